This is an optimization exercise on Yosys and OpenROAD, whose aim is small area, a short achievable clock period and few clock cycles, not a production implementation. The RTL was checked by simulation tests, not by an equivalence proof against the original design. The runs stand in the order in which they began. Some may have run side by side, so a run need not build on the results above it, and the first need not be the original design. Some runs may be left out. An edit can pass the tests and still lose a function that they never use. Power figures rest on the tool's default switching activity, not on a simulated workload.

==> flow/design.v <==
`timescale 1ns / 1ps
package pbts_pkg;
	localparam int ID_W    = 6;
	localparam int PRIO_W  = 6;
	localparam int AGE_W   = 6;
	localparam int DLY_W   = 32;
	localparam int SLICE_W = 8;
	localparam int LOCK_W  = 8;
	localparam logic [SLICE_W-1:0] SLICE_RESET = 8'd10;
	localparam logic [LOCK_W-1:0]  LOCK_MAX    = 8'd255;
	typedef enum logic [2:0] {
		FN_CREATE  = 3'd0,
		FN_TICK    = 3'd1,
		FN_DELAY   = 3'd2,
		FN_SUSPEND = 3'd3,
		FN_RESUME  = 3'd4,
		FN_LOCK    = 3'd5,
		FN_UNLOCK  = 3'd6,
		FN_NOP     = 3'd7
	} func_t;
	typedef enum logic [1:0] {
		ST_OK        = 2'd0,
		ST_LOCKED    = 2'd1,
		ST_NONE_RDY  = 2'd2,
		ST_NO_SCHED  = 2'd3
	} status_t;
	typedef enum logic [2:0] {
		CMD_NONE    = 3'd0,
		CMD_CREATE  = 3'd1,
		CMD_SWEEP   = 3'd2,
		CMD_ROT     = 3'd3,
		CMD_DELAY   = 3'd4,
		CMD_SUSPEND = 3'd5,
		CMD_RESUME  = 3'd6
	} cmd_kind_t;
	typedef struct packed {
		cmd_kind_t            kind;
		logic [ID_W-1:0]      id;
		logic [PRIO_W-1:0]    prio;
		logic [DLY_W-1:0]     dly;
		logic [SLICE_W-1:0]   slice_len;
	} cmd_t;
	typedef struct packed {
		logic                 found;
		logic [PRIO_W-1:0]    prio;
		logic [AGE_W-1:0]     age;
		logic [ID_W-1:0]      id;
	} tok_t;
	typedef struct packed {
		logic                 enq;
		logic                 deq;
		logic                 hit;
		logic [AGE_W-1:0]     age;
	} cell_stat_t;
endpackage
`timescale 1ns / 1ps
module pbts_cell #(
	parameter int CELL_ID    = 0,
	parameter int PRIO_BITS  = 5,
	parameter int AGE_BITS   = 4,
	parameter int DELAY_BITS = 16
) (
	input  logic                  clk,
	input  logic                  arst_n,
	input  pbts_pkg::cmd_t        cmd,
	input  logic                  sweep_in,
	output logic                  sweep_q,
	input  logic                  bump,
	input  logic                  deq_any,
	input  logic [AGE_BITS-1:0]   deq_age,
	input  pbts_pkg::tok_t        tok_in,
	output pbts_pkg::tok_t        tok_q,
	output pbts_pkg::cell_stat_t  stat
);
	logic                          created_q, delayed_q, susp_q;
	logic [PRIO_BITS-1:0]          prio_q;
	logic [DELAY_BITS-1:0]         delay_q;
	logic [pbts_pkg::SLICE_W-1:0]  slice_q;
	logic [AGE_BITS-1:0]           age_q;
	logic                          n_created, n_delayed, n_susp;
	logic [PRIO_BITS-1:0]          n_prio;
	logic [DELAY_BITS-1:0]         n_delay;
	logic [pbts_pkg::SLICE_W-1:0]  n_slice;
	logic [AGE_BITS-1:0]           n_age;
	logic                          enq, deq, hit_eff, dec;
	logic                          rdy, hit, better;
	assign rdy = created_q & ~delayed_q & ~susp_q;
	assign hit = (cmd.id == pbts_pkg::ID_W'(CELL_ID));
	assign dec = deq_any && (age_q > deq_age);
	always_comb begin
		n_created = created_q;
		n_delayed = delayed_q;
		n_susp    = susp_q;
		n_prio    = prio_q;
		n_delay   = delay_q;
		n_slice   = slice_q;
		enq       = 1'b0;
		deq       = 1'b0;
		hit_eff   = 1'b0;
		unique case (cmd.kind)
			pbts_pkg::CMD_CREATE: begin
				if (hit && !created_q) begin
					n_created = 1'b1;
					n_delayed = 1'b0;
					n_susp    = 1'b0;
					n_delay   = '0;
					n_prio    = cmd.prio[PRIO_BITS-1:0];
					n_slice   = cmd.slice_len;
					enq       = 1'b1;
				end
			end
			pbts_pkg::CMD_SWEEP: begin
				if (sweep_in && created_q && delayed_q && !susp_q) begin
					if (delay_q != '0) begin
						n_delay = delay_q - 1'b1;
					end else begin
						n_delayed = 1'b0;
						enq       = 1'b1;
					end
				end
			end
			pbts_pkg::CMD_ROT: begin
				if (hit) begin
					if (slice_q <= 8'd1) begin
						n_slice = cmd.slice_len;
						if (rdy) begin
							deq = 1'b1;
							enq = 1'b1;
						end
					end else begin
						n_slice = slice_q - 1'b1;
					end
				end
			end
			pbts_pkg::CMD_DELAY: begin
				if (hit) begin
					deq       = rdy;
					n_delay   = cmd.dly[DELAY_BITS-1:0];
					n_delayed = 1'b1;
				end
			end
			pbts_pkg::CMD_SUSPEND: begin
				if (hit && created_q && !susp_q) begin
					hit_eff = 1'b1;
					deq     = rdy;
					n_susp  = 1'b1;
				end
			end
			pbts_pkg::CMD_RESUME: begin
				if (hit && created_q && susp_q) begin
					n_susp = 1'b0;
					enq    = !delayed_q;
				end
			end
			default: begin
			end
		endcase
		if (enq) begin
			n_age = '0;
		end else if (rdy && !deq) begin
			n_age = age_q + AGE_BITS'(bump) - AGE_BITS'(dec);
		end else begin
			n_age = age_q;
		end
	end
	assign stat.enq = enq;
	assign stat.deq = deq;
	assign stat.hit = hit_eff;
	assign stat.age = pbts_pkg::AGE_W'(age_q);
	assign better = rdy && (!tok_in.found ||
		(pbts_pkg::PRIO_W'(prio_q) < tok_in.prio) ||
		((pbts_pkg::PRIO_W'(prio_q) == tok_in.prio) &&
		 (pbts_pkg::AGE_W'(age_q) > tok_in.age)));
	always_ff @(posedge clk or negedge arst_n) begin
		if (!arst_n) begin
			created_q <= 1'b0;
			delayed_q <= 1'b0;
			susp_q    <= 1'b0;
			sweep_q   <= 1'b0;
			tok_q     <= '0;
		end else begin
			created_q <= n_created;
			delayed_q <= n_delayed;
			susp_q    <= n_susp;
			sweep_q   <= sweep_in;
			if (better) begin
				tok_q.found <= 1'b1;
				tok_q.prio  <= pbts_pkg::PRIO_W'(prio_q);
				tok_q.age   <= pbts_pkg::AGE_W'(age_q);
				tok_q.id    <= pbts_pkg::ID_W'(CELL_ID);
			end else begin
				tok_q <= tok_in;
			end
		end
	end
	always_ff @(posedge clk) begin
		prio_q  <= n_prio;
		delay_q <= n_delay;
		slice_q <= n_slice;
		age_q   <= n_age;
	end
endmodule
`timescale 1ns / 1ps
module priority_bitmap_task_scheduler #(
	parameter int NUM_TASKS  = 16,
	parameter int NUM_PRIO   = 32,
	parameter int DELAY_BITS = 16
) (
	input  logic                            clk,
	input  logic                            arst_n,
	input  logic                            req_valid,
	output logic                            req_ready,
	input  logic [2:0]                      req_func,
	input  logic [3:0]                      req_task_id,
	input  logic [4:0]                      req_priority,
	input  logic [15:0]                     req_delay_ticks,
	output logic                            rsp_valid,
	input  logic                            rsp_ready,
	output logic [3:0]                      rsp_next_task,
	output logic                            rsp_switch_request,
	output logic [3:0]                      rsp_current_task,
	output logic [1:0]                      rsp_status,
	input  logic                            cfg_wr_en,
	input  logic [pbts_pkg::SLICE_W-1:0]    cfg_wr_data
);
	localparam int TW = $clog2(NUM_TASKS);
	localparam int PW = $clog2(NUM_PRIO);
	localparam logic [32:0] DLY_MAX = 33'((64'(1) << DELAY_BITS) - 64'(1));
	typedef enum logic [2:0] {
		S_IDLE, S_EXEC, S_SWEEP, S_ROT, S_SEARCH, S_PICK, S_WAIT
	} state_t;
	state_t                           state_q;
	logic [TW-1:0]                    cnt_q;
	logic [2:0]                       fn_q;
	logic [pbts_pkg::ID_W-1:0]        id_q;
	logic                             id_ok_q;
	logic [PW-1:0]                    prio_q;
	logic [DELAY_BITS-1:0]            dly_q;
	logic [pbts_pkg::SLICE_W-1:0]     slice_len_q;
	logic [pbts_pkg::LOCK_W-1:0]      lock_q;
	logic [TW-1:0]                    running_q;
	logic                             running_valid_q;
	logic [3:0]                       nx_q, cur_q;
	logic                             sw_q;
	pbts_pkg::status_t                status_q;
	pbts_pkg::cmd_t                   cmd;
	localparam int TOKW = 1 + pbts_pkg::PRIO_W + pbts_pkg::AGE_W + pbts_pkg::ID_W;
	logic [NUM_TASKS*TOKW-1:0]        tok_flat;
	logic [NUM_TASKS-1:0]             deq_vec;
	logic [NUM_TASKS-1:0]             hit_vec;
	logic [NUM_TASKS*pbts_pkg::AGE_W-1:0] age_flat;
	logic [NUM_TASKS-1:0]             sweep_vec;
	logic [NUM_TASKS-1:0]             enq_vec;
	logic                             bump, deq_any, hit_any;
	logic [TW-1:0]                    deq_age;
	logic [pbts_pkg::AGE_W-1:0]       deq_age_w;
	logic                             sweep_start;
	logic                             sched_exec;
	pbts_pkg::tok_t                   best;
	logic [32:0]                      dly_in;
	assign dly_in = 33'(req_delay_ticks);
	assign best   = tok_flat[(NUM_TASKS-1)*TOKW +: TOKW];
	always_ff @(posedge clk or negedge arst_n) begin
		if (!arst_n) begin
			slice_len_q <= pbts_pkg::SLICE_RESET;
		end else if (cfg_wr_en) begin
			slice_len_q <= cfg_wr_data;
		end
	end
	always_comb begin
		cmd           = '0;
		cmd.kind      = pbts_pkg::CMD_NONE;
		cmd.id        = id_q;
		cmd.prio      = pbts_pkg::PRIO_W'(prio_q);
		cmd.dly       = pbts_pkg::DLY_W'(dly_q);
		cmd.slice_len = slice_len_q;
		unique case (state_q)
			S_EXEC: begin
				unique case (fn_q)
					pbts_pkg::FN_CREATE:  if (id_ok_q) cmd.kind = pbts_pkg::CMD_CREATE;
					pbts_pkg::FN_SUSPEND: if (id_ok_q) cmd.kind = pbts_pkg::CMD_SUSPEND;
					pbts_pkg::FN_RESUME:  if (id_ok_q) cmd.kind = pbts_pkg::CMD_RESUME;
					pbts_pkg::FN_DELAY: begin
						if (running_valid_q) begin
							cmd.kind = pbts_pkg::CMD_DELAY;
							cmd.id   = pbts_pkg::ID_W'(running_q);
						end
					end
					default: begin
					end
				endcase
			end
			S_SWEEP: cmd.kind = pbts_pkg::CMD_SWEEP;
			S_ROT: begin
				if (running_valid_q) begin
					cmd.kind = pbts_pkg::CMD_ROT;
					cmd.id   = pbts_pkg::ID_W'(running_q);
				end
			end
			default: begin
			end
		endcase
	end
	assign sweep_start = (state_q == S_SWEEP) && (cnt_q == '0);
	for (genvar i = 0; i < NUM_TASKS; i++) begin : g_cell
		pbts_pkg::tok_t       tok_prev;
		pbts_pkg::tok_t       tok_here;
		pbts_pkg::cell_stat_t stat;
		logic                 sweep_prev;
		if (i == 0) begin : g_first
			assign tok_prev   = '0;
			assign sweep_prev = sweep_start;
		end else begin : g_next
			assign tok_prev   = tok_flat[(i-1)*TOKW +: TOKW];
			assign sweep_prev = sweep_vec[i-1];
		end
		pbts_cell #(
			.CELL_ID    (i),
			.PRIO_BITS  (PW),
			.AGE_BITS   (TW),
			.DELAY_BITS (DELAY_BITS)
		) u_cell (
			.clk      (clk),
			.arst_n   (arst_n),
			.cmd      (cmd),
			.sweep_in (sweep_prev),
			.sweep_q  (sweep_vec[i]),
			.bump     (bump),
			.deq_any  (deq_any),
			.deq_age  (deq_age),
			.tok_in   (tok_prev),
			.tok_q    (tok_here),
			.stat     (stat)
		);
		assign tok_flat[i*TOKW +: TOKW] = tok_here;
		assign enq_vec[i] = stat.enq;
		assign deq_vec[i] = stat.deq;
		assign hit_vec[i] = stat.hit;
		assign age_flat[i*pbts_pkg::AGE_W +: pbts_pkg::AGE_W] = stat.age;
	end
	always_comb begin
		deq_any   = 1'b0;
		hit_any   = 1'b0;
		deq_age_w = '0;
		for (int i = 0; i < NUM_TASKS; i++) begin
			deq_any   = deq_any | deq_vec[i];
			hit_any   = hit_any | hit_vec[i];
			deq_age_w = deq_age_w | (age_flat[i*pbts_pkg::AGE_W +: pbts_pkg::AGE_W] &
				{pbts_pkg::AGE_W{deq_vec[i]}});
		end
	end
	assign bump    = |enq_vec;
	assign deq_age = deq_age_w[TW-1:0];
	assign sched_exec = (fn_q == pbts_pkg::FN_DELAY) ||
		((fn_q == pbts_pkg::FN_SUSPEND) && hit_any && running_valid_q &&
		 (pbts_pkg::ID_W'(running_q) == id_q));
	assign req_ready          = (state_q == S_IDLE);
	assign rsp_valid          = (state_q == S_WAIT);
	assign rsp_next_task      = nx_q;
	assign rsp_switch_request = sw_q;
	assign rsp_current_task   = cur_q;
	assign rsp_status         = status_q;
	always_ff @(posedge clk or negedge arst_n) begin
		if (!arst_n) begin
			state_q         <= S_IDLE;
			cnt_q           <= '0;
			fn_q            <= pbts_pkg::FN_NOP;
			id_q            <= '0;
			id_ok_q         <= 1'b0;
			prio_q          <= '0;
			dly_q           <= '0;
			lock_q          <= '0;
			running_q       <= '0;
			running_valid_q <= 1'b0;
			nx_q            <= '0;
			cur_q           <= '0;
			sw_q            <= 1'b0;
			status_q        <= pbts_pkg::ST_NO_SCHED;
		end else begin
			unique case (state_q)
				S_IDLE: begin
					if (req_valid) begin
						fn_q     <= req_func;
						id_q     <= pbts_pkg::ID_W'(req_task_id);
						id_ok_q  <= (32'(req_task_id) < NUM_TASKS);
						prio_q   <= (32'(req_priority) >= NUM_PRIO) ?
							PW'(NUM_PRIO - 1) : PW'(req_priority);
						dly_q    <= (dly_in > DLY_MAX) ? DELAY_BITS'(DLY_MAX) :
							DELAY_BITS'(dly_in);
						cnt_q    <= '0;
						nx_q     <= '0;
						sw_q     <= 1'b0;
						cur_q    <= 4'(running_q);
						status_q <= pbts_pkg::ST_NO_SCHED;
						unique case (req_func)
							pbts_pkg::FN_TICK: state_q <= S_SWEEP;
							pbts_pkg::FN_CREATE, pbts_pkg::FN_DELAY,
							pbts_pkg::FN_SUSPEND, pbts_pkg::FN_RESUME: state_q <= S_EXEC;
							pbts_pkg::FN_LOCK: begin
								if (lock_q != pbts_pkg::LOCK_MAX) lock_q <= lock_q + 1'b1;
								state_q <= S_WAIT;
							end
							pbts_pkg::FN_UNLOCK: begin
								if (lock_q != '0) lock_q <= lock_q - 1'b1;
								state_q <= S_WAIT;
							end
							default: state_q <= S_WAIT;
						endcase
					end
				end
				S_EXEC: begin
					if (!sched_exec) begin
						state_q <= S_WAIT;
					end else if (lock_q != '0) begin
						status_q <= pbts_pkg::ST_LOCKED;
						state_q  <= S_WAIT;
					end else begin
						cnt_q   <= '0;
						state_q <= S_SEARCH;
					end
				end
				S_SWEEP: begin
					cnt_q <= cnt_q + 1'b1;
					if (cnt_q == TW'(NUM_TASKS - 1)) state_q <= S_ROT;
				end
				S_ROT: begin
					cnt_q <= '0;
					if (lock_q != '0) begin
						status_q <= pbts_pkg::ST_LOCKED;
						state_q  <= S_WAIT;
					end else begin
						state_q <= S_SEARCH;
					end
				end
				S_SEARCH: begin
					cnt_q <= cnt_q + 1'b1;
					if (cnt_q == TW'(NUM_TASKS - 1)) state_q <= S_PICK;
				end
				S_PICK: begin
					if (!best.found) begin
						status_q <= pbts_pkg::ST_NONE_RDY;
					end else begin
						status_q        <= pbts_pkg::ST_OK;
						nx_q            <= 4'(best.id);
						sw_q            <= !running_valid_q ||
							(best.id != pbts_pkg::ID_W'(running_q));
						running_q       <= TW'(best.id);
						running_valid_q <= 1'b1;
						cur_q           <= 4'(best.id);
					end
					state_q <= S_WAIT;
				end
				S_WAIT: begin
					if (rsp_ready) state_q <= S_IDLE;
				end
				default: state_q <= S_IDLE;
			endcase
		end
	end
endmodule
==> flow/run.sh <==
#!/bin/bash
# synth_recipe.tcl (not shown) runs the flow's synth.tcl, then flattens the netlist and writes it again
# the make line also repeats each setting of config.mk as NAME=value (left out here)
make -C /OpenROAD-flow-scripts/flow DESIGN_CONFIG=/design/flow/config.mk WORK_HOME=/design/flow/orfs CLKGATE_MAP_FILE= SYNTH_SCRIPT=/design/flow/synth_recipe.tcl finish
==> flow/config.mk <==
export PLATFORM = sky130hd
export DESIGN_NAME = priority_bitmap_task_scheduler
export DESIGN_NICKNAME = priority_bitmap_task_scheduler
export VERILOG_FILES = /design/flow/design.v
export SDC_FILE = /design/flow/constraint.sdc
export NUM_CORES = 4
export LEC_CHECK = 0
export CAP_MARGIN = 20
export CORE_MARGIN = 2
export CORE_UTILIZATION = 40
export SLEW_MARGIN = 20
==> flow/constraint.sdc <==
create_clock -name core_clock -period 8.0 [get_ports {clk}]
set_input_delay 1.6000 -clock core_clock [delete_from_list [all_inputs] [get_ports {clk}]]
set_output_delay 1.6000 -clock core_clock [all_outputs]
set_load 0.01 [all_outputs]
==> results of run 1 <==
power breakdown:
| group | switching (mW) | leakage (nW) | internal [mW] |
|---|---|---|---|
| sequential | 0.659 | 9.22 | 5.37 |
| clock | 1.94 | 1.62 | 2.72 |
| combinational | 1.73 | 10.2 | 1.33 |
| total | 4.34 | 21.0 | 9.41 |
sequential cells by signal (all words and copies together), names as in the netlist:
register                 cells
cnt_q                        4
cur_q                        4
dly_q                       16
fn_q                         3
g_cell.u_cell.age_q         64
g_cell.u_cell.created_q     16
g_cell.u_cell.delay_q      256
g_cell.u_cell.delayed_q     16
g_cell.u_cell.prio_q        80
g_cell.u_cell.slice_q      128
g_cell.u_cell.susp_q        16
g_cell.u_cell.sweep_q       15
g_cell.u_cell.tok_q        200
id_ok_q                      1
id_q                         4
lock_q                       8
nx_q                         4
prio_q                       5
running_q                    4
running_valid_q              1
slice_len_q                  8
state_q                      3
status_q                     2
sw_q                         1
layout by cell type (no fill, tap or decap), types with 31 or more instances in the layout:
cell type        netlist  routed
a21o_1                32      32
a21oi_1              145     145
and2_1                38      38
and3_1                37      37
buf_4                  8      73
clkbuf_1             153      31
clkbuf_16              0     100
clkdlybuf4s50_1        0      52
dfrtp_1              324     324
dfxtp_1               64      64
edfxtp_1             464     464
ha_1                 303     303
inv_1                324     324
mux2_2                65      65
mux2i_1               32      32
nand2_1              500     497
nand2b_1              63      63
nand3_1               47      47
nor2_1               309     308
nor2b_1               92      92
nor3_1               113     110
nor4_1                67      67
o21ai_0              559     559
or2_2                 63      63
or3_1                 49      49
xnor2_1              260     260
xor2_1               126     126
cell families (layout without fill, tap and decap cells):
group	Yosys count	count (layout)	synth area share, %
and+or+nand+nor	1549	1549	16.11
AOI/OAI and AO/OA	1070	1070	13.61
DFF	859	859	48.49
buffers and inverters	509	639	4.119
xor gates and xnor gates	386	386	6.974
adders and majority gates	320	320	8.523
muxes	97	97	2.171
other	0	2	0
per-stage QoR:
| step | hold WS, ns | util [%] | instance area [µm²] | power (mW) |
|---|---|---|---|---|
| final | 0.3709 | 45.24 | 54340 | 13.75 |
| after global routing | 0.3796 | 45.23 | 54340 | 14.50 |
| after detailed placement | 0.3664 | 42.39 | 50920 | 9.149 |
| after floorplan | 0.3466 | - | 48480 | 8.064 |
| after CTS | 0.3605 | 45.18 | 54270 | 13.85 |
| after global placement | 0.3594 | 42.36 | 50890 | 9.069 |
worst max-delay path: stages (launching register included):
cell and delay, ns:
dfrtp_1 0.80, and3b_1 0.75, o21ai_1 0.44, o22a_1 0.37, a211oi_1 0.85, a22oi_1 0.24
and4_1 0.25, nand3_1 0.60, ha_1 0.29, nor2b_1 0.06, o21ai_0 0.16, a2111oi_0 0.12
nor3_1 0.27, a211oi_2 0.07, ha_1 0.22, inv_1 0.07, ha_1 0.22, a21o_1 0.17
a21oi_1 0.18, xnor2_1 0.15, nand2_1 0.08, xor2_1 0.17, nor2_1 0.05
routing by layer:
metal	vias up	share of wire [%]
li1	17160	-
met1	17660	45
met2	980	46
met3	242	5.8
met4	2	3.3
met5	-	0.0074
final cells by class:
| cell class | count | area [µm²] | area share [%] |
|---|---|---|---|
| antenna | 2 | 5.005 | 0.009209 |
| clock buffer | 141 | 2756 | 5.072 |
| clock inverter | 44 | 593.1 | 1.091 |
| inverter | 324 | 1216 | 2.238 |
| multi-input combinational | 3422 | 23080 | 42.48 |
| sequential | 859 | 23510 | 43.25 |
| tap | 1612 | 2017 | 3.711 |
| timing repair buffer | 130 | 1166 | 2.146 |
path summary, 6_finish.rpt:
path                                                     endpoint  slack, ns                                start  cells after the start
max                        g_cell[5].u_cell.age_q[3]$_SDFFE_PP0P_       1.19               state_q[0]$_DFFE_PN0P_                     22
min                           g_cell[14].u_cell.sweep_q$_DFF_PN0_       0.37  g_cell[13].u_cell.sweep_q$_DFF_PN0_                      0
max reg2reg                g_cell[5].u_cell.age_q[3]$_SDFFE_PP0P_       1.19               state_q[0]$_DFFE_PN0P_                     22
min reg2reg                   g_cell[14].u_cell.sweep_q$_DFF_PN0_       0.37  g_cell[13].u_cell.sweep_q$_DFF_PN0_                      0
max in group asynchronous                   prio_q[0]$_DFFE_PN0P_       5.56                               arst_n                      2
min in group asynchronous   g_cell[14].u_cell.tok_q[15]$_DFF_PN0_       0.97                               arst_n                      1
==> results_dict.tcl, run 1 <==
set metrics [dict create \
    grt_overflow 0 \
    fin_cells 6534 \
    syn-num-nets 5151 \
    viasPerCell 5.517 \
    yosys_warnings 17 \
    maxCapViolCount 0 \
    syn_area_per_cell_um2 10.12 \
    cts_max_level 3 \
    grt_pass1_wl_um 209400 \
    required_ns 8.54 \
    clk_latency_ns 0.72 \
    grt_util_met2_pct 34.74 \
    synth_top_cell_area_share_pct 28.74 \
    min_period_ns 6.806 \
    ant_nets 0 \
    slew_headroom_pct 19.58 \
    cts-buffers-inserted 98 \
    cts.clk_slew.worst_paths_ns 0.06 \
    synth_cells 4790 \
    rows 127 \
    hold_viol_final 0 \
    drive_gt1_share_pct 9.085 \
    drv_slew 0 \
    status "finished clean" \
    area_growth_pct 12.11 \
    finalCritPeriodShare_pct 85.07 \
    cts_root_buf "clkbuf_16" \
    track_usage_pct 21.39 \
    fin_tns_setup_ns 0 \
    num_io_pins 54 \
    yosysTopAreaCell "edfxtp_1" \
    ys_seq_area_share_pct 48.49 \
    die_area_um2 124000 \
    ys_ff_latch 859 \
    dp_slack_ns 1.266 \
    min_path_type "reg -> reg" \
    synth.distinct_cells 100 \
    grt_pass1_vias 35400 \
    rsz0062_at_grt "no" \
    worstMarginPinSlew_ns 1.203 \
    synthFlopType "edfxtp_1" \
    setup.worst_path.end_class "register" \
    fp.coreArea_um2 120100 \
    synth_common_cells "o21ai_0, nand2_1, edfxtp_1" \
    setup_violations 0 \
    gp_congestion 0.9347 \
    fillCellCount 11340 \
    fin_skew_ns 0.04833 \
    start_util_pct 40.35 \
    synth_area_leaders "edfxtp_1, dfrtp_1, ha_1" \
    p_leak_nw 21.02 \
    die_height_um 352.1 \
    ir_drop_mv 0.1712 \
    cts.path.max_buffers 3 \
    met3_usage_pct 3.322 \
    yosysMostFrequentCell "o21ai_0" \
    netlist_area_um2 48480 \
    dp_hpwl_um 93800 \
    path_max_fanout 25 \
    setup_ws_ns 1.194 \
    grt_busiest_layer "met2" \
    startpoint_type "register" \
    numPortBuffers 53 \
    synth-edff-count 464 \
    nets 5196 \
    power_density_nw_per_um2 252.9 \
    routed_wl_um 134700 \
    first_pass_iters 6 \
    postCtsSetupBuffers 0 \
    cts_sinks 859 \
    place_inst 6346 \
    grt_max_degree 173 \
    async_flop_share_pct 38.53 \
    globalRouteMet1Util_pct 29.26 \
    cts_resized 0 \
    antenna_found_initial 2 \
    crit_arrival_ns 7.35 \
    tritoncts "done" \
    vias 36050 \
    wl_per_cell_um 20.61 \
    hold_buffers 0 \
    fmax_mhz 146.9 \
    fp.dieW_um 352.1 \
    drc_errors 0 \
    crit_type "reg -> reg" \
    drt_iter0_drc 3254 \
]
Testbench counts, summed over its fixed seeds: cycles 106,639.
==> inputs of run 2 (changes only) <==
==> flow/design.v (replaced) <==
`timescale 1ns / 1ps
package pbts_pkg;
	localparam int SLICE_W = 8;
	localparam int LOCK_W  = 8;
	localparam logic [SLICE_W-1:0] SLICE_RESET = 8'd10;
	localparam logic [LOCK_W-1:0]  LOCK_MAX    = 8'd255;
	localparam logic [2:0] FN_CREATE  = 3'd0;
	localparam logic [2:0] FN_TICK    = 3'd1;
	localparam logic [2:0] FN_DELAY   = 3'd2;
	localparam logic [2:0] FN_SUSPEND = 3'd3;
	localparam logic [2:0] FN_RESUME  = 3'd4;
	localparam logic [2:0] FN_LOCK    = 3'd5;
	localparam logic [2:0] FN_UNLOCK  = 3'd6;
	localparam logic [2:0] FN_NOP     = 3'd7;
	localparam logic [1:0] ST_OK       = 2'd0;
	localparam logic [1:0] ST_LOCKED   = 2'd1;
	localparam logic [1:0] ST_NONE_RDY = 2'd2;
	localparam logic [1:0] ST_NO_SCHED = 2'd3;
endpackage
`timescale 1ns / 1ps
module pbts_cell #(
	parameter int PRIO_BITS  = 5,
	parameter int DELAY_BITS = 16
) (
	input  logic                          clk,
	input  logic                          arst_n,
	input  logic                          cre,       
	input  logic                          sus,       
	input  logic                          res,       
	input  logic                          dly,       
	input  logic                          tick,      
	input  logic                          sl_we,     
	input  logic [PRIO_BITS-1:0]          prio_in,
	input  logic [DELAY_BITS-1:0]         dly_in,
	input  logic [pbts_pkg::SLICE_W-1:0]  sl_in,
	output logic                          created,
	output logic                          delayed,
	output logic                          susp,
	output logic                          ready,     
	output logic                          wake,      
	output logic [PRIO_BITS-1:0]          prio,
	output logic [pbts_pkg::SLICE_W-1:0]  slice
);
	logic [DELAY_BITS-1:0] dcnt_q;
	logic                  counting, dz;
	assign dz       = (dcnt_q == '0);
	assign counting = created & delayed & ~susp;
	assign ready    = created & ~delayed & ~susp;
	assign wake     = counting & dz;
	always_ff @(posedge clk or negedge arst_n) begin
		if (!arst_n) created <= 1'b0;
		else if (cre) created <= 1'b1;
	end
	always_ff @(posedge clk) begin
		if (cre)              delayed <= 1'b0;
		else if (dly)         delayed <= 1'b1;
		else if (tick & wake) delayed <= 1'b0;
		if (cre | res)        susp <= 1'b0;
		else if (sus)         susp <= 1'b1;
		if (cre)              prio <= prio_in;
		if (dly)                    dcnt_q <= dly_in;
		else if (tick & counting & ~dz) dcnt_q <= dcnt_q - 1'b1;
		if (sl_we)            slice <= sl_in;
	end
endmodule
`timescale 1ns / 1ps
module priority_bitmap_task_scheduler #(
	parameter int NUM_TASKS  = 16,
	parameter int NUM_PRIO   = 32,
	parameter int DELAY_BITS = 16
) (
	input  logic                            clk,
	input  logic                            arst_n,
	input  logic                            req_valid,
	output logic                            req_ready,
	input  logic [2:0]                      req_func,
	input  logic [3:0]                      req_task_id,
	input  logic [4:0]                      req_priority,
	input  logic [15:0]                     req_delay_ticks,
	output logic                            rsp_valid,
	input  logic                            rsp_ready,
	output logic [3:0]                      rsp_next_task,
	output logic                            rsp_switch_request,
	output logic [3:0]                      rsp_current_task,
	output logic [1:0]                      rsp_status,
	input  logic                            cfg_wr_en,
	input  logic [pbts_pkg::SLICE_W-1:0]    cfg_wr_data
);
	localparam int NT = NUM_TASKS;
	localparam int TW = $clog2(NUM_TASKS);
	localparam int PW = $clog2(NUM_PRIO);
	localparam int SW = pbts_pkg::SLICE_W;
	logic                         rsp_valid_q;
	logic [SW-1:0]                slice_len_q;
	logic [pbts_pkg::LOCK_W-1:0]  lock_q;
	logic [TW-1:0]                running_q;
	logic                         running_valid_q;
	logic [1:0]                   status_q;
	logic                         sw_q;
	logic                         ord_q  [NT][NT];
	logic                         same_q [NT][NT];
	logic acc;
	logic f_cre, f_tick, f_dly, f_sus, f_res, f_lock, f_unl;
	assign acc    = req_valid & ~rsp_valid_q;
	assign f_cre  = acc & (req_func == pbts_pkg::FN_CREATE);
	assign f_tick = acc & (req_func == pbts_pkg::FN_TICK);
	assign f_dly  = acc & (req_func == pbts_pkg::FN_DELAY);
	assign f_sus  = acc & (req_func == pbts_pkg::FN_SUSPEND);
	assign f_res  = acc & (req_func == pbts_pkg::FN_RESUME);
	assign f_lock = acc & (req_func == pbts_pkg::FN_LOCK);
	assign f_unl  = acc & (req_func == pbts_pkg::FN_UNLOCK);
	logic [NT-1:0] idh, run1, created, delayed, susp, rdy, wake;
	logic [NT-1:0] cre, sus, res, dly, sl_we, enq1;
	logic [PW-1:0] prio [NT];
	logic [SW-1:0] slice [NT];
	logic [SW-1:0] slice_run, slice_next, sl_in;
	logic          reload;
	for (genvar i = 0; i < NT; i++) begin : g_task
		assign idh[i]  = (req_task_id == TW'(i));
		assign run1[i] = running_valid_q & (running_q == TW'(i));
		assign cre[i]  = f_cre & idh[i] & ~created[i];
		assign sus[i]  = f_sus & idh[i] & created[i] & ~susp[i];
		assign res[i]  = f_res & idh[i] & created[i] & susp[i];
		assign dly[i]  = f_dly & run1[i];
		assign sl_we[i] = cre[i] | (f_tick & run1[i]);
		assign enq1[i] = cre[i] | (res[i] & ~delayed[i]);
		pbts_cell #(
			.PRIO_BITS  (PW),
			.DELAY_BITS (DELAY_BITS)
		) u_cell (
			.clk     (clk),
			.arst_n  (arst_n),
			.cre     (cre[i]),
			.sus     (sus[i]),
			.res     (res[i]),
			.dly     (dly[i]),
			.tick    (f_tick),
			.sl_we   (sl_we[i]),
			.prio_in (req_priority),
			.dly_in  (req_delay_ticks),
			.sl_in   (sl_in),
			.created (created[i]),
			.delayed (delayed[i]),
			.susp    (susp[i]),
			.ready   (rdy[i]),
			.wake    (wake[i]),
			.prio    (prio[i]),
			.slice   (slice[i])
		);
	end
	always_comb begin
		slice_run = '0;
		for (int i = 0; i < NT; i++) slice_run = slice_run | (slice[i] & {SW{run1[i]}});
	end
	assign reload     = (slice_run <= SW'(1));
	assign slice_next = reload ? slice_len_q : slice_run - 1'b1;
	assign sl_in      = f_tick ? slice_next : slice_len_q;
	logic [NT-1:0] rdy_t, rot1, rdy_m;
	logic          rot;
	logic          ord_t [NT][NT];    
	assign rdy_t = rdy | wake;
	assign rot   = reload & |(rdy_t & run1);
	assign rot1  = run1 & {NT{rot}};
	assign rdy_m = rdy & ~run1;
	for (genvar i = 0; i < NT; i++) begin : g_ot
		for (genvar j = 0; j < NT; j++) begin : g_otj
			if (i < j) begin : g_lo
				assign ord_t[i][j] = same_q[i][j] ?
					(rot1[j] | (~rot1[i] & (wake[j] | (~wake[i] & ord_q[i][j])))) :
					ord_q[i][j];
			end else if (i > j) begin : g_hi
				assign ord_t[i][j] = ~ord_t[j][i];
			end else begin : g_eq
				assign ord_t[i][j] = 1'b1;
			end
		end
	end
	logic [NT-1:0] win_t, win_m;
	logic [TW-1:0] id_t, id_m;
	logic [1:0]    st_t, st_m;
	logic          sw_t;
	logic          lk;
	assign lk = (lock_q != '0);
	always_comb begin
		for (int i = 0; i < NT; i++) begin
			win_t[i] = rdy_t[i];
			win_m[i] = rdy_m[i];
			for (int j = 0; j < NT; j++) begin
				if (j != i) begin
					win_t[i] = win_t[i] & (~rdy_t[j] | ord_t[i][j]);
					win_m[i] = win_m[i] & (~rdy_m[j] | ((i < j) ? ord_q[i][j] : ~ord_q[j][i]));
				end
			end
		end
		id_t = '0;
		id_m = '0;
		for (int i = 0; i < NT; i++) begin
			id_t = id_t | (TW'(i) & {TW{win_t[i]}});
			id_m = id_m | (TW'(i) & {TW{win_m[i]}});
		end
	end
	assign st_t = lk ? pbts_pkg::ST_LOCKED : (|rdy_t) ? pbts_pkg::ST_OK : pbts_pkg::ST_NONE_RDY;
	assign st_m = lk ? pbts_pkg::ST_LOCKED : (|rdy_m) ? pbts_pkg::ST_OK : pbts_pkg::ST_NONE_RDY;
	assign sw_t = ~lk & (|rdy_t) & (~running_valid_q | (id_t != running_q));
	logic [TW-1:0] id_t_q, id_m_q;
	logic [1:0]    st_t_q, st_m_q;
	logic          sw_t_q, sus_run_q;
	always_ff @(posedge clk) begin
		id_t_q    <= id_t;
		id_m_q    <= id_m;
		st_t_q    <= st_t;
		st_m_q    <= st_m;
		sw_t_q    <= sw_t;
		sus_run_q <= |(run1 & created & ~susp);
	end
	logic [NT-1:0] p_lt, p_eq;    
	for (genvar i = 0; i < NT; i++) begin : g_cmp
		assign p_lt[i] = (req_priority < prio[i]);
		assign p_eq[i] = (req_priority == prio[i]);
	end
	for (genvar i = 0; i < NT; i++) begin : g_ord
		for (genvar j = 0; j < NT; j++) begin : g_ordj
			if (i < j) begin : g_lo
				always_ff @(posedge clk) begin
					if (f_tick) begin
						ord_q[i][j] <= ord_t[i][j];
					end else if (cre[i]) begin
						ord_q[i][j]  <= p_lt[j];
						same_q[i][j] <= p_eq[j];
					end else if (cre[j]) begin
						ord_q[i][j]  <= ~p_lt[i];
						same_q[i][j] <= p_eq[i];
					end else if (same_q[i][j] & (enq1[i] | enq1[j])) begin
						ord_q[i][j] <= enq1[j];
					end
				end
			end else begin : g_no
				assign ord_q[i][j]  = 1'b0;
				assign same_q[i][j] = 1'b0;
			end
		end
	end
	logic sch_t, sch_m;
	assign sch_t = f_tick;
	assign sch_m = f_dly | (f_sus & sus_run_q & (req_task_id == running_q));
	always_ff @(posedge clk or negedge arst_n) begin
		if (!arst_n) begin
			slice_len_q <= pbts_pkg::SLICE_RESET;
		end else if (cfg_wr_en) begin
			slice_len_q <= cfg_wr_data;
		end
	end
	always_ff @(posedge clk or negedge arst_n) begin
		if (!arst_n) begin
			rsp_valid_q     <= 1'b0;
			lock_q          <= '0;
			running_q       <= '0;
			running_valid_q <= 1'b0;
		end else begin
			if (acc) rsp_valid_q <= 1'b1;
			else if (rsp_ready) rsp_valid_q <= 1'b0;
			if (f_lock && lock_q != pbts_pkg::LOCK_MAX) lock_q <= lock_q + 1'b1;
			if (f_unl && lock_q != '0) lock_q <= lock_q - 1'b1;
			if (sch_t && st_t_q == pbts_pkg::ST_OK) begin
				running_q       <= id_t_q;
				running_valid_q <= 1'b1;
			end else if (sch_m && st_m_q == pbts_pkg::ST_OK) begin
				running_q       <= id_m_q;
				running_valid_q <= 1'b1;
			end
		end
	end
	always_ff @(posedge clk) begin
		if (acc) begin
			if (sch_t) begin
				status_q <= st_t_q;
				sw_q     <= sw_t_q;
			end else if (sch_m) begin
				status_q <= st_m_q;
				sw_q     <= (st_m_q == pbts_pkg::ST_OK);
			end else begin
				status_q <= pbts_pkg::ST_NO_SCHED;
				sw_q     <= 1'b0;
			end
		end
	end
	assign req_ready          = ~rsp_valid_q;
	assign rsp_valid          = rsp_valid_q;
	assign rsp_next_task      = (status_q == pbts_pkg::ST_OK) ? running_q : '0;
	assign rsp_switch_request = sw_q;
	assign rsp_current_task   = running_q;
	assign rsp_status         = status_q;
endmodule
==> results_dict.tcl, run 2 <==
set metrics [dict create \
    grt_pass1_vias 46760 \
    rsz0062_at_grt "no" \
    ys_seq_area_share_pct 46.33 \
    min_period_ns 7.483 \
    async_flop_share_pct 4.810 \
    path_max_fanout 15 \
    final_common_cell "edfxtp_1" \
    finalCritPeriodShare_pct 93.54 \
    vias 51110 \
    ff2ff_setup_slack_ns 0.52 \
    fmax_mhz 133.6 \
    numPortBuffers 53 \
    worstMarginPinSlew_ns 1.361 \
    hold_buffers 0 \
    cts_root_buf "clkbuf_16" \
    reg.largest.list "g_task.u_cell.dcnt_q (256), g_task.u_cell.slice (128)" \
    dr_wl_met2_um 125300 \
    wl_per_cell_um 42.26 \
    cts_max_level 3 \
    min_path_type "reg -> reg" \
    start_util_pct 40.30 \
    crit_arrival_ns 8.12 \
    met1_length_um 114300 \
    worst-r2r-cell-count 18 \
    viasPerCell 7.048 \
    grt_overflow 0 \
    clk_latency_ns 0.78 \
    status "finished clean" \
    num_io_pins 54 \
    cts-buffers-inserted 94 \
    fin_skew_ns 0.03624 \
    drv_slew 0 \
    startpoint_type "register" \
    area_growth_pct 13.82 \
    hold_viol_final 0 \
    synth.distinct_cells 102 \
    critPathMaxStageDelay_ns 0.77 \
    yosysMostFrequentCell "edfxtp_1" \
    synth-edff-count 707 \
    whs_path_depth 2 \
    crit_type "reg -> reg" \
    required_ns 8.64 \
    die_area_um2 127400 \
    drt_iter0_drc 9105 \
    ys_ff_latch 790 \
    largest-register "g_task.u_cell.dcnt_q" \
    yosys_warnings 550 \
    cts_resized 0 \
    fin_tns_setup_ns 0 \
    die_height_um 356.9 \
    top_layer "met5" \
    fp.coreArea_um2 123600 \
    final_cell_mix "edfxtp_1, o21ai_0, nand2_1, nor2_1, a21oi_1" \
    power_density_nw_per_um2 185.7 \
    synthFlopType "edfxtp_1" \
    first_pass_iters 7 \
    antenna_found_initial 52 \
    rows 129 \
    slowest_stage "nor4_1" \
    synth_top_cell_area_share_pct 42.61 \
    yosysTopAreaCell "edfxtp_1" \
    ant_nets 0 \
    routed_wl_um 306500 \
    syn_area_per_cell_um2 9.189 \
    drc_errors 0 \
    maxCapViolCount 0 \
    synth_common_cells "edfxtp_1, o21ai_0, nand2_1" \
    grt_pass1_wl_um 406700 \
    fin_util_pct 45.87 \
    grt_max_degree 59 \
    slew_headroom_pct 8.107 \
    netlist_area_um2 49820 \
    dp_slack_ns 1.028 \
    tritoncts "done" \
    cts_sinks 790 \
    setup_violations 0 \
    ir_drop_mv 0.1947 \
    p_leak_nw 20.48 \
    postCtsSetupBuffers 0 \
    synth_area_leaders "edfxtp_1, o21ai_0, nand2_1" \
    setup.worst_path.end_class "register" \
    cts.path.max_buffers 3 \
    track_usage_pct 46.94 \
    crit_chain "nand2b_1, nor3_1, a22oi_1, nand2_1, nor4_1, ha_1, o2111ai_1, nand2b_2, a2111oi_4, or2_1, nand2_1, a22o_1, a22o_1, nor4_1, nand4_1, nand4b_1, xnor2_1, a41oi_2" \
    setup_ws_ns 0.5168 \
    nets 5643 \
    fp.dieW_um 356.9 \
    syn-num-nets 5568 \
    fin_area_um2 56710 \
    gp_congestion 1.118 \
    cts.clk_slew.worst_paths_ns 0.07 \
    synth_cells 5422 \
    dp_hpwl_um 220600 \
    largest_reg_flops 256 \
    wl_met3_um 38380 \
    postPlaceCellArea_um2 53570 \
    drive_gt1_share_pct 11.32 \
]
[run 2: cell count changes after synthesis, moves of 102 or more]
cell / change
dfrtp_1: -288
edfxtp_1: +243
a21oi_1: +237
ha_1: -199
nand3_1: +191
nor2_1: +169
clkbuf_1: +164
inv_1: -161
xnor2_1: -106
a22oi_1: +102
[run 2: worst paths after layout]
path | from | end
worst max-delay path | running_q[3]$_DFFE_PN0P_ | sw_t_q$_DFF_P_
worst min-delay path | id_t_q[1]$_DFF_P_ | running_q[1]$_DFFE_PN0P_
worst max register to register | running_q[3]$_DFFE_PN0P_ | sw_t_q$_DFF_P_
worst min register to register | id_t_q[1]$_DFF_P_ | running_q[1]$_DFFE_PN0P_
min in group asynchronous | arst_n | rsp_valid_q$_DFFE_PN0P_
max in group asynchronous | arst_n | g_task[10].u_cell.created$_DFFE_PN0P_
[run 2: cell type report]
cell class / count / area, µm²
Clock inverter: 56 / 521.8
Tap cell: 1637 / 2048
Inverter: 163 / 611.8
Fill cell: 11890 / 66930
Timing Repair Buffer: 366 / 2929
Antenna cell: 40 / 100.1
Multi-Input combinational cell: 4082 / 24930
Clock buffer: 118 / 2482
Sequential cell: 790 / 23090
[run 2: report_power, final]
group          switching (mW)  total, mW  internal, mW
Combinational            1.14       1.57         0.429
Sequential              0.108       4.66          4.55
Clock                    1.95       4.31          2.35
Total                    3.20       10.5          7.33
[run 2: layer usage]
metal  global-route usage, %  vias up
met5                  0.6667        -
met4                   36.19       22
met3                   17.56     1266
met2                   66.66     4129
met1                   57.39    25080
li1                        -    20610
[run 2: kinds of logic (layout without fill, tap and decap cells)]
family | count (synthesis) | in the layout | share of synthesized area [%]
buffers and inverters | 550 | 703 | 4.382
DFF | 790 | 790 | 46.33
and+or+nand+nor | 1969 | 1969 | 19.33
other | 0 | 40 | 0
xor gates and xnor gates | 223 | 223 | 3.920
muxes | 46 | 46 | 1.022
AOI/OAI and AO/OA | 1739 | 1739 | 22.36
adders and majority gates | 105 | 105 | 2.652
[run 2: critical path: cells and delay by family, from the launching register on]
kind / cells / cell delay, ns
DFF: 1 / 0.51
and+or+nand+nor: 10 / 4.65
AOI/OAI and AO/OA: 6 / 1.58
xor gates and xnor gates: 1 / 0.17
adders and majority gates: 1 / 0.39
[run 2: per-stage QoR]
step           instances  hold slack, ns  total power [mW]
2_1_floorplan       5422          0.4096             5.420
3_3_place_gp        7037          0.4304             6.207
3_5_place_dp        7037          0.4352             6.194
4_1_cts             7211          0.4553             10.43
5_1_grt             7220          0.4781             10.70
6_report            7252          0.4597             10.53
Testbench counts for the RTL of run 2, summed over its fixed seeds: cycles 16,000.
==> inputs of run 3 (changes only) <==
--- a/flow/design.v
+++ b/flow/design.v
@@ -41,7 +41,8 @@
 	output logic [PRIO_BITS-1:0]          prio,
-	output logic [pbts_pkg::SLICE_W-1:0]  slice
+	output logic [pbts_pkg::SLICE_W-1:0]  slice,
+	output logic                          slice_le1  
 );
 	logic [DELAY_BITS-1:0] dcnt_q;
-	logic                  counting, dz;
-	assign dz       = (dcnt_q == '0);
+	logic                  counting, dz, hi_z;
+	assign hi_z     = (dcnt_q[DELAY_BITS-1:1] == '0);
 	assign counting = created & delayed & ~susp;
@@ -49,2 +50,3 @@
 	assign wake     = counting & dz;
+	assign slice_le1 = (slice[pbts_pkg::SLICE_W-1:1] == '0);
 	always_ff @(posedge clk or negedge arst_n) begin
@@ -60,4 +62,9 @@
 		if (cre)              prio <= prio_in;
-		if (dly)                    dcnt_q <= dly_in;
-		else if (tick & counting & ~dz) dcnt_q <= dcnt_q - 1'b1;
+		if (dly) begin
+			dcnt_q <= dly_in;
+			dz     <= (dly_in == '0);
+		end else if (tick & counting & ~dz) begin
+			dcnt_q <= dcnt_q - 1'b1;
+			dz     <= hi_z;
+		end
 		if (sl_we)            slice <= sl_in;
@@ -95,6 +102,9 @@
 	logic [pbts_pkg::LOCK_W-1:0]  lock_q;
-	logic [TW-1:0]                running_q;
-	logic                         running_valid_q;
+	logic [TW-1:0]                running_q;     
+	logic [NT-1:0]                run1_q;        
 	logic [1:0]                   status_q;
 	logic                         sw_q;
+	logic [TW-1:0]                pid_q;         
+	logic [PW-1:0]                ppr_q;         
+	logic                         pcre_q;        
 	logic                         ord_q  [NT][NT];
@@ -111,4 +121,4 @@
 	assign f_unl  = acc & (req_func == pbts_pkg::FN_UNLOCK);
-	logic [NT-1:0] idh, run1, created, delayed, susp, rdy, wake;
-	logic [NT-1:0] cre, sus, res, dly, sl_we, enq1;
+	logic [NT-1:0] idh, pidh, created, delayed, susp, rdy, wake;
+	logic [NT-1:0] cre, sus, res, dly, sl_we, sle1, enq, cpend;
 	logic [PW-1:0] prio [NT];
@@ -118,10 +128,11 @@
 	for (genvar i = 0; i < NT; i++) begin : g_task
-		assign idh[i]  = (req_task_id == TW'(i));
-		assign run1[i] = running_valid_q & (running_q == TW'(i));
-		assign cre[i]  = f_cre & idh[i] & ~created[i];
-		assign sus[i]  = f_sus & idh[i] & created[i] & ~susp[i];
-		assign res[i]  = f_res & idh[i] & created[i] & susp[i];
-		assign dly[i]  = f_dly & run1[i];
-		assign sl_we[i] = cre[i] | (f_tick & run1[i]);
-		assign enq1[i] = cre[i] | (res[i] & ~delayed[i]);
+		assign idh[i]   = (req_task_id == TW'(i));
+		assign pidh[i]  = (pid_q == TW'(i));
+		assign cre[i]   = f_cre & idh[i] & ~created[i];
+		assign sus[i]   = f_sus & idh[i] & created[i] & ~susp[i];
+		assign res[i]   = f_res & idh[i] & created[i] & susp[i];
+		assign dly[i]   = f_dly & run1_q[i];
+		assign sl_we[i] = cre[i] | (f_tick & run1_q[i]);
+		assign enq[i]   = res[i] & ~delayed[i];
+		assign cpend[i] = pcre_q & pidh[i];
 		pbts_cell #(
@@ -130,20 +141,21 @@
 		) u_cell (
-			.clk     (clk),
-			.arst_n  (arst_n),
-			.cre     (cre[i]),
-			.sus     (sus[i]),
-			.res     (res[i]),
-			.dly     (dly[i]),
-			.tick    (f_tick),
-			.sl_we   (sl_we[i]),
-			.prio_in (req_priority),
-			.dly_in  (req_delay_ticks),
-			.sl_in   (sl_in),
-			.created (created[i]),
-			.delayed (delayed[i]),
-			.susp    (susp[i]),
-			.ready   (rdy[i]),
-			.wake    (wake[i]),
-			.prio    (prio[i]),
-			.slice   (slice[i])
+			.clk       (clk),
+			.arst_n    (arst_n),
+			.cre       (cre[i]),
+			.sus       (sus[i]),
+			.res       (res[i]),
+			.dly       (dly[i]),
+			.tick      (f_tick),
+			.sl_we     (sl_we[i]),
+			.prio_in   (req_priority),
+			.dly_in    (req_delay_ticks),
+			.sl_in     (sl_in),
+			.created   (created[i]),
+			.delayed   (delayed[i]),
+			.susp      (susp[i]),
+			.ready     (rdy[i]),
+			.wake      (wake[i]),
+			.prio      (prio[i]),
+			.slice     (slice[i]),
+			.slice_le1 (sle1[i])
 		);
@@ -152,24 +164,55 @@
 		slice_run = '0;
-		for (int i = 0; i < NT; i++) slice_run = slice_run | (slice[i] & {SW{run1[i]}});
-	end
-	assign reload     = (slice_run <= SW'(1));
+		for (int i = 0; i < NT; i++) slice_run = slice_run | (slice[i] & {SW{run1_q[i]}});
+	end
+	assign reload     = |(sle1 & run1_q);
 	assign slice_next = reload ? slice_len_q : slice_run - 1'b1;
 	assign sl_in      = f_tick ? slice_next : slice_len_q;
-	logic [NT-1:0] rdy_t, rot1, rdy_m;
+	logic [NT-1:0] rdy_t, rdy_m, late, mv;
 	logic          rot;
-	logic          ord_t [NT][NT];    
+	logic          ord_n [NT][NT];    
 	assign rdy_t = rdy | wake;
-	assign rot   = reload & |(rdy_t & run1);
-	assign rot1  = run1 & {NT{rot}};
-	assign rdy_m = rdy & ~run1;
-	for (genvar i = 0; i < NT; i++) begin : g_ot
-		for (genvar j = 0; j < NT; j++) begin : g_otj
+	assign rdy_m = rdy & ~run1_q;
+	assign rot   = reload & |(rdy_t & run1_q);
+	always_ff @(posedge clk) begin
+		if (acc)                         late <= enq;
+		else if (rsp_valid_q & ~rsp_ready) late <= '0;
+		else                             late <= run1_q & {NT{rot}};
+	end
+	assign mv    = late | wake;
+	for (genvar i = 0; i < NT; i++) begin : g_on
+		for (genvar j = 0; j < NT; j++) begin : g_onj
 			if (i < j) begin : g_lo
-				assign ord_t[i][j] = same_q[i][j] ?
-					(rot1[j] | (~rot1[i] & (wake[j] | (~wake[i] & ord_q[i][j])))) :
-					ord_q[i][j];
+				assign ord_n[i][j] = same_q[i][j] ?
+					((mv[j] & ~late[i]) | (~mv[i] & ord_q[i][j])) : ord_q[i][j];
 			end else if (i > j) begin : g_hi
-				assign ord_t[i][j] = ~ord_t[j][i];
+				assign ord_n[i][j] = ~ord_n[j][i];
 			end else begin : g_eq
-				assign ord_t[i][j] = 1'b1;
+				assign ord_n[i][j] = 1'b1;
+			end
+		end
+	end
+	logic [NT-1:0] p_lt, p_eq, c_v, c_s, c_e;
+	for (genvar i = 0; i < NT; i++) begin : g_cmp
+		assign p_lt[i] = (ppr_q < prio[i]);
+		assign p_eq[i] = (ppr_q == prio[i]);
+	end
+	assign c_v = p_lt & ~cpend;
+	assign c_s = p_lt | cpend;
+	assign c_e = p_eq | cpend;
+	logic ord_we;
+	assign ord_we = f_tick | rsp_valid_q;
+	for (genvar i = 0; i < NT; i++) begin : g_ord
+		for (genvar j = 0; j < NT; j++) begin : g_ordj
+			if (i < j) begin : g_lo
+				always_ff @(posedge clk) begin
+					if (cpend[i] | cpend[j]) begin
+						ord_q[i][j]  <= ~c_v[i] & c_s[j];
+						same_q[i][j] <= c_e[i] & c_e[j];
+					end else if (ord_we) begin
+						ord_q[i][j]  <= ord_n[i][j];
+					end
+				end
+			end else begin : g_no
+				assign ord_q[i][j]  = 1'b0;
+				assign same_q[i][j] = 1'b0;
 			end
@@ -179,6 +222,3 @@
 	logic [TW-1:0] id_t, id_m;
-	logic [1:0]    st_t, st_m;
-	logic          sw_t;
-	logic          lk;
-	assign lk = (lock_q != '0);
+	logic          any_t, any_m, sw_t, lk, sus_run;
 	always_comb begin
@@ -189,4 +229,4 @@
 				if (j != i) begin
-					win_t[i] = win_t[i] & (~rdy_t[j] | ord_t[i][j]);
-					win_m[i] = win_m[i] & (~rdy_m[j] | ((i < j) ? ord_q[i][j] : ~ord_q[j][i]));
+					win_t[i] = win_t[i] & (~rdy_t[j] | ord_n[i][j]);
+					win_m[i] = win_m[i] & (~rdy_m[j] | ord_n[i][j]);
 				end
@@ -201,46 +241,12 @@
 	end
-	assign st_t = lk ? pbts_pkg::ST_LOCKED : (|rdy_t) ? pbts_pkg::ST_OK : pbts_pkg::ST_NONE_RDY;
-	assign st_m = lk ? pbts_pkg::ST_LOCKED : (|rdy_m) ? pbts_pkg::ST_OK : pbts_pkg::ST_NONE_RDY;
-	assign sw_t = ~lk & (|rdy_t) & (~running_valid_q | (id_t != running_q));
-	logic [TW-1:0] id_t_q, id_m_q;
-	logic [1:0]    st_t_q, st_m_q;
-	logic          sw_t_q, sus_run_q;
-	always_ff @(posedge clk) begin
-		id_t_q    <= id_t;
-		id_m_q    <= id_m;
-		st_t_q    <= st_t;
-		st_m_q    <= st_m;
-		sw_t_q    <= sw_t;
-		sus_run_q <= |(run1 & created & ~susp);
-	end
-	logic [NT-1:0] p_lt, p_eq;    
-	for (genvar i = 0; i < NT; i++) begin : g_cmp
-		assign p_lt[i] = (req_priority < prio[i]);
-		assign p_eq[i] = (req_priority == prio[i]);
-	end
-	for (genvar i = 0; i < NT; i++) begin : g_ord
-		for (genvar j = 0; j < NT; j++) begin : g_ordj
-			if (i < j) begin : g_lo
-				always_ff @(posedge clk) begin
-					if (f_tick) begin
-						ord_q[i][j] <= ord_t[i][j];
-					end else if (cre[i]) begin
-						ord_q[i][j]  <= p_lt[j];
-						same_q[i][j] <= p_eq[j];
-					end else if (cre[j]) begin
-						ord_q[i][j]  <= ~p_lt[i];
-						same_q[i][j] <= p_eq[i];
-					end else if (same_q[i][j] & (enq1[i] | enq1[j])) begin
-						ord_q[i][j] <= enq1[j];
-					end
-				end
-			end else begin : g_no
-				assign ord_q[i][j]  = 1'b0;
-				assign same_q[i][j] = 1'b0;
-			end
-		end
-	end
-	logic sch_t, sch_m;
-	assign sch_t = f_tick;
-	assign sch_m = f_dly | (f_sus & sus_run_q & (req_task_id == running_q));
+	assign any_t   = |rdy_t;
+	assign any_m   = |rdy_m;
+	assign sw_t    = ~|(win_t & run1_q);
+	assign lk      = (lock_q != '0);
+	assign sus_run = |(run1_q & created & ~susp);
+	logic sch_m, sch, any, pick;
+	assign sch_m = f_dly | (f_sus & sus_run & (req_task_id == running_q));
+	assign sch   = f_tick | sch_m;
+	assign any   = f_tick ? any_t : any_m;
+	assign pick  = sch & ~lk & any;
 	always_ff @(posedge clk or negedge arst_n) begin
@@ -254,6 +260,6 @@
 		if (!arst_n) begin
-			rsp_valid_q     <= 1'b0;
-			lock_q          <= '0;
-			running_q       <= '0;
-			running_valid_q <= 1'b0;
+			rsp_valid_q <= 1'b0;
+			lock_q      <= '0;
+			running_q   <= '0;
+			run1_q      <= '0;
 		end else begin
@@ -263,8 +269,5 @@
 			if (f_unl && lock_q != '0) lock_q <= lock_q - 1'b1;
-			if (sch_t && st_t_q == pbts_pkg::ST_OK) begin
-				running_q       <= id_t_q;
-				running_valid_q <= 1'b1;
-			end else if (sch_m && st_m_q == pbts_pkg::ST_OK) begin
-				running_q       <= id_m_q;
-				running_valid_q <= 1'b1;
+			if (pick) begin
+				running_q <= f_tick ? id_t : id_m;
+				run1_q    <= f_tick ? win_t : win_m;
 			end
@@ -274,13 +277,11 @@
 		if (acc) begin
-			if (sch_t) begin
-				status_q <= st_t_q;
-				sw_q     <= sw_t_q;
-			end else if (sch_m) begin
-				status_q <= st_m_q;
-				sw_q     <= (st_m_q == pbts_pkg::ST_OK);
-			end else begin
-				status_q <= pbts_pkg::ST_NO_SCHED;
-				sw_q     <= 1'b0;
-			end
-		end
+			if (!sch)     status_q <= pbts_pkg::ST_NO_SCHED;
+			else if (lk)  status_q <= pbts_pkg::ST_LOCKED;
+			else if (any) status_q <= pbts_pkg::ST_OK;
+			else          status_q <= pbts_pkg::ST_NONE_RDY;
+			sw_q  <= pick & (~f_tick | sw_t);
+			pid_q <= req_task_id;
+			ppr_q <= req_priority;
+		end
+		pcre_q <= |cre;
 	end
--- a/flow/config.mk
+++ b/flow/config.mk
@@ -10,2 +10,3 @@
 export CORE_UTILIZATION = 40
+export SETUP_SLACK_MARGIN = 4
 export SLEW_MARGIN = 20
==> results_dict.tcl, run 3 <==
set metrics [dict create \
    status "finished clean" \
    yosysMostFrequentCell "edfxtp_1" \
    fin_util_pct 45.98 \
    viasPerCell 6.659 \
    yosysTopAreaCell "edfxtp_1" \
    maxCapViolCount 0 \
    first_pass_iters 6 \
    fin_tns_setup_ns 0 \
    vias 45420 \
    holdPathEnd "g_task[1].u_cell.susp$_SDFFE_PP0P_" \
    crit_type "reg -> reg" \
    synth_common_cells "edfxtp_1, nor2_1, nand2_1" \
    reg.largest.list "g_task.u_cell.dcnt_q (256), g_task.u_cell.slice (128)" \
    synth_area_leaders "edfxtp_1, nor2_1, a21oi_1" \
    fp.dieW_um 351.1 \
    min_path_type "reg -> reg" \
    hold_viol_final 0 \
    cp.depth 9 \
    grt_pass1_wl_um 340400 \
    drv_slew 0 \
    synthMuxAreaShare_pct 0.5036 \
    cts_root_buf "clkbuf_16" \
    numPortBuffers 53 \
    startpoint_type "register" \
    largest_reg_flops 256 \
    required_ns 8.46 \
    syn_area_per_cell_um2 9.511 \
    wl_per_cell_um 36.82 \
    grt_pass1_vias 41710 \
    num_io_pins 54 \
    routed_wl_um 251100 \
    holdCritStartpoint "g_task[1].u_cell.susp$_SDFFE_PP0P_" \
    synthXorXnorAreaFrac_pct 3.979 \
    crit_arrival_ns 4.76 \
    synthSimpleGateAreaFrac_pct 21.24 \
    synth-edff-count 732 \
    drc_errors 0 \
    fin_skew_ns 0.05527 \
    drt_iter0_drc 6962 \
    dp_slack_ns 2.143 \
    critPathMaxStageDelay_ns 0.72 \
    synth_comb_area_leader "simple AND/OR/NAND/NOR gates" \
    setup_ws_ns 3.695 \
    r2r_start "late[6]$_DFF_P_" \
    worst-r2r-cell-count 9 \
    p_leak_nw 19.92 \
    drive_gt1_share_pct 10.20 \
    crit_buf_inv 1 \
    grt_max_degree 67 \
    gp_congestion 1.086 \
    cts_sinks 834 \
    fillCellCount 11520 \
    track_usage_pct 40.07 \
    async_flop_share_pct 6.355 \
    reg2reg_to "sw_q$_DFFE_PP_" \
    antenna_found_initial 31 \
    ys_ff_latch 834 \
    fp.coreArea_um2 119800 \
    setup.worst_path.end_class "register" \
    ys_seq_area_share_pct 50.39 \
    cts.path.max_buffers 3 \
    slowest_stage "dfxtp_1" \
    synthFlopType "edfxtp_1" \
    cp_top_family "compound AO/OA/AOI/OAI gates" \
    cts-buffers-inserted 97 \
    area_growth_pct 14.28 \
    ir_drop_mv 0.1755 \
    dp_hpwl_um 178000 \
    syn-num-nets 5213 \
    whs_path_depth 2 \
    rows 127 \
    tritoncts "done" \
    slew_headroom_pct 16.77 \
    ff2ff_setup_slack_ns 3.69 \
    ant_nets 0 \
    largest-register "g_task.u_cell.dcnt_q" \
    cts.clk_slew.worst_paths_ns 0.08 \
    rsz0062_at_grt "yes" \
    clk_latency_ns 0.75 \
    fmax_mhz 232.3 \
    synth_cells 5068 \
    path_max_fanout 18 \
    start_util_pct 40.23 \
    die_height_um 351.1 \
    min_period_ns 4.305 \
    yosys_warnings 550 \
    synth.distinct_cells 95 \
    setup_violations 0 \
    worstMarginPinSlew_ns 1.248 \
    final_common_cell "edfxtp_1" \
    grt_overflow 0 \
    synth_top_cell_area_share_pct 45.60 \
    die_area_um2 123300 \
    power_density_nw_per_um2 203.7 \
    finalCritPeriodShare_pct 53.81 \
    crit_chain "clkinv_2, a31oi_1, a21oi_1, a2111oi_1, nand4_1, o2bb2a_1, nand4_1, or4_1, a21oi_1" \
    final_cell_mix "edfxtp_1, nor2_1, nand2_1, a21oi_1, nand3_1" \
    netlist_area_um2 48200 \
    nets 5264 \
    cts_max_level 3 \
    synth-compound-area-share_pct 17.22 \
    synth_adder_area_share_pct 2.715 \
]
[run 3: changes by cell type in the layout (fill, tap and decap cells not counted), sizes merged, moves of 60 or more]
cell / change
o21ai: -463
nor2: +156
buf: -104
nand2: -87
nor2b: +76
a21oi: +68
nand3: +62
o221ai: -62
a31oi: +60
[run 3: metal layers]
metal  wire (µm)  GRT usage [%]  vias to the layer above
li1            -              -                    19010
met3       32290          12.61                      736
met2      103100          57.74                     3186
met1       99070          53.35                    22470
met4       16530          21.90                       20
met5         142         0.2747                        -
[run 3: worst max path at each step]
stage | from | end | slack (ns)
after floorplan | req_valid | g_task[11].u_cell.dcnt_q[0]$_DFFE_PP_ | 3.70
after global placement | req_valid | running_q[0]$_DFFE_PN0P_ | 2.21
final | late[6]$_DFF_P_ | sw_q$_DFFE_PP_ | 3.69
after detailed placement | req_valid | running_q[0]$_DFFE_PN0P_ | 2.14
after CTS | req_valid | running_q[0]$_DFFE_PN0P_ | 3.94
after global routing | late[6]$_DFF_P_ | sw_q$_DFFE_PP_ | 3.90
[run 3: timing repair]
action / 4_1_cts / 5_1_grt
pin swaps: 12 / 6
endpoints found under the setup margin: 348 / 82
setup buffers: 17 / 8
cloned: 2 / 0
hold buffers: 0 / 0
resized for setup: 52 / 23
endpoints found under the hold margin: 0 / 0
[run 3: power by group]
| part | internal [mW] | switching (mW) | leakage (nW) |
|---|---|---|---|
| clock | 2.61 | 2.02 | 1.57 |
| sequential | 4.84 | 0.131 | 7.79 |
| combinational | 0.423 | 1.19 | 10.6 |
[run 3: per-stage QoR]
step | area [µm²] | total power [mW] | instances | hold slack (ns)
2_1_floorplan | 48340 | 5.721 | 5068 | 0.4564
3_3_place_gp | 51250 | 6.523 | 6600 | 0.4789
3_5_place_dp | 51300 | 6.525 | 6604 | 0.4826
4_1_cts | 54900 | 11.13 | 6798 | 0.4945
5_1_grt | 55050 | 11.41 | 6808 | 0.5275
6_report | 55080 | 11.22 | 6821 | 0.5025
[run 3: cell type report]
| class | instances | area (µm²) | share of cell area [%] |
|---|---|---|---|
| sequential | 834 | 24290 | 44.10 |
| multi-input combinational | 3745 | 22670 | 41.16 |
| clock buffer | 111 | 2500 | 4.538 |
| timing repair buffer | 262 | 2135 | 3.875 |
| tap | 1612 | 2017 | 3.662 |
| clock inverter | 64 | 739.5 | 1.342 |
| inverter | 178 | 683.2 | 1.240 |
| antenna | 14 | 35.03 | 0.06360 |
| timing repair inverter | 1 | 8.758 | 0.01590 |
[run 3: logic make-up (layout without fill, tap and decap cells)]
group | after synthesis | count (layout)
and+or+nand+nor | 2122 | 2123
buffers and inverters | 490 | 616
adders and majority gates | 104 | 104
muxes | 23 | 23
AOI/OAI and AO/OA | 1276 | 1276
xor gates and xnor gates | 219 | 219
DFF | 834 | 834
other | 0 | 14
[run 3: tightest hold or removal path, cell delays in order (launching register included)]
cell	delay (ns)
dfxtp_1	0.34
nand2_1	0.06
a21oi_1	0.05
Testbench counts for the RTL of run 3, summed over its fixed seeds: cycles 16,000.
==> inputs of run 4 (changes only) <==
--- a/flow/design.v
+++ b/flow/design.v
@@ -104,2 +104,4 @@
 	logic [NT-1:0]                run1_q;        
+	logic                         lk_q;          
+	logic [TW-1:0]                nx_q;          
 	logic [1:0]                   status_q;
@@ -244,3 +246,3 @@
 	assign sw_t    = ~|(win_t & run1_q);
-	assign lk      = (lock_q != '0);
+	assign lk      = lk_q;
 	assign sus_run = |(run1_q & created & ~susp);
@@ -262,2 +264,3 @@
 			lock_q      <= '0;
+			lk_q        <= 1'b0;
 			running_q   <= '0;
@@ -267,4 +270,10 @@
 			else if (rsp_ready) rsp_valid_q <= 1'b0;
-			if (f_lock && lock_q != pbts_pkg::LOCK_MAX) lock_q <= lock_q + 1'b1;
-			if (f_unl && lock_q != '0) lock_q <= lock_q - 1'b1;
+			if (f_lock) begin
+				if (lock_q != pbts_pkg::LOCK_MAX) lock_q <= lock_q + 1'b1;
+				lk_q <= 1'b1;
+			end
+			if (f_unl) begin
+				if (lock_q != '0) lock_q <= lock_q - 1'b1;
+				lk_q <= (lock_q > pbts_pkg::LOCK_W'(1));
+			end
 			if (pick) begin
@@ -282,2 +291,3 @@
 			sw_q  <= pick & (~f_tick | sw_t);
+			nx_q  <= ~pick ? '0 : f_tick ? id_t : id_m;
 			pid_q <= req_task_id;
@@ -289,3 +299,3 @@
 	assign rsp_valid          = rsp_valid_q;
-	assign rsp_next_task      = (status_q == pbts_pkg::ST_OK) ? running_q : '0;
+	assign rsp_next_task      = nx_q;
 	assign rsp_switch_request = sw_q;
--- a/flow/config.mk
+++ b/flow/config.mk
@@ -10,3 +10,4 @@
 export CORE_UTILIZATION = 40
-export SETUP_SLACK_MARGIN = 4
+export CTS_BUF_LIST = sky130_fd_sc_hd__clkbuf_4 sky130_fd_sc_hd__clkbuf_8
+export SETUP_SLACK_MARGIN = 5
 export SLEW_MARGIN = 20
==> results_dict.tcl, run 4 <==
set metrics [dict create \
    status "finished clean" \
    ys_ff_latch 839 \
    track_usage_pct 39.30 \
    grt_overflow 0 \
    min_period_ns 3.261 \
    cts_max_level 4 \
    setup_ws_ns 4.739 \
    reg2reg_to "sw_q$_DFFE_PP_" \
    crit_top_cell "buf_12" \
    maxCapViolCount 0 \
    worst-r2r-cell-count 12 \
    dp_hpwl_um 170600 \
    synth-edff-count 736 \
    syn-num-nets 5193 \
    yosysTopAreaCell "edfxtp_1" \
    slowest_stage "or4_4" \
    drive_gt1_share_pct 20.78 \
    worstMarginPinSlew_ns 1.185 \
    nets 5468 \
    r2r_start "g_task[13].u_cell.dz$_DFFE_PP_" \
    rsz0062_at_grt "yes" \
    yosys_warnings 550 \
    dp_slack_ns 3.158 \
    first_pass_iters 6 \
    fp.coreArea_um2 119800 \
    crit_type "reg -> reg" \
    ys_seq_area_share_pct 50.64 \
    grt_max_degree 67 \
    yosysMostFrequentCell "edfxtp_1" \
    fin_tns_setup_ns 0 \
    tritoncts "done" \
    path_max_fanout 6 \
    crit_chain "and4b_1, buf_12, or2_4, buf_12, a32oi_4, buf_6, o22a_4, nand4_4, or4_4, nand4_1, or3_4, a21oi_2" \
    grt_pass1_wl_um 336100 \
    synth_top_cell_area_share_pct 45.80 \
    fin_skew_ns 0.04432 \
    synthFlopType "edfxtp_1" \
    cts.path.max_buffers 3 \
    synth.distinct_cells 90 \
    cts.clk_slew.worst_paths_ns 0.06 \
    async_flop_share_pct 6.436 \
    hold_buffers 0 \
    setup.worst_path.end_class "register" \
    min_path_type "reg -> reg" \
    dr_wl_met2_um 104800 \
    vias 45960 \
    ff2ff_setup_slack_ns 4.74 \
    fillCellCount 11140 \
    fp.dieW_um 351.3 \
    met1_length_um 93680 \
    setup_violations 0 \
    wl_per_cell_um 34.80 \
    drv_slew 0 \
    grt_pass1_vias 42950 \
    synth_common_cells "edfxtp_1, nor2_1, nand2_1" \
    ant_nets 0 \
    gp_congestion 1.122 \
    cts_sinks 839 \
    antenna_found_initial 18 \
    routed_wl_um 245900 \
    fmax_mhz 306.7 \
    netlist_area_um2 48250 \
    die_height_um 351.3 \
    required_ns 8.67 \
    top_layer "met5" \
    power_density_nw_per_um2 201.7 \
    cts-buffers-inserted 154 \
    critPathMaxStageDelay_ns 0.51 \
    whs_path_depth 2 \
    holdPathEnd "slice_len_q[1]$_DFFE_PN1P_" \
    numPortBuffers 53 \
    wl_met3_um 26490 \
    drc_errors 0 \
    final_common_cell "edfxtp_1" \
    final_cell_mix "edfxtp_1, nor2_1, nand2_1, a21oi_1, nand3_1" \
    num_io_pins 54 \
    die_area_um2 123400 \
    viasPerCell 6.503 \
    holdCritStartpoint "slice_len_q[1]$_DFFE_PN1P_" \
    ir_drop_mv 0.1785 \
    rows 127 \
    p_leak_nw 21.41 \
    multi_input_area_um2 24890 \
    hold_viol_final 0 \
    clk_latency_ns 0.93 \
    largest-register "g_task.u_cell.dcnt_q" \
    startpoint_type "register" \
    synth_area_leaders "edfxtp_1, nor2_1, a21oi_1" \
    reg.largest.list "g_task.u_cell.dcnt_q (256), g_task.u_cell.slice (128)" \
    slew_headroom_pct 20.99 \
    register_area_um2 24490 \
    largest_reg_flops 256 \
    synth_cells 5051 \
    finalCritPeriodShare_pct 40.76 \
    cts_root_buf "clkbuf_8" \
    start_util_pct 40.27 \
    syn_area_per_cell_um2 9.553 \
    area_growth_pct 22.75 \
    crit_arrival_ns 3.93 \
    drt_iter0_drc 6177 \
]
==> run 4: cell types whose count changed in the layout (fill, tap and decap cells not counted), moves of 33 or more <==
cell | before | now
clkbuf_8 | 2 | 162
clkbuf_16 | 97 | 0
buf_4 | 202 | 273
buf_12 | 1 | 58
clkbuf_4 | 0 | 43
a21oi_1 | 446 | 411
inv_1 | 171 | 136
a31oi_1 | 98 | 65
==> run 4: repair_timing <==
| item | 4_1_cts | 5_1_grt |
|---|---|---|
| setup endpoints to repair | 1349 | 635 |
| resized for setup | 449 | 148 |
| cloned | 5 | 3 |
| pin swaps | 98 | 64 |
| setup buffers | 155 | 40 |
==> run 4: layout make-up <==
cell class / instances / area share [%]
Multi-Input combinational cell: 3766 / 42.03
Sequential cell: 839 / 41.35
Timing Repair Buffer: 411 / 6.836
Clock buffer: 205 / 4.309
Tap cell: 1612 / 3.405
Inverter: 153 / 1.060
Clock inverter: 68 / 0.9527
Antenna cell: 12 / 0.05070
Timing Repair inverter: 1 / 0.01267
==> run 4: cells by family (layout without fill, tap and decap cells) <==
family	count (synthesis)	count (layout)	share of synthesized area (%)
simple gates	2138	2144	21.28
compound gates	1281	1281	17.39
flops	839	839	50.64
buf+inv	452	838	3.630
xor+xnor	216	216	3.921
fa+ha+maj	101	101	2.619
mux	24	24	0.5186
other cells	0	12	0
==> run 4: critical path, delay by kind of cell (launching register included) <==
kind / cells / cell delay, ns
AND/OR/NAND/NOR: 6 / 1.45
AO/OA/AOI/OAI: 3 / 0.53
buffers and inverters: 3 / 0.54
flip-flops: 1 / 0.47
==> run 4: layer usage <==
metal | vias up | GRT usage (%)
li1 | 19460 | -
met1 | 22460 | 49.60
met2 | 3135 | 58.01
met3 | 890 | 10.60
met4 | 10 | 28.32
met5 | - | 0
==> run 4: through the flow <==
stage	utilization (%)	hold WS, ns	instances	power [mW]	instance area (µm²)
6_report	49.44	0.5058	7067	11.95	59230
5_1_grt	49.42	0.5179	7059	12.20	59210
4_1_cts	48.65	0.5110	7011	11.75	58290
3_5_place_dp	43.21	0.4978	6578	7.224	51770
3_3_place_gp	43.19	0.4999	6578	7.225	51750
2_1_floorplan	-	0.4628	5051	6.170	49440
==> run 4: how the worst max path moves through the flow <==
stage	cells after the start	start	endpoint
floorplan	6	req_func[1]	g_task[12].u_cell.dcnt_q[0]$_DFFE_PP_
global route	9	g_task[5].u_cell.created$_DFFE_PN0P_	nx_q[3]$_SDFFCE_PN0P_
detailed placement	7	req_func[1]	ord_q[21]$_DFFE_PP_
finish	12	g_task[13].u_cell.dz$_DFFE_PP_	sw_q$_DFFE_PP_
CTS	1	sw_q$_DFFE_PP_	rsp_switch_request
global placement	7	req_func[1]	ord_q[38]$_DFFE_PP_
==> run 4: power breakdown <==
| group | internal (mW) | switching (mW) | total, mW |
|---|---|---|---|
| registers | 4.94 | 0.240 | 5.18 |
| clock network | 2.34 | 1.99 | 4.33 |
| logic | 0.758 | 1.68 | 2.44 |
Testbench counts for the RTL of run 4, summed over its fixed seeds: cycles 16,000.
==> inputs of run 5 (changes only) <==
--- a/flow/design.v
+++ b/flow/design.v
@@ -45,3 +45,4 @@
 	logic [DELAY_BITS-1:0] dcnt_q;
-	logic                  counting, dz, hi_z;
+	logic                  counting, dz, hi_z, dec;
+	logic [DELAY_BITS-1:0] low_z;    
 	assign hi_z     = (dcnt_q[DELAY_BITS-1:1] == '0);
@@ -50,2 +51,7 @@
 	assign wake     = counting & dz;
+	assign dec      = tick & counting & ~dz;
+	always_comb begin
+		low_z[0] = 1'b1;
+		for (int k = 1; k < DELAY_BITS; k++) low_z[k] = low_z[k-1] & ~dcnt_q[k-1];
+	end
 	assign slice_le1 = (slice[pbts_pkg::SLICE_W-1:1] == '0);
@@ -65,5 +71,5 @@
 			dz     <= (dly_in == '0);
-		end else if (tick & counting & ~dz) begin
-			dcnt_q <= dcnt_q - 1'b1;
-			dz     <= hi_z;
+		end else begin
+			dcnt_q <= dcnt_q ^ (low_z & {DELAY_BITS{dec}});
+			if (dec) dz <= hi_z;
 		end
--- a/flow/config.mk
+++ b/flow/config.mk
@@ -7,2 +7,3 @@
 export LEC_CHECK = 0
+export ABC_AREA = 1
 export CAP_MARGIN = 20
@@ -10,4 +11,3 @@
 export CORE_UTILIZATION = 40
-export CTS_BUF_LIST = sky130_fd_sc_hd__clkbuf_4 sky130_fd_sc_hd__clkbuf_8
-export SETUP_SLACK_MARGIN = 5
+export SETUP_SLACK_MARGIN = 4.8
 export SLEW_MARGIN = 20
==> results_dict.tcl, run 5 <==
set metrics [dict create \
    place_inst 7632 \
    wl_per_cell_um 26.01 \
    async_flop_share_pct 6.436 \
    ant_nets 0 \
    largest_reg_flops 256 \
    antenna_found_initial 8 \
    gp_congestion 1.060 \
    ir_drop_mv 0.1871 \
    ys_ff_latch 839 \
    hold_slack_ns 0.4696 \
    routed_wl_um 206300 \
    syn_area_per_cell_um2 7.541 \
    synthFlopType "edfxtp_1" \
    fin_tns_setup_ns 0 \
    start_util_pct 40.20 \
    postPlaceCellArea_um2 49320 \
    worstMarginPinSlew_ns 1.188 \
    crit_arrival_ns 3.76 \
    synth-edff-count 480 \
    cts.path.max_buffers 3 \
    cts_root_buf "clkbuf_16" \
    grt_pass1_wl_um 292800 \
    hold_viol_final 0 \
    fmax_mhz 303.3 \
    status "finished clean" \
    grt_pass1_vias 42810 \
    min_period_ns 3.298 \
    final_common_cell "nand2_1" \
    setup_violations 0 \
    numPortBuffers 53 \
    finalCritPeriodShare_pct 41.22 \
    synth_cells 6178 \
    tritoncts "done" \
    fp.coreArea_um2 115900 \
    fin_util_pct 46.98 \
    hold_buffers 0 \
    power.total_mw 13.39 \
    dp_slack_ns 2.971 \
    fin_skew_ns 0.04726 \
    drv_slew 0 \
    track_usage_pct 33.58 \
    register_area_um2 21890 \
    synth_area_leaders "edfxtp_1, nand2_1, dfxtp_1" \
    synth_common_cells "nand2_1, nor2_1, inv_1" \
    maxCapViolCount 0 \
    die_area_um2 119200 \
    cts.clk_slew.worst_paths_ns 0.06 \
    grt_overflow 0 \
    cts_max_level 3 \
    synth_top_cell_area_share_pct 30.94 \
    power_density_nw_per_um2 246.0 \
    startpoint_type "register" \
    num_io_pins 54 \
    drc_errors 0 \
    cts_sinks 839 \
    vias 45750 \
    min_path_type "reg -> reg" \
    yosysMostFrequentCell "nand2_1" \
    required_ns 8.46 \
    drt_iter0_drc 5739 \
    dp_hpwl_um 140400 \
    grt_max_degree 55 \
    fin_area_um2 54440 \
    drive_gt1_share_pct 11.07 \
    yosysTopAreaCell "edfxtp_1" \
    nets 6463 \
    crit_type "reg -> reg" \
    cts-buffers-inserted 98 \
    reg.largest.list "g_task.u_cell.dcnt_q (256), g_task.u_cell.slice (128)" \
    ys_seq_area_share_pct 46.95 \
    setup.worst_path.end_class "register" \
    fillCellCount 11490 \
    synth.distinct_cells 61 \
    rows 125 \
    viasPerCell 5.768 \
    slew_headroom_pct 20.71 \
    rsz0062_at_grt "yes" \
    first_pass_iters 8 \
    fin_cells 7932 \
    largest-register "g_task.u_cell.dcnt_q" \
    syn-num-nets 6320 \
    die_height_um 345.3 \
    setup_ws_ns 4.702 \
    multi_input_area_um2 21980 \
    netlist_area_um2 46590 \
    fp.dieW_um 345.3 \
    final_cell_mix "nand2_1, nor2_1, inv_1, edfxtp_1, nand3_1" \
    path_max_fanout 13 \
    yosys_warnings 550 \
    area_growth_pct 16.86 \
    p_leak_nw 25.10 \
    clk_latency_ns 0.74 \
]
run 5: path summary, 6_finish.rpt:
path	start	to	slack, ns	depth (start not counted)
max in group asynchronous	arst_n	rsp_valid_q$_DFFE_PN0P_	6.27	2
worst max register to register	pid_q[0]$_DFFE_PP_	ord_q[239]$_DFFE_PP_	4.70	10
worst min register to register	g_task[12].u_cell.dcnt_q[14]$_DFF_P_	g_task[12].u_cell.dcnt_q[14]$_DFF_P_	0.47	2
worst min-delay path	g_task[12].u_cell.dcnt_q[14]$_DFF_P_	g_task[12].u_cell.dcnt_q[14]$_DFF_P_	0.47	2
worst max-delay path	pid_q[0]$_DFFE_PP_	ord_q[239]$_DFFE_PP_	4.70	10
min in group asynchronous	arst_n	slice_len_q[7]$_DFFE_PN0P_	1.05	2
run 5: cells by family (layout without fill, tap and decap cells):
family / Yosys count / after routing / share of synthesized area, %
simple gates: 3448 / 3449 / 31.69
buf+inv: 970 / 1193 / 8.052
mux: 2 / 2 / 0.04566
other cells: 0 / 6 / 0
compound gates: 774 / 774 / 9.720
flops: 839 / 839 / 46.95
xor+xnor: 44 / 44 / 0.8272
fa+ha+maj: 101 / 101 / 2.713
run 5: area by class of cell:
type	count	area share, %
antenna	6	0.02758
clock buffer	135	5.111
clock inverter	46	0.8779
inverter	742	5.435
multi-input combinational	4370	40.38
sequential	839	40.20
tap	1524	3.502
timing repair buffer	268	4.447
timing repair inverter	2	0.02298
run 5: worst max-delay path: stages, from the launching register on:
cell and delay, ns:
edfxtp_1 0.42, nand2_1 0.49, nor2_1 0.15, clkinvlp_4 0.13, nor2_1 0.04, buf_4 0.27, nor2_1 0.15, buf_4 0.29
clkinvlp_4 0.48, o21ai_0 0.42, o21ai_0 0.15
run 5: repair_timing:
| action | in CTS | in global routing |
|---|---|---|
| gates cloned | 5 | 1 |
| setup endpoints to repair | 958 | 210 |
| resized for setup | 168 | 86 |
| pin swaps | 20 | 20 |
| hold endpoints to repair | 0 | 0 |
| setup buffers | 74 | 33 |
run 5: metal layers:
| metal | up-vias | share of wire, % | track usage (%) |
|---|---|---|---|
| li1 | 20800 | - | - |
| met1 | 21560 | 38 | 42.17 |
| met2 | 2671 | 42 | 50.75 |
| met3 | 723 | 11 | 8.832 |
| met4 | 6 | 8.0 | 22.60 |
| met5 | - | 0.023 | 0 |
run 5: report_power, final:
group / internal (mW) / leakage, nW / switching, mW
logic: 0.881 / 15.7 / 2.23
clock network: 2.61 / 1.60 / 1.98
registers: 5.24 / 7.83 / 0.453
total: 8.73 / 25.1 / 4.66
Testbench counts for the RTL of run 5, summed over its fixed seeds: cycles 16,000.
==> inputs of run 6 (changes only) <==
--- a/flow/config.mk
+++ b/flow/config.mk
@@ -11,3 +11,3 @@
 export CORE_UTILIZATION = 40
-export SETUP_SLACK_MARGIN = 4.8
+export SETUP_SLACK_MARGIN = 5
 export SLEW_MARGIN = 20
==> results_dict.tcl, run 6 <==
set metrics [dict create \
    status "finished clean" \
    yosys_warnings 550 \
    startpoint_type "register" \
    drt_iter0_drc 5974 \
    yosysTopAreaCell "edfxtp_1" \
    synth_cells 6178 \
    worst-r2r-cell-count 18 \
    grt_pass1_vias 42820 \
    register_area_um2 21890 \
    crit_type "reg -> reg" \
    ff2ff_setup_slack_ns 4.84 \
    cts_root_buf "clkbuf_16" \
    die_height_um 345.3 \
    fmax_mhz 316.4 \
    power_density_nw_per_um2 241.8 \
    required_ns 8.48 \
    synth-edff-count 480 \
    final_cell_mix "nand2_1, nor2_1, inv_1, edfxtp_1, nand3_1" \
    largest-register "g_task.u_cell.dcnt_q" \
    dp_slack_ns 2.896 \
    holdPathEnd "g_task[2].u_cell.dcnt_q[14]$_DFF_P_" \
    finalCritPeriodShare_pct 39.51 \
    num_io_pins 54 \
    numPortBuffers 53 \
    nets 6520 \
    yosysMostFrequentCell "nand2_1" \
    start_util_pct 40.20 \
    multi_input_area_um2 22330 \
    p_leak_nw 25.55 \
    tritoncts "done" \
    synthMuxAreaShare_pct 0.04566 \
    viasPerCell 5.794 \
    synth_top_cell_area_share_pct 30.94 \
    vias 46270 \
    hold_slack_ns 0.4639 \
    syn-num-nets 6320 \
    crit_arrival_ns 3.64 \
    hold_viol_final 0 \
    die_area_um2 119200 \
    setup_ws_ns 4.839 \
    grt_overflow 0 \
    fillCellCount 11310 \
    cts.clk_slew.worst_paths_ns 0.06 \
    ant_nets 0 \
    track_usage_pct 32.31 \
    worstMarginPinSlew_ns 1.120 \
    ys_ff_latch 839 \
    dp_hpwl_um 135200 \
    holdCritStartpoint "g_task[2].u_cell.dcnt_q[14]$_DFF_P_" \
    synthSimpleGateAreaFrac_pct 31.69 \
    path_max_fanout 15 \
    whs_path_depth 2 \
    fin_skew_ns 0.07207 \
    antenna_found_initial 14 \
    drc_errors 0 \
    ir_drop_mv 0.2072 \
    maxCapViolCount 0 \
    wl_per_cell_um 24.93 \
    clk_latency_ns 0.75 \
    drive_gt1_share_pct 13.22 \
    synth_comb_area_leader "simple AND/OR/NAND/NOR gates" \
    area_growth_pct 19.10 \
    fp.coreArea_um2 115900 \
    synthXorXnorAreaFrac_pct 0.8272 \
    postPlaceCellArea_um2 49370 \
    gp_congestion 1.100 \
    syn_area_per_cell_um2 7.541 \
    setup.worst_path.end_class "register" \
    reg.largest.list "g_task.u_cell.dcnt_q (256), g_task.u_cell.slice (128)" \
    synth.distinct_cells 61 \
    r2r_start "g_task[15].u_cell.created$_DFFE_PN0P_" \
    fin_area_um2 55490 \
    synth_common_cells "nand2_1, nor2_1, inv_1" \
    slew_headroom_pct 25.34 \
    routed_wl_um 199100 \
    synth_area_leaders "edfxtp_1, nand2_1, dfxtp_1" \
    final_common_cell "nand2_1" \
    fp.dieW_um 345.3 \
    grt_max_degree 61 \
    cts-buffers-inserted 96 \
    rsz0062_at_grt "yes" \
    fin_util_pct 47.88 \
    largest_reg_flops 256 \
    synthFlopType "edfxtp_1" \
    synth_adder_area_share_pct 2.713 \
    setup_violations 0 \
    netlist_area_um2 46590 \
    cts_sinks 839 \
    synth-compound-area-share_pct 9.720 \
    min_period_ns 3.161 \
    reg2reg_to "sw_q$_DFFE_PP_" \
    drv_slew 0 \
    rows 125 \
    cts_max_level 3 \
    fin_tns_setup_ns 0 \
    async_flop_share_pct 6.436 \
    grt_pass1_wl_um 283900 \
    cts.path.max_buffers 3 \
    ys_seq_area_share_pct 46.95 \
    min_path_type "reg -> reg" \
    first_pass_iters 9 \
]
-- run 6: logic make-up after synthesis --
group,Yosys count
flops,839
simple gates,3448
buf+inv,970
compound gates,774
xor+xnor,44
mux,2
fa+ha+maj,101
-- run 6: area by class of cell --
type	instances	share of cell area, %
antenna	3	0.01353
clock buffer	132	4.864
clock inverter	46	0.9989
inverter	742	5.371
multi-input combinational	4369	40.24
sequential	839	39.45
tap	1524	3.437
timing repair buffer	329	5.615
timing repair inverter	1	0.01353
-- run 6: routing by layer --
metal,global-route usage [%],vias to the layer above,part of all wire (%)
li1,-,20930,-
met4,19.90,14,7.1
met2,48.64,2853,43
met1,40.75,21710,38
met5,0,-,0.048
met3,9.601,760,13
-- run 6: where the power goes --
part / internal [mW] / switching [mW] / leakage (nW)
Sequential: 5.24 / 0.453 / 7.83
Combinational: 0.927 / 2.23 / 16.1
Clock: 2.61 / 1.96 / 1.57
Total: 8.78 / 4.64 / 25.6
-- run 6: what timing repair did --
| action | CTS | global route |
|---|---|---|
| gates resized for setup | 234 | 151 |
| setup buffers | 90 | 85 |
| setup endpoints to repair | 1080 | 524 |
| pin swaps | 41 | 48 |
| hold buffers | 0 | 0 |
| cloned | 5 | 2 |
-- run 6: worst max path at each step --
stage,endpoint,depth (start not counted),start
CTS,req_ready,3,rsp_valid_q$_DFFE_PN0P_
global placement,g_task[1].u_cell.dz$_DFFE_PP_,9,req_valid
global route,sw_q$_DFFE_PP_,18,g_task[15].u_cell.created$_DFFE_PN0P_
floorplan,g_task[11].u_cell.dcnt_q[14]$_DFF_P_,15,req_valid
finish,sw_q$_DFFE_PP_,18,g_task[15].u_cell.created$_DFFE_PN0P_
detailed placement,g_task[2].u_cell.dz$_DFFE_PP_,9,req_valid
-- run 6: worst max-delay path: stages, from the launching register on --
cell	delay, ns
dfrtp_1	0.42
inv_1	0.15
nor2_4	0.21
nand3_2	0.22
nand2_2	0.14
buf_8	0.25
nand2_1	0.15
nand3_1	0.11
nand2_1	0.10
nor2_1	0.12
nand2_1	0.07
nor2_2	0.43
nand2_1	0.09
nand2_1	0.08
nor2_1	0.04
nand2_1	0.05
nor2_1	0.07
nor2_1	0.10
nor2_1	0.06
-- run 6: per-stage QoR --
| stage | total power [mW] | std cells |
|---|---|---|
| final | 13.42 | 7985 |
| after global routing | 13.88 | 7984 |
| after CTS | 13.21 | 7894 |
| after detailed placement | 8.562 | 7621 |
| after global placement | 8.506 | 7620 |
| after floorplan | 7.425 | 6178 |
==> inputs of run 7 (changes only) <==
--- a/flow/config.mk
+++ b/flow/config.mk
@@ -11,3 +11,5 @@
 export CORE_UTILIZATION = 40
-export SETUP_SLACK_MARGIN = 5
+export CTS_CLUSTER_DIAMETER = 70
+export CTS_CLUSTER_SIZE = 24
+export SETUP_SLACK_MARGIN = 4.8
 export SLEW_MARGIN = 20
==> results_dict.tcl, run 7 <==
set metrics [dict create \
    wl_per_cell_um 26.03 \
    cts_max_level 3 \
    netlist_area_um2 46590 \
    die_area_um2 119200 \
    dp_hpwl_um 140400 \
    nets 6430 \
    synthFlopType "edfxtp_1" \
    setup_violations 0 \
    synth-edff-count 480 \
    cts.path.max_buffers 3 \
    fin_cells 7872 \
    grt_max_degree 55 \
    gp_congestion 1.060 \
    syn-num-nets 6320 \
    syn_area_per_cell_um2 7.541 \
    cts_sinks 839 \
    num_io_pins 54 \
    fin_tns_setup_ns 0 \
    numPortBuffers 53 \
    hold_buffers 0 \
    rsz0062_at_grt "yes" \
    final_cell_mix "nand2_1, nor2_1, inv_1, edfxtp_1, nand3_1" \
    routed_wl_um 204900 \
    viasPerCell 5.794 \
    fin_skew_ns 0.04610 \
    fp.dieW_um 345.3 \
    status "finished clean" \
    grt_overflow 0 \
    fmax_mhz 300.5 \
    grt_pass1_vias 42400 \
    grt_pass1_wl_um 291400 \
    cts_root_buf "clkbuf_16" \
    worstMarginPinSlew_ns 1.199 \
    min_period_ns 3.327 \
    async_flop_share_pct 6.436 \
    yosysMostFrequentCell "nand2_1" \
    startpoint_type "register" \
    reg.largest.list "g_task.u_cell.dcnt_q (256), g_task.u_cell.slice (128)" \
    p_leak_nw 24.70 \
    drive_gt1_share_pct 10.80 \
    required_ns 8.41 \
    clk_latency_ns 0.70 \
    worst-r2r-cell-count 9 \
    synth.distinct_cells 61 \
    die_height_um 345.3 \
    maxCapViolCount 0 \
    drt_iter0_drc 5563 \
    first_pass_iters 6 \
    ir_drop_mv 0.2021 \
    vias 45610 \
    yosysTopAreaCell "edfxtp_1" \
    ys_ff_latch 839 \
    crit_arrival_ns 3.73 \
    finalCritPeriodShare_pct 41.59 \
    hold_viol_final 0 \
    start_util_pct 40.20 \
    whs_path_depth 2 \
    yosys_warnings 550 \
    rows 125 \
    cts.clk_slew.worst_paths_ns 0.09 \
    fp.coreArea_um2 115900 \
    power_density_nw_per_um2 235.1 \
    place_inst 7632 \
    largest_reg_flops 256 \
    drv_slew 0 \
    synth_area_leaders "edfxtp_1, nand2_1, dfxtp_1" \
    ys_seq_area_share_pct 46.95 \
    synth_common_cells "nand2_1, nor2_1, inv_1" \
    path_max_fanout 16 \
    final_common_cell "nand2_1" \
    area_growth_pct 14.88 \
    cts-buffers-inserted 70 \
    setup.worst_path.end_class "register" \
    drc_errors 0 \
    synth_top_cell_area_share_pct 30.94 \
    min_path_type "reg -> reg" \
    synth_cells 6178 \
    antenna_found_initial 8 \
    slew_headroom_pct 20.01 \
    crit_type "reg -> reg" \
    track_usage_pct 33.41 \
    ant_nets 0 \
    tritoncts "done" \
    largest-register "g_task.u_cell.dcnt_q" \
]
[run 7: routing by layer]
metal | wire [µm] | vias up | global-route usage, %
met1 | 78790 | 21520 | 42.46
li1 | - | 20710 | -
met2 | 87850 | 2683 | 51.08
met4 | 15190 | 10 | 20.83
met5 | 50 | - | 0
met3 | 23010 | 687 | 8.224
[run 7: path summary, 6_finish.rpt]
check,startpoint,to,slack (ns)
hold / removal,g_task[12].u_cell.dcnt_q[14]$_DFF_P_,g_task[12].u_cell.dcnt_q[14]$_DFF_P_,0.47
max in group asynchronous,arst_n,running_q[1]$_DFFE_PN0P_,6.25
hold reg to reg,g_task[12].u_cell.dcnt_q[14]$_DFF_P_,g_task[12].u_cell.dcnt_q[14]$_DFF_P_,0.47
setup / recovery,ppr_q[4]$_DFFE_PP_,ord_q[107]$_DFFE_PP_,4.67
min in group asynchronous,arst_n,slice_len_q[4]$_DFFE_PN0P_,1.09
setup reg to reg,ppr_q[4]$_DFFE_PP_,ord_q[107]$_DFFE_PP_,4.67
[run 7: layout make-up]
type,count,area (µm²)
inverter,742,2958
timing repair buffer,264,2400
clock inverter,52,626.9
antenna,4,10.01
timing repair inverter,1,5.005
tap,1524,1907
clock buffer,76,1817
multi-input combinational,4370,21910
fill,11520,62370
sequential,839,21890
[run 7: cell families after synthesis]
kind of cell	count (synthesis)	share of synthesized area [%]
flops	839	46.95
xor+xnor	44	0.8272
mux	2	0.04566
fa+ha+maj	101	2.713
compound gates	774	9.720
buf+inv	970	8.052
simple gates	3448	31.69
[run 7: through the flow]
| stage | power (mW) | utilization (%) | worst slack (ns) | hold slack [ns] | cell area, µm² |
|---|---|---|---|---|---|
| after floorplan | 7.414 | - | 4.779 | 0.4406 | 47060 |
| after global placement | 8.545 | 42.54 | 2.829 | 0.4577 | 49310 |
| after detailed placement | 8.606 | 42.55 | 2.971 | 0.4619 | 49320 |
| after CTS | 12.43 | 45.75 | 4.685 | 0.4753 | 53020 |
| after global routing | 13.05 | 46.17 | 4.668 | 0.4860 | 53510 |
| final | 12.58 | 46.18 | 4.673 | 0.4683 | 53520 |
[run 7: worst max-delay path: stages (launching register included)]
cell and delay (ns):
edfxtp_1 0.38, buf_4 0.23, ha_1 0.33, nand2_1 0.09
inv_1 0.06, nand3_1 0.08, o221ai_1 0.79, nand2_2 0.67
a21oi_1 0.33, a31oi_1 0.05
[run 7: report_power, final]
| part | total [mW] | switching [mW] | internal (mW) |
|---|---|---|---|
| logic | 3.11 | 2.22 | 0.888 |
| registers | 5.68 | 0.451 | 5.23 |
| clock network | 3.79 | 1.97 | 1.81 |
[run 7: repair_timing]
| item | 4_1_cts | 5_1_grt |
|---|---|---|
| cloned | 4 | 0 |
| resized for setup | 163 | 85 |
| setup buffers | 78 | 26 |
| setup endpoints to repair | 974 | 316 |
| pin swaps | 27 | 14 |
==> inputs of run 8 (changes only) <==
--- a/flow/design.v
+++ b/flow/design.v
@@ -203,4 +203,10 @@
 	for (genvar i = 0; i < NT; i++) begin : g_cmp
-		assign p_lt[i] = (ppr_q < prio[i]);
-		assign p_eq[i] = (ppr_q == prio[i]);
+		logic [PW-1:0] bx, blt;
+		always_comb begin
+			bx  = ~(ppr_q ^ prio[i]);
+			blt = ~ppr_q & prio[i];
+			p_lt[i] = 1'b0;
+			for (int b = 0; b < PW; b++) p_lt[i] = blt[b] | (bx[b] & p_lt[i]);
+		end
+		assign p_eq[i] = &bx;
 	end
--- a/flow/config.mk
+++ b/flow/config.mk
@@ -11,4 +11,2 @@
 export CORE_UTILIZATION = 40
-export CTS_CLUSTER_DIAMETER = 70
-export CTS_CLUSTER_SIZE = 24
 export SETUP_SLACK_MARGIN = 4.8
==> results_dict.tcl, run 8 <==
set metrics [dict create \
    status "finished clean" \
    whs_path_depth 2 \
    synthMuxAreaShare_pct 0.04588 \
    gp_congestion 1.066 \
    netlist_area_um2 46360 \
    die_area_um2 118600 \
    setup.worst_path.end_class "register" \
    slew_headroom_pct 19.80 \
    fp.dieW_um 344.5 \
    routed_wl_um 194100 \
    synth_comb_area_leader "simple AND/OR/NAND/NOR gates" \
    grt_pass1_wl_um 278700 \
    maxCapViolCount 0 \
    tritoncts "done" \
    ys_ff_latch 839 \
    die_height_um 344.5 \
    cts.path.max_buffers 3 \
    holdCritStartpoint "g_task[7].u_cell.dcnt_q[14]$_DFF_P_" \
    viasPerCell 5.780 \
    path_max_fanout 15 \
    fin_tns_setup_ns 0 \
    largest-register "g_task.u_cell.dcnt_q" \
    drc_errors 0 \
    largest_reg_flops 256 \
    hold_slack_ns 0.4664 \
    num_io_pins 54 \
    ant_nets 0 \
    grt_max_degree 121 \
    startpoint_type "register" \
    yosysMostFrequentCell "nand2_1" \
    synth_common_cells "nand2_1, nor2_1, inv_1" \
    synth.distinct_cells 65 \
    start_util_pct 40.44 \
    clk_latency_ns 0.72 \
    cts-buffers-inserted 95 \
    fin_cells 7851 \
    drt_iter0_drc 5733 \
    critPathMaxStageDelay_ns 0.42 \
    vias 45380 \
    required_ns 8.44 \
    final_common_cell "nand2_1" \
    wl_per_cell_um 24.73 \
    fin_skew_ns 0.05016 \
    cts_max_level 3 \
    drive_gt1_share_pct 10.47 \
    grt_overflow 0 \
    crit_top_cell "nand2_1" \
    setup_violations 0 \
    fp.coreArea_um2 114700 \
    synth-compound-area-share_pct 10.06 \
    place_inst 7557 \
    synth_cells 6126 \
    p_leak_nw 24.40 \
    cp-startpoint "g_task[3].u_cell.created$_DFFE_PN0P_" \
    drv_slew 0 \
    cts_root_buf "clkbuf_16" \
    yosysTopAreaCell "edfxtp_1" \
    cts_sinks 839 \
    fin_util_pct 46.76 \
    fmax_mhz 299.8 \
    first_pass_iters 8 \
    synth_area_leaders "edfxtp_1, nand2_1, dfxtp_1" \
    numPortBuffers 53 \
    power_density_nw_per_um2 273.6 \
    ir_drop_mv 0.2017 \
    worst-r2r-cell-count 15 \
    crit_chain "nand4_1, nand2_4, nand2_1, nand2_1, nand2_1, nand2_1, nand4_1, nor2_1, nand3_1, nand2_1, nor2_1, nand2_1, nor2_1, nor2_1, nor2_1" \
    syn-num-nets 6268 \
    rsz0062_at_grt "yes" \
    hold_viol_final 0 \
    synthSimpleGateAreaFrac_pct 31.43 \
    nets 6393 \
    holdPathEnd "g_task[7].u_cell.dcnt_q[14]$_DFF_P_" \
    r2r_start "g_task[3].u_cell.created$_DFFE_PN0P_" \
    antenna_found_initial 5 \
    synthFlopType "edfxtp_1" \
    finalCritPeriodShare_pct 41.69 \
    grt_pass1_vias 41960 \
    final_cell_mix "nand2_1, nor2_1, inv_1, edfxtp_1, nand3_1" \
    track_usage_pct 32.12 \
    worstMarginPinSlew_ns 1.202 \
    min_path_type "reg -> reg" \
    syn_area_per_cell_um2 7.568 \
    synth_top_cell_area_share_pct 31.09 \
    synth_adder_area_share_pct 2.726 \
    synthXorXnorAreaFrac_pct 0.8690 \
    slowest_stage "dfrtp_1" \
    cts.clk_slew.worst_paths_ns 0.06 \
    area_growth_pct 15.64 \
    ys_seq_area_share_pct 47.18 \
    dp_hpwl_um 133900 \
    synth-edff-count 480 \
    reg2reg_to "sw_q$_DFFE_PP_" \
    crit_arrival_ns 3.77 \
    yosys_warnings 550 \
    hold_buffers 0 \
    ff2ff_setup_slack_ns 4.66 \
    crit_type "reg -> reg" \
    min_period_ns 3.336 \
    async_flop_share_pct 6.436 \
    rows 124 \
    reg.largest.list "g_task.u_cell.dcnt_q (256), g_task.u_cell.slice (128)" \
]
[run 8: cell types whose count changed in the layout (fill, tap and decap cells not counted), sizes merged, moves of 8 or more]
| cell | change |
|---|---|
| inv | -95 |
| clkbuf | +49 |
| clkinv | +19 |
| clkinvlp | +10 |
| nand4 | -14 |
| o21a | -12 |
| a21o | +9 |
| or2 | -11 |
| a31oi | +41 |
| a21oi | +30 |
| nor2 | -8 |
| o31ai | -21 |
| o21ai | -26 |
[run 8: metal layers]
layer	vias to the layer above	GRT usage, %	part of all wire, %
met2	2749	48.19	43
met5	-	0	0.0077
met1	21280	41.16	38
met4	2	19.81	7.2
met3	652	8.587	12
li1	20700	-	-
[run 8: critical path, delay by kind of cell, from the launching register on]
kind	cells	cell delay [ns]
DFF	1	0.42
and+or+nand+nor	15	2.63
[run 8: how the worst max path moves through the flow]
stage,slack [ns],endpoint,cells after the start
floorplan,4.57,g_task[14].u_cell.slice[0]$_DFFE_PP_,8
global placement,3.26,g_task[9].u_cell.dz$_DFFE_PP_,10
detailed placement,3.21,g_task[1].u_cell.dz$_DFFE_PP_,10
CTS,4.81,req_ready,2
global route,4.70,sw_q$_DFFE_PP_,16
finish,4.66,sw_q$_DFFE_PP_,15
[run 8: power breakdown]
group / internal, mW / switching [mW]
Combinational: 1.26 / 3.09
Clock: 2.49 / 1.92
Sequential: 5.30 / 0.605
[run 8: logic make-up after synthesis]
group / count (synthesis)
simple gates: 3423
buf+inv: 917
flops: 839
compound gates: 798
fa+ha+maj: 101
xor+xnor: 46
mux: 2
[run 8: area by class of cell]
class                           instances  area, µm²
Sequential cell                       839      21890
Timing Repair inverter                  2      20.02
Antenna cell                            6      15.01
Timing Repair Buffer                  263       2303
Clock buffer                          127       2640
Multi-Input combinational cell       4371      21630
Inverter                              679       2749
Fill cell                           11340      61040
Clock inverter                         52      471.7
Tap cell                             1512       1892
[run 8: per-stage QoR]
step,setup WS (ns),total power [mW],area [µm²]
floorplan,4.565,8.232,46510
global placement,3.257,9.885,48750
detailed placement,3.214,9.932,48750
CTS,4.806,14.43,52990
global route,4.698,15.19,53600
finish,4.664,14.67,53610
[run 8: what timing repair did]
action	4_1_cts	5_1_grt
setup buffers	71	32
pin swaps	27	19
cloned	4	1
setup endpoints to repair	873	355
gates resized for setup	166	77
Testbench counts for the RTL of run 8, summed over its fixed seeds: cycles 16,000.
==> inputs of run 9 (changes only) <==
--- a/flow/config.mk
+++ b/flow/config.mk
@@ -10,3 +10,3 @@
 export CORE_MARGIN = 2
-export CORE_UTILIZATION = 40
+export CORE_UTILIZATION = 30
 export SETUP_SLACK_MARGIN = 4.8
==> results_dict.tcl, run 9 <==
set metrics [dict create \
    drc_errors 0 \
    cp_top_family "simple AND/OR/NAND/NOR gates" \
    final_common_cell "nand2_1" \
    startpoint_type "register" \
    first_pass_iters 7 \
    dp_hpwl_um 137300 \
    synth_area_leaders "edfxtp_1, nand2_1, dfxtp_1" \
    synth_top_cell_area_share_pct 31.09 \
    reg.largest.list "g_task.u_cell.dcnt_q (256), g_task.u_cell.slice (128)" \
    status "finished clean" \
    power_density_nw_per_um2 274.8 \
    fin_tns_setup_ns 0 \
    vias 45700 \
    reg2reg_to "sw_q$_DFFE_PP_" \
    required_ns 8.50 \
    pwr-share-seq_pct 39.5 \
    setup_ws_ns 4.730 \
    cts_sinks 839 \
    path_max_fanout 15 \
    synth.distinct_cells 65 \
    syn-num-nets 6268 \
    crit_arrival_ns 3.77 \
    finalCritPeriodShare_pct 40.87 \
    p_sw_share_pct 38.83 \
    holdCritStartpoint "g_task[3].u_cell.dcnt_q[14]$_DFF_P_" \
    yosysTopAreaCell "edfxtp_1" \
    critPathMaxStageDelay_ns 0.49 \
    ff2ff_setup_slack_ns 4.73 \
    cts-buffers-inserted 96 \
    clk_latency_ns 0.77 \
    fp.dieW_um 397.1 \
    die_height_um 397.1 \
    fp.coreArea_um2 153700 \
    grt_pass1_vias 42630 \
    yosys_warnings 550 \
    worst-r2r-cell-count 16 \
    crit_top_cell "nand2_1" \
    internal-power_mw 9.162 \
    power.total_mw 14.98 \
    maxCapViolCount 0 \
    grt_max_degree 121 \
    crit_type "reg -> reg" \
    fmax_mhz 305.8 \
    synthFlopType "edfxtp_1" \
    switchingPower_mw 5.817 \
    cts.path.max_buffers 3 \
    min_period_ns 3.270 \
    combPwrFrac_pct 29.6 \
    wl_per_cell_um 23.96 \
    num_io_pins 54 \
    viasPerCell 5.439 \
    ant_nets 0 \
    crit_chain "nand4_1, nand2_1, buf_4, nand3_1, nand3_1, nand2_1, nor2_1, nand2_1, nor2_2, nand2_1, nand2_1, nor2_1, nand2_1, nor2_1, nor2_1, nor2_1" \
    p_leak_nw 24.47 \
    fin_skew_ns 0.09210 \
    place_inst 8088 \
    routed_wl_um 201300 \
    grt_overflow 0 \
    drive_gt1_share_pct 10.88 \
    largest_reg_flops 256 \
    start_util_pct 30.17 \
    netlist_area_um2 46360 \
    cts.clk_slew.worst_paths_ns 0.06 \
    ys_ff_latch 839 \
    final_cell_mix "nand2_1, nor2_1, inv_1, edfxtp_1, nand3_1" \
    cp-startpoint "g_task[11].u_cell.dz$_DFFE_PP_" \
    dp_slack_ns 2.888 \
    grt_pass1_wl_um 286100 \
    track_usage_pct 24.70 \
    ys_seq_area_share_pct 47.18 \
    die_area_um2 157700 \
    holdPathEnd "g_task[3].u_cell.dcnt_q[14]$_DFF_P_" \
    fin_cells 8402 \
    crit_buf_inv 1 \
    ir_drop_mv 0.1899 \
    hold_viol_final 0 \
    cts_root_buf "clkbuf_16" \
    synth-edff-count 480 \
    tritoncts "done" \
    slew_headroom_pct 27.39 \
    drt_iter0_drc 6318 \
    drv_slew 0 \
    slowest_stage "nor2_2" \
    whs_path_depth 2 \
    largest-register "g_task.u_cell.dcnt_q" \
    clockPowerShare_pct 30.9 \
    cts_max_level 3 \
    rsz0062_at_grt "yes" \
    r2r_start "g_task[11].u_cell.dz$_DFFE_PP_" \
    rows 144 \
    synth_common_cells "nand2_1, nor2_1, inv_1" \
    setup.worst_path.end_class "register" \
    nets 6415 \
    area_growth_pct 17.55 \
    syn_area_per_cell_um2 7.568 \
    gp_congestion 1.025 \
    yosysMostFrequentCell "nand2_1" \
    hold_slack_ns 0.4696 \
    async_flop_share_pct 6.436 \
    min_path_type "reg -> reg" \
    worstMarginPinSlew_ns 1.089 \
    numPortBuffers 53 \
    setup_violations 0 \
    antenna_found_initial 6 \
    synth_cells 6126 \
]
## run 9: cell counts after synthesis
Identical to the previous run, type by type.
## run 9: area by class of cell
cell class	count	area, µm²
inverters	679	2751
repair inverters	8	43.79
well taps	2044	2557
clock buffers	116	2567
multi-input cells	4373	21670
fillers	15920	99190
diodes	4	10.01
repair buffers	276	2310
clock inverters	63	706.9
flip-flops and latches	839	21890
## run 9: repair_timing
action,CTS,global route
pin swaps,31,13
endpoints found under the setup margin,982,465
hold buffers,0,0
resized for setup,172,74
cloned,10,1
setup buffers,85,35
## run 9: worst max-delay path by stage
stage | slack [ns] | endpoint | cells after the start
2_1_floorplan | 4.57 | g_task[14].u_cell.slice[0]$_DFFE_PP_ | 8
3_3_place_gp | 2.88 | g_task[14].u_cell.dz$_DFFE_PP_ | 10
3_5_place_dp | 2.89 | g_task[14].u_cell.dz$_DFFE_PP_ | 10
4_1_cts | 4.78 | g_task[7].u_cell.slice[2]$_DFFE_PP_ | 8
5_1_grt | 4.71 | sw_q$_DFFE_PP_ | 18
6_report | 4.73 | sw_q$_DFFE_PP_ | 16
## run 9: cells by family after synthesis
group	after synthesis	synth area share [%]
xor gates and xnor gates	46	0.8690
muxes	2	0.04588
adders and majority gates	101	2.726
DFF	839	47.18
and+or+nand+nor	3423	31.43
AOI/OAI and AO/OA	798	10.06
buffers and inverters	917	7.696
## run 9: layer usage
metal	part of all wire, %	track usage [%]	vias to the layer above
li1	-	-	20720
met4	7.1	15.26	2
met2	42	36.82	2804
met3	13	7.446	709
met1	38	31.23	21460
met5	0.0084	0	-
## run 9: worst register-to-register path, stage by stage, from the launching register on
cell	delay (ns)
edfxtp_1	0.43
nand4_1	0.33
nand2_1	0.17
buf_4	0.35
nand3_1	0.28
nand3_1	0.17
nand2_1	0.08
nor2_1	0.10
nand2_1	0.10
nor2_2	0.49
nand2_1	0.13
nand2_1	0.09
nor2_1	0.04
nand2_1	0.05
nor2_1	0.04
nor2_1	0.11
nor2_1	0.05
## run 9: per-stage QoR
step | util, % | area (µm²)
global route | 35.46 | 54500
detailed placement | 32.15 | 49400
finish | 35.46 | 54500
CTS | 35.10 | 53950
floorplan | - | 46510
global placement | 32.14 | 49400
## run 9: power by group through the flow
stage	Combinational, mW	Sequential, mW	Clock, mW
after CTS	4.16	5.89	4.68
after global routing	4.66	6.00	4.84
final	4.43	5.92	4.62
after floorplan	2.49	5.74	0
after global placement	4.01	5.97	0
after detailed placement	4.04	5.98	0

static timing again, ports no longer ideal:
The results above use ideal ports. As a check the final layouts listed here were re-extracted and re-timed, cells and wires unchanged. Step 1 sets driving cells, clkbuf_16 on the clock port and buf_2 on the other inputs (assumed; they add their load-dependent delay and slew). Step 2 also shifts input and output timing later by t, the mid clock arrival at the registers, as if the neighbouring blocks saw the same clock. Slacks: no drivers / after step 1 / after step 2; pairs: no drivers / after step 1.
run | shift t [ns] | setup WS [ns] | cell pins on the clock port's net
run 1 | 0.770 | 1.194 / 1.194 / 1.194 | 1
run 2 | 0.847 | 0.517 / 0.517 / 0.517 | 1
run 3 | 0.803 | 3.695 / 3.695 / 3.267 | 1
run 4 | 0.982 | 4.739 / 4.705 / 4.061 | 1
run 5 | 0.797 | 4.702 / 4.702 / 4.004 | 1
run 6 | 0.783 | 4.839 / 4.811 / 4.241 | 1
run 7 | 0.749 | 4.673 / 4.673 / 4.128 | 1
run 8 | 0.771 | 4.664 / 4.664 / 4.062 | 1
run 9 | 0.796 | 4.730 / 4.730 / 4.061 | 1
After both steps every run listed still meets setup and hold. For run 5, which loses most, drivers alone change the setup slack by 0.000 ns; drivers and shift together by -0.698 ns.
